Context: an optimization exercise on an open-source flow, tuned for small area, a short achievable clock period and few clock cycles per item. The choices shown serve that exercise and are no tape-out recipe. Where RTL was checked, it was by simulation tests only, not by an equivalence proof against the original. Runs are listed by start time; runs that overlapped did not see each other's results, and the first one shown may already differ from the original design. Not every run is shown, and edits may drop behaviour that the tests do not exercise. The RTL of runs 4 and 5 was laid out without a check of its function. No activity file was given, so power comes from the tool's default toggle rates.

--- flow/run.sh ---
#!/bin/bash
# synth_recipe.tcl (not shown) runs the flow's synth.tcl, then flattens the netlist and writes it again
# the make line also repeats each setting of config.mk as NAME=value (left out here)
make -C /OpenROAD-flow-scripts/flow DESIGN_CONFIG=/design/flow/config.mk WORK_HOME=/design/flow/orfs CLKGATE_MAP_FILE= SYNTH_SCRIPT=/design/flow/synth_recipe.tcl finish
--- flow/config.mk ---
export PLATFORM = sky130hd
export DESIGN_NAME = alu_vec_pipe
export DESIGN_NICKNAME = alu_vec_pipe
export VERILOG_FILES = /design/flow/design.v
export SDC_FILE = /design/flow/constraint.sdc
export NUM_CORES = 4
export LEC_CHECK = 0
export CAP_MARGIN = 20
export CORE_MARGIN = 2
export CORE_UTILIZATION = 40
export PLACE_DENSITY = 0.6
export SLEW_MARGIN = 20
--- flow/constraint.sdc ---
create_clock -name core_clock -period 11.0 [get_ports {clk}]
set_input_delay 2.2000 -clock core_clock [delete_from_list [all_inputs] [get_ports {clk}]]
set_output_delay 2.2000 -clock core_clock [all_outputs]
set_load 0.01 [all_outputs]
--- flow/design.v ---
`default_nettype none
module alu_vec_pipe #(
    parameter int LANES = 4,
    parameter int WIDTH = 16,
    parameter int DEPTH = 2
) (
    input  logic                     clk,
    input  logic                     rst,
    input  logic                     in_valid,
    output logic                     in_ready,
    input  logic [3:0]               opcode,
    input  logic [LANES-1:0]         lane_mask,
    input  logic [LANES*WIDTH-1:0]   a,
    input  logic [LANES*WIDTH-1:0]   b,
    input  logic                     signed_mode,
    output logic                     out_valid,
    input  logic                     out_ready,
    output logic [LANES*2*WIDTH-1:0] result,
    output logic [LANES-1:0]         a_greater,
    output logic [LANES-1:0]         a_equal,
    output logic [LANES-1:0]         a_less,
    output logic [LANES-1:0]         out_mask
);
    localparam int RW  = 2 * WIDTH;
    localparam int SHW = $clog2(WIDTH) + 1;
    localparam logic [3:0] OP_ADD  = 4'd0;
    localparam logic [3:0] OP_SUB  = 4'd1;
    localparam logic [3:0] OP_MUL  = 4'd2;
    localparam logic [3:0] OP_AND  = 4'd3;
    localparam logic [3:0] OP_OR   = 4'd4;
    localparam logic [3:0] OP_XOR  = 4'd5;
    localparam logic [3:0] OP_NOT  = 4'd6;
    localparam logic [3:0] OP_SHL  = 4'd7;
    localparam logic [3:0] OP_SHR  = 4'd8;
    localparam logic [3:0] OP_MIN  = 4'd9;
    localparam logic [3:0] OP_MAX  = 4'd10;
    localparam logic [3:0] OP_PASS = 4'd11;
    localparam logic [3:0] OP_MAC  = 4'd12;
    localparam logic [3:0] OP_CLR  = 4'd13;
    logic             sgn;
    logic             accept;
    logic             go;
    logic [DEPTH-1:0] move;
    logic [LANES*RW-1:0] lane_res;
    logic [LANES-1:0]    lane_gt;
    logic [LANES-1:0]    lane_eq;
    logic [LANES-1:0]    lane_lt;
    logic [DEPTH-1:0]    vld_q, vld_d;
    logic [LANES*RW-1:0] res_q [DEPTH];
    logic [LANES*RW-1:0] res_d [DEPTH];
    logic [LANES-1:0]    gt_q  [DEPTH];
    logic [LANES-1:0]    gt_d  [DEPTH];
    logic [LANES-1:0]    eq_q  [DEPTH];
    logic [LANES-1:0]    eq_d  [DEPTH];
    logic [LANES-1:0]    lt_q  [DEPTH];
    logic [LANES-1:0]    lt_d  [DEPTH];
    logic [LANES-1:0]    msk_q [DEPTH];
    logic [LANES-1:0]    msk_d [DEPTH];
    assign sgn = signed_mode;
    always_comb begin
        move = '0;
        go   = out_ready;
        for (int k = DEPTH - 1; k >= 0; k--) begin
            move[k] = vld_q[k] & go;
            go      = ~vld_q[k] | move[k];
        end
    end
    assign in_ready = ~rst & (~vld_q[0] | move[0]);
    assign accept   = in_valid & in_ready;
    for (genvar l = 0; l < LANES; l++) begin : g_lane
        logic [WIDTH-1:0] op_a, op_b;
        logic [RW-1:0]    ax, bx, prod, res;
        logic [RW-1:0]    acc_q, acc_d;
        logic [SHW-1:0]   sh;
        logic             a_lt, a_eq;
        assign op_a = a[l*WIDTH +: WIDTH];
        assign op_b = b[l*WIDTH +: WIDTH];
        assign ax   = sgn ? {{WIDTH{op_a[WIDTH-1]}}, op_a} : {{WIDTH{1'b0}}, op_a};
        assign bx   = sgn ? {{WIDTH{op_b[WIDTH-1]}}, op_b} : {{WIDTH{1'b0}}, op_b};
        assign sh   = op_b[SHW-1:0];
        assign prod = ax * bx;
        assign a_lt = $signed(ax) < $signed(bx);
        assign a_eq = (ax == bx);
        always_comb begin
            res   = '0;
            acc_d = acc_q;
            case (opcode)
                OP_ADD:  res = ax + bx;
                OP_SUB:  res = ax - bx;
                OP_MUL:  res = prod;
                OP_AND:  res = ax & bx;
                OP_OR:   res = ax | bx;
                OP_XOR:  res = ax ^ bx;
                OP_NOT:  res = {{WIDTH{1'b0}}, ~op_a};
                OP_SHL:  res = ax << sh;
                OP_SHR:  res = $signed(ax) >>> sh;
                OP_MIN:  res = a_lt ? ax : bx;
                OP_MAX:  res = a_lt ? bx : ax;
                OP_PASS: res = bx;
                OP_MAC: begin
                    res = acc_q + prod;
                    if (accept) acc_d = res;
                end
                OP_CLR: begin
                    res = '0;
                    if (accept) acc_d = '0;
                end
                default: res = '0;
            endcase
            if (!lane_mask[l]) begin
                res   = '0;
                acc_d = acc_q;
            end
        end
        always_ff @(posedge clk) begin
            if (rst) acc_q <= '0;
            else     acc_q <= acc_d;
        end
        assign lane_res[l*RW +: RW] = res;
        assign lane_gt[l] = lane_mask[l] & ~a_lt & ~a_eq;
        assign lane_eq[l] = lane_mask[l] & a_eq;
        assign lane_lt[l] = lane_mask[l] & a_lt;
    end
    always_comb begin
        vld_d = vld_q;
        for (int k = 0; k < DEPTH; k++) begin
            res_d[k] = res_q[k];
            gt_d[k]  = gt_q[k];
            eq_d[k]  = eq_q[k];
            lt_d[k]  = lt_q[k];
            msk_d[k] = msk_q[k];
        end
        if (accept) begin
            vld_d[0] = 1'b1;
            res_d[0] = lane_res;
            gt_d[0]  = lane_gt;
            eq_d[0]  = lane_eq;
            lt_d[0]  = lane_lt;
            msk_d[0] = lane_mask;
        end else if (move[0]) begin
            vld_d[0] = 1'b0;
        end
        for (int k = 1; k < DEPTH; k++) begin
            if (move[k-1]) begin
                vld_d[k] = 1'b1;
                res_d[k] = res_q[k-1];
                gt_d[k]  = gt_q[k-1];
                eq_d[k]  = eq_q[k-1];
                lt_d[k]  = lt_q[k-1];
                msk_d[k] = msk_q[k-1];
            end else if (move[k]) begin
                vld_d[k] = 1'b0;
            end
        end
    end
    always_ff @(posedge clk) begin
        if (rst) begin
            vld_q <= '0;
            for (int k = 0; k < DEPTH; k++) begin
                res_q[k] <= '0;
                gt_q[k]  <= '0;
                eq_q[k]  <= '0;
                lt_q[k]  <= '0;
                msk_q[k] <= '0;
            end
        end else begin
            vld_q <= vld_d;
            for (int k = 0; k < DEPTH; k++) begin
                res_q[k] <= res_d[k];
                gt_q[k]  <= gt_d[k];
                eq_q[k]  <= eq_d[k];
                lt_q[k]  <= lt_d[k];
                msk_q[k] <= msk_d[k];
            end
        end
    end
    assign out_valid = vld_q[DEPTH-1];
    assign result    = res_q[DEPTH-1];
    assign a_greater = gt_q[DEPTH-1];
    assign a_equal   = eq_q[DEPTH-1];
    assign a_less    = lt_q[DEPTH-1];
    assign out_mask  = msk_q[DEPTH-1];
endmodule
`default_nettype wire
==> summary.txt, run 1 <==
* RSZ-0062 raised after global routing: no
* Most common cell after layout, fill and taps aside: inv_1
* Clock Sinks at 418
* Cells after Synth at 10884
* Worst path bufs/invs at 11
* Actual slew at the worst max-slew pin at 1.205 ns
* GRT Overall Usage at 34.24%
* Status: finished clean
* Grt ovf at 0
* Async set-reset flop share out of synthesis at 0%
* DRC Markers at 0
* CP max-delay cell: fa_1
* DIE WIDTH at around 480 um
* Vias in the first global route at about 90000
* Ratio of cells with drive above 1 in the final layout at 13.43%
* Fmax at 92.88 MHz
* Final period util at 97.87%
* Total I/O pin count at 287
* Most used cell along the critical path: fa_1
* Final Util at between 40% and 50%
* Total CTS buffers at 51
* Final-report setup violation count at 0
* Mapped cell area at 89660 sq um
* Syn_area_per_cell at 8.238 sq um
* Type of origin of the critical path: input port
* Layout filler cell count at 22062
* Initial DRC count at between 8000 and 9000
* GPL Wtd Cong at between 1 and 1.5
* Die ar. at 228000 sq um
* Most used DFF post-synth: dfxtp_1
* Clock buffer depth at 3
* Hold Violations, Final at 0
* Site Rows at between 150 and 200
* Area Overhead vs Synth at 17.93%
* Layout Nets at 14203
* Core area at 222500 sq um
* Initial antenna violation count at 17
* CP Data Required Time at 11.58 ns
* Kind of critical path: input port to register
* EDFF count, synth at 0
* ANT nets after route at 0
* Final HPWL from detailed placement at approximately 330000 um
* Cts-stage hold buffer count at 0
* Largest net degree at the start of global routing at 90
* Initial Util at approximately two fifths
* Final Max Slew Viols at 0
* First-pass GRT wire length at between 500000 and 600000 um
* Cell family with most CP delay: adder cells
* CTS tree: done
* Die H at 477.5 um
* Setup crit end kind: register
* Vias per cell at 5.788
* Clk root buf: clkbuf_16
* # Post-CTS Setup Buffers at 0
* IO buf count at roughly 290
* MaxCap Viol Count at 0
* Yosys Warn Count at 11
* Clk_skew at 0.03624 ns
* Via count at 86108
* Clock transition at the registers of the reported paths at ~0.060 ns
* Sequential area share after synthesis at 9.333%
* Fin crit period at 10.77 ns
* Netlist cell types at about 110
* Placed inst area at 103800 sq um
* CTS resizes at 0
* Worst hold slack at 0.4369 ns
* Finished Cell Area at 105700 sq um
* Yosys reg bits at 418
* Worst path max stage delay at 0.57 ns
* Worst-skew pair later-pin latency at 0.70 ns
* Final WL at 399800 um
* Critical Path Fanout Max at 10
* Hold Path Class: register to register
* R2R Setup Slk at 6.98 ns
* Max transition margin at 19.03%
* Synth Net Count at 13231
* Routed len/inst at 26.87 um
* Drt pass-1 iters at 6
* CTS HTree Levels at 2
* Arrival time at the worst endpoint at 11.35 ns
* Most frequent cells in the layout: inv_1 (1525), fa_1 (1397), nor2_1 (1354)
[worst reg2reg max path, stage by stage (launching register included)]
cell and delay (ns):
dfxtp_1 0.36, ha_1 0.25, inv_1 0.08, fa_1 0.44, nor2b_1 0.13, o21a_1 0.24, o21ai_0 0.27, a2111oi_0 0.88
a21o_1 0.33, buf_4 0.14, nand3_1 0.09, nand3_1 0.16, a21oi_1 0.09, nor3b_1 0.30, o31ai_1 0.11
[cells by family (layout without fill, tap and decap cells)]
kind of cell | count (synthesis) | count (layout) | share of synthesized area, %
XOR/XNOR | 344 | 344 | 3.392
other | 0 | 7 | 0
buffers and inverters | 2207 | 3219 | 9.310
AO/OA/AOI/OAI | 2442 | 2442 | 18.05
AND/OR/NAND/NOR | 3067 | 3067 | 14.21
flip-flops | 418 | 418 | 9.333
adder cells (fa/ha/maj) | 2206 | 2206 | 42.50
multiplexers | 200 | 200 | 3.196
[Yosys cell counts (75+ instances only)]
library cell  count  share of area (%)
a211oi_1        128                1.1
inv_1          1527                6.4
xnor2_1         262                2.6
buf_1           107               0.45
nand2b_1         75               0.52
dfxtp_1         418                9.3
clkbuf_1        490                2.1
xor2_1           80               0.78
nor2_1         1360                5.7
mux2i_1         122                1.4
ha_1            806                 11
o21ai_0         394                2.2
nand2_1        1158                4.8
a21oi_1         742                4.1
a221oi_1        127                1.2
fa_1           1400                 31
nor3_1           95               0.53
nand3_1         114               0.64
a21o_1          149                1.2
a22oi_1         147                1.2
[per-stage QoR]
step | setup TNS [ns] | setup WS, ns | cells
floorplan | -0.0001581 | -0.0001581 | 10884
global placement | -9.481 | -0.4455 | 14778
detailed placement | -12.92 | -0.4921 | 14778
CTS | 0 | 0.1995 | 14871
global route | 0 | 0.002719 | 14872
finish | 0 | 0.2338 | 14878
[cell type report]
class	instances	area, sq um	area share, %
tap	2975	3722	3.520
clock buffer	61	1364	1.290
multi-input combinational	8259	73160	69.19
antenna	7	17.52	0.01657
sequential	418	8368	7.913
timing repair buffer	1562	12780	12.09
inverter	1564	5872	5.553
clock inverter	32	459.2	0.4342
[path summary, 6_finish.rpt]
path | from | cells past startpoint | endpoint
min reg2reg | res_q[0][74]$_SDFFE_PP0P_ | 2 | res_q[1][74]$_SDFFE_PP0P_
min | res_q[0][74]$_SDFFE_PP0P_ | 2 | res_q[1][74]$_SDFFE_PP0P_
max reg2reg | g_lane[3].acc_q[0]$_SDFFE_PP0P_ | 14 | g_lane[3].acc_q[30]$_SDFFE_PP0P_
max | signed_mode | 35 | res_q[0][30]$_SDFFE_PP0P_
[state kept, by name, summed over array words and instances, names as in the netlist]
register and count:
eq_q 8, g_lane.acc_q 128, gt_q 8, lt_q 8, msk_q 8, res_q 256
vld_q 2
[routing by layer]
metal  global-route usage, %  wire (um)  vias up
met5                       0        109        -
met4                   15.48      21380       16
met3                   5.764      33220      811
met2                   54.40     179500     4001
met1                   45.61     165600    43259
li1                        -          -    38021
Testbench counts, summed over its fixed seeds: cycles 16,016, items 16,000.
Power of run 1 is left out: the tool's default activity adds up to more than one toggle a clock period on the data nets, which glitch-free logic cannot reach.
==> run 2, diff against run 1 <==
==> flow/design.v (replaced) <==
`default_nettype none
module alu_vec_pipe (
    input  logic         clk,
    input  logic         rst,
    input  logic         in_valid,
    output logic         in_ready,
    input  logic [3:0]   opcode,
    input  logic [3:0]   lane_mask,
    input  logic [63:0]  a,
    input  logic [63:0]  b,
    input  logic         signed_mode,
    output logic         out_valid,
    input  logic         out_ready,
    output logic [127:0] result,
    output logic [3:0]   a_greater,
    output logic [3:0]   a_equal,
    output logic [3:0]   a_less,
    output logic [3:0]   out_mask
);
    localparam logic [3:0] OP_ADD  = 4'd0;
    localparam logic [3:0] OP_SUB  = 4'd1;
    localparam logic [3:0] OP_MUL  = 4'd2;
    localparam logic [3:0] OP_AND  = 4'd3;
    localparam logic [3:0] OP_OR   = 4'd4;
    localparam logic [3:0] OP_XOR  = 4'd5;
    localparam logic [3:0] OP_NOT  = 4'd6;
    localparam logic [3:0] OP_SHL  = 4'd7;
    localparam logic [3:0] OP_SHR  = 4'd8;
    localparam logic [3:0] OP_MIN  = 4'd9;
    localparam logic [3:0] OP_MAX  = 4'd10;
    localparam logic [3:0] OP_PASS = 4'd11;
    localparam logic [3:0] OP_MAC  = 4'd12;
    localparam logic [3:0] OP_CLR  = 4'd13;
    logic sgn;
    assign sgn = signed_mode;
    logic v0, v1, go0, go1;
    assign go1      = ~v1 | out_ready;
    assign go0      = ~v0 | go1;
    assign in_ready = go0;
    always_ff @(posedge clk) begin
        if (rst) begin
            v0 <= 1'b0;
            v1 <= 1'b0;
        end else begin
            if (go0) v0 <= in_valid;
            if (go1) v1 <= v0;
        end
    end
    logic [3:0]  op_q;
    logic [3:0]  msk_q;
    logic [63:0] a_q, b_q;
    logic        sgn_q;
    always_ff @(posedge clk) begin
        if (go0) begin
            op_q  <= opcode;
            msk_q <= lane_mask;
            a_q   <= a;
            b_q   <= b;
            sgn_q <= sgn;
        end
    end
    wire acc_step = v0 & go1;
    logic [127:0] res_d;
    logic [3:0]   gt_d, eq_d, lt_d;
    for (genvar l = 0; l < 4; l++) begin : g_lane
        logic [15:0] ua, ub;
        logic [16:0] ax, bx;
        logic [31:0] axw, acc_q, mac_s, mac_c, prod;
        logic [17:0] addsub;
        logic [4:0]  sh;
        logic        a_lt, a_eq, s;
        logic [31:0] res;
        assign ua  = a_q[16*l +: 16];
        assign ub  = b_q[16*l +: 16];
        assign ax  = {sgn_q & ua[15], ua};
        assign bx  = {sgn_q & ub[15], ub};
        assign s   = ax[16];
        assign axw = {{15{s}}, ax};
        assign sh  = ub[4:0];
        csa_mac u_mac (
            .a(ax), .b(bx),
            .d((op_q == OP_MAC) ? acc_q : 32'd0),
            .s(mac_s), .c(mac_c)
        );
        assign prod = mac_s + mac_c;
        assign addsub = {ax[16], ax} + ((op_q == OP_SUB) ? ~{bx[16], bx} : {bx[16], bx})
                        + {17'd0, op_q == OP_SUB};
        assign a_lt = $signed(ax) < $signed(bx);
        assign a_eq = (ua == ub);
        always_comb begin
            case (op_q)
                OP_ADD, OP_SUB: res = {{14{addsub[17]}}, addsub};
                OP_MUL, OP_MAC: res = prod;
                OP_AND:  res = {{15{ax[16] & bx[16]}}, ax & bx};
                OP_OR:   res = {{15{ax[16] | bx[16]}}, ax | bx};
                OP_XOR:  res = {{15{ax[16] ^ bx[16]}}, ax ^ bx};
                OP_NOT:  res = {16'd0, ~ua};
                OP_SHL:  res = axw << sh;
                OP_SHR:  res = $signed(axw) >>> sh;
                OP_MIN:  res = a_lt ? axw : {{15{bx[16]}}, bx};
                OP_MAX:  res = a_lt ? {{15{bx[16]}}, bx} : axw;
                OP_PASS: res = {{15{bx[16]}}, bx};
                default: res = 32'd0;
            endcase
            if (!msk_q[l]) res = 32'd0;
        end
        always_ff @(posedge clk) begin
            if (rst)
                acc_q <= 32'd0;
            else if (acc_step & msk_q[l] & (op_q == OP_MAC))
                acc_q <= prod;
            else if (acc_step & msk_q[l] & (op_q == OP_CLR))
                acc_q <= 32'd0;
        end
        assign res_d[32*l +: 32] = res;
        assign lt_d[l] = msk_q[l] & a_lt;
        assign eq_d[l] = msk_q[l] & a_eq;
        assign gt_d[l] = msk_q[l] & ~a_lt & ~a_eq;
    end
    always_ff @(posedge clk) begin
        if (go1) begin
            result    <= res_d;
            a_greater <= gt_d;
            a_equal   <= eq_d;
            a_less    <= lt_d;
            out_mask  <= msk_q;
        end
    end
    assign out_valid = v1;
endmodule
module csa_mac (
    input  wire [16:0] a,
    input  wire [16:0] b,
    input  wire [31:0] d,
    output wire [31:0] s,
    output wire [31:0] c
);
    wire t1 = (a[0] & b[0]);
    wire t2 = (a[1] & b[0]);
    wire t3 = (a[2] & b[0]);
    wire t4 = (a[3] & b[0]);
    wire t5 = (a[4] & b[0]);
    wire t6 = (a[5] & b[0]);
    wire t7 = (a[6] & b[0]);
    wire t8 = (a[7] & b[0]);
    wire t9 = (a[8] & b[0]);
    wire t10 = (a[9] & b[0]);
    wire t11 = (a[10] & b[0]);
    wire t12 = (a[11] & b[0]);
    wire t13 = (a[12] & b[0]);
    wire t14 = (a[13] & b[0]);
    wire t15 = (a[14] & b[0]);
    wire t16 = (a[15] & b[0]);
    wire t17 = ~(a[16] & b[0]);
    wire t18 = (a[0] & b[1]);
    wire t19 = (a[1] & b[1]);
    wire t20 = (a[2] & b[1]);
    wire t21 = (a[3] & b[1]);
    wire t22 = (a[4] & b[1]);
    wire t23 = (a[5] & b[1]);
    wire t24 = (a[6] & b[1]);
    wire t25 = (a[7] & b[1]);
    wire t26 = (a[8] & b[1]);
    wire t27 = (a[9] & b[1]);
    wire t28 = (a[10] & b[1]);
    wire t29 = (a[11] & b[1]);
    wire t30 = (a[12] & b[1]);
    wire t31 = (a[13] & b[1]);
    wire t32 = (a[14] & b[1]);
    wire t33 = (a[15] & b[1]);
    wire t34 = ~(a[16] & b[1]);
    wire t35 = (a[0] & b[2]);
    wire t36 = (a[1] & b[2]);
    wire t37 = (a[2] & b[2]);
    wire t38 = (a[3] & b[2]);
    wire t39 = (a[4] & b[2]);
    wire t40 = (a[5] & b[2]);
    wire t41 = (a[6] & b[2]);
    wire t42 = (a[7] & b[2]);
    wire t43 = (a[8] & b[2]);
    wire t44 = (a[9] & b[2]);
    wire t45 = (a[10] & b[2]);
    wire t46 = (a[11] & b[2]);
    wire t47 = (a[12] & b[2]);
    wire t48 = (a[13] & b[2]);
    wire t49 = (a[14] & b[2]);
    wire t50 = (a[15] & b[2]);
    wire t51 = ~(a[16] & b[2]);
    wire t52 = (a[0] & b[3]);
    wire t53 = (a[1] & b[3]);
    wire t54 = (a[2] & b[3]);
    wire t55 = (a[3] & b[3]);
    wire t56 = (a[4] & b[3]);
    wire t57 = (a[5] & b[3]);
    wire t58 = (a[6] & b[3]);
    wire t59 = (a[7] & b[3]);
    wire t60 = (a[8] & b[3]);
    wire t61 = (a[9] & b[3]);
    wire t62 = (a[10] & b[3]);
    wire t63 = (a[11] & b[3]);
    wire t64 = (a[12] & b[3]);
    wire t65 = (a[13] & b[3]);
    wire t66 = (a[14] & b[3]);
    wire t67 = (a[15] & b[3]);
    wire t68 = ~(a[16] & b[3]);
    wire t69 = (a[0] & b[4]);
    wire t70 = (a[1] & b[4]);
    wire t71 = (a[2] & b[4]);
    wire t72 = (a[3] & b[4]);
    wire t73 = (a[4] & b[4]);
    wire t74 = (a[5] & b[4]);
    wire t75 = (a[6] & b[4]);
    wire t76 = (a[7] & b[4]);
    wire t77 = (a[8] & b[4]);
    wire t78 = (a[9] & b[4]);
    wire t79 = (a[10] & b[4]);
    wire t80 = (a[11] & b[4]);
    wire t81 = (a[12] & b[4]);
    wire t82 = (a[13] & b[4]);
    wire t83 = (a[14] & b[4]);
    wire t84 = (a[15] & b[4]);
    wire t85 = ~(a[16] & b[4]);
    wire t86 = (a[0] & b[5]);
    wire t87 = (a[1] & b[5]);
    wire t88 = (a[2] & b[5]);
    wire t89 = (a[3] & b[5]);
    wire t90 = (a[4] & b[5]);
    wire t91 = (a[5] & b[5]);
    wire t92 = (a[6] & b[5]);
    wire t93 = (a[7] & b[5]);
    wire t94 = (a[8] & b[5]);
    wire t95 = (a[9] & b[5]);
    wire t96 = (a[10] & b[5]);
    wire t97 = (a[11] & b[5]);
    wire t98 = (a[12] & b[5]);
    wire t99 = (a[13] & b[5]);
    wire t100 = (a[14] & b[5]);
    wire t101 = (a[15] & b[5]);
    wire t102 = ~(a[16] & b[5]);
    wire t103 = (a[0] & b[6]);
    wire t104 = (a[1] & b[6]);
    wire t105 = (a[2] & b[6]);
    wire t106 = (a[3] & b[6]);
    wire t107 = (a[4] & b[6]);
    wire t108 = (a[5] & b[6]);
    wire t109 = (a[6] & b[6]);
    wire t110 = (a[7] & b[6]);
    wire t111 = (a[8] & b[6]);
    wire t112 = (a[9] & b[6]);
    wire t113 = (a[10] & b[6]);
    wire t114 = (a[11] & b[6]);
    wire t115 = (a[12] & b[6]);
    wire t116 = (a[13] & b[6]);
    wire t117 = (a[14] & b[6]);
    wire t118 = (a[15] & b[6]);
    wire t119 = ~(a[16] & b[6]);
    wire t120 = (a[0] & b[7]);
    wire t121 = (a[1] & b[7]);
    wire t122 = (a[2] & b[7]);
    wire t123 = (a[3] & b[7]);
    wire t124 = (a[4] & b[7]);
    wire t125 = (a[5] & b[7]);
    wire t126 = (a[6] & b[7]);
    wire t127 = (a[7] & b[7]);
    wire t128 = (a[8] & b[7]);
    wire t129 = (a[9] & b[7]);
    wire t130 = (a[10] & b[7]);
    wire t131 = (a[11] & b[7]);
    wire t132 = (a[12] & b[7]);
    wire t133 = (a[13] & b[7]);
    wire t134 = (a[14] & b[7]);
    wire t135 = (a[15] & b[7]);
    wire t136 = ~(a[16] & b[7]);
    wire t137 = (a[0] & b[8]);
    wire t138 = (a[1] & b[8]);
    wire t139 = (a[2] & b[8]);
    wire t140 = (a[3] & b[8]);
    wire t141 = (a[4] & b[8]);
    wire t142 = (a[5] & b[8]);
    wire t143 = (a[6] & b[8]);
    wire t144 = (a[7] & b[8]);
    wire t145 = (a[8] & b[8]);
    wire t146 = (a[9] & b[8]);
    wire t147 = (a[10] & b[8]);
    wire t148 = (a[11] & b[8]);
    wire t149 = (a[12] & b[8]);
    wire t150 = (a[13] & b[8]);
    wire t151 = (a[14] & b[8]);
    wire t152 = (a[15] & b[8]);
    wire t153 = ~(a[16] & b[8]);
    wire t154 = (a[0] & b[9]);
    wire t155 = (a[1] & b[9]);
    wire t156 = (a[2] & b[9]);
    wire t157 = (a[3] & b[9]);
    wire t158 = (a[4] & b[9]);
    wire t159 = (a[5] & b[9]);
    wire t160 = (a[6] & b[9]);
    wire t161 = (a[7] & b[9]);
    wire t162 = (a[8] & b[9]);
    wire t163 = (a[9] & b[9]);
    wire t164 = (a[10] & b[9]);
    wire t165 = (a[11] & b[9]);
    wire t166 = (a[12] & b[9]);
    wire t167 = (a[13] & b[9]);
    wire t168 = (a[14] & b[9]);
    wire t169 = (a[15] & b[9]);
    wire t170 = ~(a[16] & b[9]);
    wire t171 = (a[0] & b[10]);
    wire t172 = (a[1] & b[10]);
    wire t173 = (a[2] & b[10]);
    wire t174 = (a[3] & b[10]);
    wire t175 = (a[4] & b[10]);
    wire t176 = (a[5] & b[10]);
    wire t177 = (a[6] & b[10]);
    wire t178 = (a[7] & b[10]);
    wire t179 = (a[8] & b[10]);
    wire t180 = (a[9] & b[10]);
    wire t181 = (a[10] & b[10]);
    wire t182 = (a[11] & b[10]);
    wire t183 = (a[12] & b[10]);
    wire t184 = (a[13] & b[10]);
    wire t185 = (a[14] & b[10]);
    wire t186 = (a[15] & b[10]);
    wire t187 = ~(a[16] & b[10]);
    wire t188 = (a[0] & b[11]);
    wire t189 = (a[1] & b[11]);
    wire t190 = (a[2] & b[11]);
    wire t191 = (a[3] & b[11]);
    wire t192 = (a[4] & b[11]);
    wire t193 = (a[5] & b[11]);
    wire t194 = (a[6] & b[11]);
    wire t195 = (a[7] & b[11]);
    wire t196 = (a[8] & b[11]);
    wire t197 = (a[9] & b[11]);
    wire t198 = (a[10] & b[11]);
    wire t199 = (a[11] & b[11]);
    wire t200 = (a[12] & b[11]);
    wire t201 = (a[13] & b[11]);
    wire t202 = (a[14] & b[11]);
    wire t203 = (a[15] & b[11]);
    wire t204 = ~(a[16] & b[11]);
    wire t205 = (a[0] & b[12]);
    wire t206 = (a[1] & b[12]);
    wire t207 = (a[2] & b[12]);
    wire t208 = (a[3] & b[12]);
    wire t209 = (a[4] & b[12]);
    wire t210 = (a[5] & b[12]);
    wire t211 = (a[6] & b[12]);
    wire t212 = (a[7] & b[12]);
    wire t213 = (a[8] & b[12]);
    wire t214 = (a[9] & b[12]);
    wire t215 = (a[10] & b[12]);
    wire t216 = (a[11] & b[12]);
    wire t217 = (a[12] & b[12]);
    wire t218 = (a[13] & b[12]);
    wire t219 = (a[14] & b[12]);
    wire t220 = (a[15] & b[12]);
    wire t221 = ~(a[16] & b[12]);
    wire t222 = (a[0] & b[13]);
    wire t223 = (a[1] & b[13]);
    wire t224 = (a[2] & b[13]);
    wire t225 = (a[3] & b[13]);
    wire t226 = (a[4] & b[13]);
    wire t227 = (a[5] & b[13]);
    wire t228 = (a[6] & b[13]);
    wire t229 = (a[7] & b[13]);
    wire t230 = (a[8] & b[13]);
    wire t231 = (a[9] & b[13]);
    wire t232 = (a[10] & b[13]);
    wire t233 = (a[11] & b[13]);
    wire t234 = (a[12] & b[13]);
    wire t235 = (a[13] & b[13]);
    wire t236 = (a[14] & b[13]);
    wire t237 = (a[15] & b[13]);
    wire t238 = ~(a[16] & b[13]);
    wire t239 = (a[0] & b[14]);
    wire t240 = (a[1] & b[14]);
    wire t241 = (a[2] & b[14]);
    wire t242 = (a[3] & b[14]);
    wire t243 = (a[4] & b[14]);
    wire t244 = (a[5] & b[14]);
    wire t245 = (a[6] & b[14]);
    wire t246 = (a[7] & b[14]);
    wire t247 = (a[8] & b[14]);
    wire t248 = (a[9] & b[14]);
    wire t249 = (a[10] & b[14]);
    wire t250 = (a[11] & b[14]);
    wire t251 = (a[12] & b[14]);
    wire t252 = (a[13] & b[14]);
    wire t253 = (a[14] & b[14]);
    wire t254 = (a[15] & b[14]);
    wire t255 = ~(a[16] & b[14]);
    wire t256 = (a[0] & b[15]);
    wire t257 = (a[1] & b[15]);
    wire t258 = (a[2] & b[15]);
    wire t259 = (a[3] & b[15]);
    wire t260 = (a[4] & b[15]);
    wire t261 = (a[5] & b[15]);
    wire t262 = (a[6] & b[15]);
    wire t263 = (a[7] & b[15]);
    wire t264 = (a[8] & b[15]);
    wire t265 = (a[9] & b[15]);
    wire t266 = (a[10] & b[15]);
    wire t267 = (a[11] & b[15]);
    wire t268 = (a[12] & b[15]);
    wire t269 = (a[13] & b[15]);
    wire t270 = (a[14] & b[15]);
    wire t271 = (a[15] & b[15]);
    wire t272 = ~(a[16] & b[15]);
    wire t273 = ~(a[0] & b[16]);
    wire t274 = ~(a[1] & b[16]);
    wire t275 = ~(a[2] & b[16]);
    wire t276 = ~(a[3] & b[16]);
    wire t277 = ~(a[4] & b[16]);
    wire t278 = ~(a[5] & b[16]);
    wire t279 = ~(a[6] & b[16]);
    wire t280 = ~(a[7] & b[16]);
    wire t281 = ~(a[8] & b[16]);
    wire t282 = ~(a[9] & b[16]);
    wire t283 = ~(a[10] & b[16]);
    wire t284 = ~(a[11] & b[16]);
    wire t285 = ~(a[12] & b[16]);
    wire t286 = ~(a[13] & b[16]);
    wire t287 = ~(a[14] & b[16]);
    wire t288 = ~(a[15] & b[16]);
    wire t289 = t13 ^ t29;
    wire t290 = t13 & t29;
    wire t291 = t14 ^ t30 ^ t46;
    wire t292 = (t14 & t30) | (t14 & t46) | (t30 & t46);
    wire t293 = t62 ^ t78;
    wire t294 = t62 & t78;
    wire t295 = t15 ^ t31 ^ t47;
    wire t296 = (t15 & t31) | (t15 & t47) | (t31 & t47);
    wire t297 = t63 ^ t79 ^ t95;
    wire t298 = (t63 & t79) | (t63 & t95) | (t79 & t95);
    wire t299 = t111 ^ t127;
    wire t300 = t111 & t127;
    wire t301 = t16 ^ t32 ^ t48;
    wire t302 = (t16 & t32) | (t16 & t48) | (t32 & t48);
    wire t303 = t64 ^ t80 ^ t96;
    wire t304 = (t64 & t80) | (t64 & t96) | (t80 & t96);
    wire t305 = t112 ^ t128 ^ t144;
    wire t306 = (t112 & t128) | (t112 & t144) | (t128 & t144);
    wire t307 = t160 ^ t176;
    wire t308 = t160 & t176;
    wire t309 = t17 ^ t33 ^ t49;
    wire t310 = (t17 & t33) | (t17 & t49) | (t33 & t49);
    wire t311 = t65 ^ t81 ^ t97;
    wire t312 = (t65 & t81) | (t65 & t97) | (t81 & t97);
    wire t313 = t113 ^ t129 ^ t145;
    wire t314 = (t113 & t129) | (t113 & t145) | (t129 & t145);
    wire t315 = t161 ^ t177 ^ t193;
    wire t316 = (t161 & t177) | (t161 & t193) | (t177 & t193);
    wire t317 = t209 ^ t225;
    wire t318 = t209 & t225;
    wire t319 = t34 ^ t50 ^ t66;
    wire t320 = (t34 & t50) | (t34 & t66) | (t50 & t66);
    wire t321 = t82 ^ t98 ^ t114;
    wire t322 = (t82 & t98) | (t82 & t114) | (t98 & t114);
    wire t323 = t130 ^ t146 ^ t162;
    wire t324 = (t130 & t146) | (t130 & t162) | (t146 & t162);
    wire t325 = t178 ^ t194 ^ t210;
    wire t326 = (t178 & t194) | (t178 & t210) | (t194 & t210);
    wire t327 = t226 ^ t242 ^ t258;
    wire t328 = (t226 & t242) | (t226 & t258) | (t242 & t258);
    wire t329 = t51 ^ t67 ^ t83;
    wire t330 = (t51 & t67) | (t51 & t83) | (t67 & t83);
    wire t331 = t99 ^ t115 ^ t131;
    wire t332 = (t99 & t115) | (t99 & t131) | (t115 & t131);
    wire t333 = t147 ^ t163 ^ t179;
    wire t334 = (t147 & t163) | (t147 & t179) | (t163 & t179);
    wire t335 = t195 ^ t211 ^ t227;
    wire t336 = (t195 & t211) | (t195 & t227) | (t211 & t227);
    wire t337 = t68 ^ t84 ^ t100;
    wire t338 = (t68 & t84) | (t68 & t100) | (t84 & t100);
    wire t339 = t116 ^ t132 ^ t148;
    wire t340 = (t116 & t132) | (t116 & t148) | (t132 & t148);
    wire t341 = t164 ^ t180 ^ t196;
    wire t342 = (t164 & t180) | (t164 & t196) | (t180 & t196);
    wire t343 = t85 ^ t101 ^ t117;
    wire t344 = (t85 & t101) | (t85 & t117) | (t101 & t117);
    wire t345 = t133 ^ t149 ^ t165;
    wire t346 = (t133 & t149) | (t133 & t165) | (t149 & t165);
    wire t347 = t102 ^ t118 ^ t134;
    wire t348 = (t102 & t118) | (t102 & t134) | (t118 & t134);
    wire t349 = t9 ^ t25;
    wire t350 = t9 & t25;
    wire t351 = t10 ^ t26 ^ t42;
    wire t352 = (t10 & t26) | (t10 & t42) | (t26 & t42);
    wire t353 = t58 ^ t74;
    wire t354 = t58 & t74;
    wire t355 = t11 ^ t27 ^ t43;
    wire t356 = (t11 & t27) | (t11 & t43) | (t27 & t43);
    wire t357 = t59 ^ t75 ^ t91;
    wire t358 = (t59 & t75) | (t59 & t91) | (t75 & t91);
    wire t359 = t107 ^ t123;
    wire t360 = t107 & t123;
    wire t361 = t12 ^ t28 ^ t44;
    wire t362 = (t12 & t28) | (t12 & t44) | (t28 & t44);
    wire t363 = t60 ^ t76 ^ t92;
    wire t364 = (t60 & t76) | (t60 & t92) | (t76 & t92);
    wire t365 = t108 ^ t124 ^ t140;
    wire t366 = (t108 & t124) | (t108 & t140) | (t124 & t140);
    wire t367 = t156 ^ t172;
    wire t368 = t156 & t172;
    wire t369 = t289 ^ t45 ^ t61;
    wire t370 = (t289 & t45) | (t289 & t61) | (t45 & t61);
    wire t371 = t77 ^ t93 ^ t109;
    wire t372 = (t77 & t93) | (t77 & t109) | (t93 & t109);
    wire t373 = t125 ^ t141 ^ t157;
    wire t374 = (t125 & t141) | (t125 & t157) | (t141 & t157);
    wire t375 = t173 ^ t189 ^ t205;
    wire t376 = (t173 & t189) | (t173 & t205) | (t189 & t205);
    wire t377 = t291 ^ t293 ^ t94;
    wire t378 = (t291 & t293) | (t291 & t94) | (t293 & t94);
    wire t379 = t110 ^ t126 ^ t142;
    wire t380 = (t110 & t126) | (t110 & t142) | (t126 & t142);
    wire t381 = t158 ^ t174 ^ t190;
    wire t382 = (t158 & t174) | (t158 & t190) | (t174 & t190);
    wire t383 = t206 ^ t222 ^ d[13];
    wire t384 = (t206 & t222) | (t206 & d[13]) | (t222 & d[13]);
    wire t385 = t295 ^ t297 ^ t299;
    wire t386 = (t295 & t297) | (t295 & t299) | (t297 & t299);
    wire t387 = t143 ^ t159 ^ t175;
    wire t388 = (t143 & t159) | (t143 & t175) | (t159 & t175);
    wire t389 = t191 ^ t207 ^ t223;
    wire t390 = (t191 & t207) | (t191 & t223) | (t207 & t223);
    wire t391 = t239 ^ d[14] ^ t292;
    wire t392 = (t239 & d[14]) | (t239 & t292) | (d[14] & t292);
    wire t393 = t301 ^ t303 ^ t305;
    wire t394 = (t301 & t303) | (t301 & t305) | (t303 & t305);
    wire t395 = t307 ^ t192 ^ t208;
    wire t396 = (t307 & t192) | (t307 & t208) | (t192 & t208);
    wire t397 = t224 ^ t240 ^ t256;
    wire t398 = (t224 & t240) | (t224 & t256) | (t240 & t256);
    wire t399 = d[15] ^ t296 ^ t298;
    wire t400 = (d[15] & t296) | (d[15] & t298) | (t296 & t298);
    wire t401 = t309 ^ t311 ^ t313;
    wire t402 = (t309 & t311) | (t309 & t313) | (t311 & t313);
    wire t403 = t315 ^ t317 ^ t241;
    wire t404 = (t315 & t317) | (t315 & t241) | (t317 & t241);
    wire t405 = t257 ^ t273 ^ d[16];
    wire t406 = (t257 & t273) | (t257 & d[16]) | (t273 & d[16]);
    wire t407 = t302 ^ t304 ^ t306;
    wire t408 = (t302 & t304) | (t302 & t306) | (t304 & t306);
    wire t409 = t319 ^ t321 ^ t323;
    wire t410 = (t319 & t321) | (t319 & t323) | (t321 & t323);
    wire t411 = t325 ^ t327 ^ t274;
    wire t412 = (t325 & t327) | (t325 & t274) | (t327 & t274);
    wire t413 = 1'b1 ^ d[17] ^ t310;
    wire t414 = (1'b1 & d[17]) | (1'b1 & t310) | (d[17] & t310);
    wire t415 = t312 ^ t314 ^ t316;
    wire t416 = (t312 & t314) | (t312 & t316) | (t314 & t316);
    wire t417 = t329 ^ t331 ^ t333;
    wire t418 = (t329 & t331) | (t329 & t333) | (t331 & t333);
    wire t419 = t335 ^ t243 ^ t259;
    wire t420 = (t335 & t243) | (t335 & t259) | (t243 & t259);
    wire t421 = t275 ^ d[18] ^ t320;
    wire t422 = (t275 & d[18]) | (t275 & t320) | (d[18] & t320);
    wire t423 = t322 ^ t324 ^ t326;
    wire t424 = (t322 & t324) | (t322 & t326) | (t324 & t326);
    wire t425 = t337 ^ t339 ^ t341;
    wire t426 = (t337 & t339) | (t337 & t341) | (t339 & t341);
    wire t427 = t212 ^ t228 ^ t244;
    wire t428 = (t212 & t228) | (t212 & t244) | (t228 & t244);
    wire t429 = t260 ^ t276 ^ d[19];
    wire t430 = (t260 & t276) | (t260 & d[19]) | (t276 & d[19]);
    wire t431 = t330 ^ t332 ^ t334;
    wire t432 = (t330 & t332) | (t330 & t334) | (t332 & t334);
    wire t433 = t343 ^ t345 ^ t181;
    wire t434 = (t343 & t345) | (t343 & t181) | (t345 & t181);
    wire t435 = t197 ^ t213 ^ t229;
    wire t436 = (t197 & t213) | (t197 & t229) | (t213 & t229);
    wire t437 = t245 ^ t261 ^ t277;
    wire t438 = (t245 & t261) | (t245 & t277) | (t261 & t277);
    wire t439 = d[20] ^ t338 ^ t340;
    wire t440 = (d[20] & t338) | (d[20] & t340) | (t338 & t340);
    wire t441 = t347 ^ t150 ^ t166;
    wire t442 = (t347 & t150) | (t347 & t166) | (t150 & t166);
    wire t443 = t182 ^ t198 ^ t214;
    wire t444 = (t182 & t198) | (t182 & t214) | (t198 & t214);
    wire t445 = t230 ^ t246 ^ t262;
    wire t446 = (t230 & t246) | (t230 & t262) | (t246 & t262);
    wire t447 = t278 ^ d[21] ^ t344;
    wire t448 = (t278 & d[21]) | (t278 & t344) | (d[21] & t344);
    wire t449 = t119 ^ t135 ^ t151;
    wire t450 = (t119 & t135) | (t119 & t151) | (t135 & t151);
    wire t451 = t167 ^ t183 ^ t199;
    wire t452 = (t167 & t183) | (t167 & t199) | (t183 & t199);
    wire t453 = t215 ^ t231 ^ t247;
    wire t454 = (t215 & t231) | (t215 & t247) | (t231 & t247);
    wire t455 = t263 ^ t279 ^ d[22];
    wire t456 = (t263 & t279) | (t263 & d[22]) | (t279 & d[22]);
    wire t457 = t136 ^ t152 ^ t168;
    wire t458 = (t136 & t152) | (t136 & t168) | (t152 & t168);
    wire t459 = t184 ^ t200 ^ t216;
    wire t460 = (t184 & t200) | (t184 & t216) | (t200 & t216);
    wire t461 = t232 ^ t248 ^ t264;
    wire t462 = (t232 & t248) | (t232 & t264) | (t248 & t264);
    wire t463 = t153 ^ t169 ^ t185;
    wire t464 = (t153 & t169) | (t153 & t185) | (t169 & t185);
    wire t465 = t201 ^ t217 ^ t233;
    wire t466 = (t201 & t217) | (t201 & t233) | (t217 & t233);
    wire t467 = t170 ^ t186 ^ t202;
    wire t468 = (t170 & t186) | (t170 & t202) | (t186 & t202);
    wire t469 = t6 ^ t22;
    wire t470 = t6 & t22;
    wire t471 = t7 ^ t23 ^ t39;
    wire t472 = (t7 & t23) | (t7 & t39) | (t23 & t39);
    wire t473 = t55 ^ t71;
    wire t474 = t55 & t71;
    wire t475 = t8 ^ t24 ^ t40;
    wire t476 = (t8 & t24) | (t8 & t40) | (t24 & t40);
    wire t477 = t56 ^ t72 ^ t88;
    wire t478 = (t56 & t72) | (t56 & t88) | (t72 & t88);
    wire t479 = t104 ^ t120;
    wire t480 = t104 & t120;
    wire t481 = t349 ^ t41 ^ t57;
    wire t482 = (t349 & t41) | (t349 & t57) | (t41 & t57);
    wire t483 = t73 ^ t89 ^ t105;
    wire t484 = (t73 & t89) | (t73 & t105) | (t89 & t105);
    wire t485 = t121 ^ t137 ^ d[8];
    wire t486 = (t121 & t137) | (t121 & d[8]) | (t137 & d[8]);
    wire t487 = t351 ^ t353 ^ t90;
    wire t488 = (t351 & t353) | (t351 & t90) | (t353 & t90);
    wire t489 = t106 ^ t122 ^ t138;
    wire t490 = (t106 & t122) | (t106 & t138) | (t122 & t138);
    wire t491 = t154 ^ d[9] ^ t350;
    wire t492 = (t154 & d[9]) | (t154 & t350) | (d[9] & t350);
    wire t493 = t355 ^ t357 ^ t359;
    wire t494 = (t355 & t357) | (t355 & t359) | (t357 & t359);
    wire t495 = t139 ^ t155 ^ t171;
    wire t496 = (t139 & t155) | (t139 & t171) | (t155 & t171);
    wire t497 = d[10] ^ t352 ^ t354;
    wire t498 = (d[10] & t352) | (d[10] & t354) | (t352 & t354);
    wire t499 = t361 ^ t363 ^ t365;
    wire t500 = (t361 & t363) | (t361 & t365) | (t363 & t365);
    wire t501 = t367 ^ t188 ^ d[11];
    wire t502 = (t367 & t188) | (t367 & d[11]) | (t188 & d[11]);
    wire t503 = t356 ^ t358 ^ t360;
    wire t504 = (t356 & t358) | (t356 & t360) | (t358 & t360);
    wire t505 = t369 ^ t371 ^ t373;
    wire t506 = (t369 & t371) | (t369 & t373) | (t371 & t373);
    wire t507 = t375 ^ d[12] ^ t362;
    wire t508 = (t375 & d[12]) | (t375 & t362) | (d[12] & t362);
    wire t509 = t364 ^ t366 ^ t368;
    wire t510 = (t364 & t366) | (t364 & t368) | (t366 & t368);
    wire t511 = t377 ^ t379 ^ t381;
    wire t512 = (t377 & t379) | (t377 & t381) | (t379 & t381);
    wire t513 = t383 ^ t290 ^ t370;
    wire t514 = (t383 & t290) | (t383 & t370) | (t290 & t370);
    wire t515 = t372 ^ t374 ^ t376;
    wire t516 = (t372 & t374) | (t372 & t376) | (t374 & t376);
    wire t517 = t385 ^ t387 ^ t389;
    wire t518 = (t385 & t387) | (t385 & t389) | (t387 & t389);
    wire t519 = t391 ^ t294 ^ t378;
    wire t520 = (t391 & t294) | (t391 & t378) | (t294 & t378);
    wire t521 = t380 ^ t382 ^ t384;
    wire t522 = (t380 & t382) | (t380 & t384) | (t382 & t384);
    wire t523 = t393 ^ t395 ^ t397;
    wire t524 = (t393 & t395) | (t393 & t397) | (t395 & t397);
    wire t525 = t399 ^ t300 ^ t386;
    wire t526 = (t399 & t300) | (t399 & t386) | (t300 & t386);
    wire t527 = t388 ^ t390 ^ t392;
    wire t528 = (t388 & t390) | (t388 & t392) | (t390 & t392);
    wire t529 = t401 ^ t403 ^ t405;
    wire t530 = (t401 & t403) | (t401 & t405) | (t403 & t405);
    wire t531 = t407 ^ t308 ^ t394;
    wire t532 = (t407 & t308) | (t407 & t394) | (t308 & t394);
    wire t533 = t396 ^ t398 ^ t400;
    wire t534 = (t396 & t398) | (t396 & t400) | (t398 & t400);
    wire t535 = t409 ^ t411 ^ t413;
    wire t536 = (t409 & t411) | (t409 & t413) | (t411 & t413);
    wire t537 = t415 ^ t318 ^ t402;
    wire t538 = (t415 & t318) | (t415 & t402) | (t318 & t402);
    wire t539 = t404 ^ t406 ^ t408;
    wire t540 = (t404 & t406) | (t404 & t408) | (t406 & t408);
    wire t541 = t417 ^ t419 ^ t421;
    wire t542 = (t417 & t419) | (t417 & t421) | (t419 & t421);
    wire t543 = t423 ^ t328 ^ t410;
    wire t544 = (t423 & t328) | (t423 & t410) | (t328 & t410);
    wire t545 = t412 ^ t414 ^ t416;
    wire t546 = (t412 & t414) | (t412 & t416) | (t414 & t416);
    wire t547 = t425 ^ t427 ^ t429;
    wire t548 = (t425 & t427) | (t425 & t429) | (t427 & t429);
    wire t549 = t431 ^ t336 ^ t418;
    wire t550 = (t431 & t336) | (t431 & t418) | (t336 & t418);
    wire t551 = t420 ^ t422 ^ t424;
    wire t552 = (t420 & t422) | (t420 & t424) | (t422 & t424);
    wire t553 = t433 ^ t435 ^ t437;
    wire t554 = (t433 & t435) | (t433 & t437) | (t435 & t437);
    wire t555 = t439 ^ t342 ^ t426;
    wire t556 = (t439 & t342) | (t439 & t426) | (t342 & t426);
    wire t557 = t428 ^ t430 ^ t432;
    wire t558 = (t428 & t430) | (t428 & t432) | (t430 & t432);
    wire t559 = t441 ^ t443 ^ t445;
    wire t560 = (t441 & t443) | (t441 & t445) | (t443 & t445);
    wire t561 = t447 ^ t346 ^ t434;
    wire t562 = (t447 & t346) | (t447 & t434) | (t346 & t434);
    wire t563 = t436 ^ t438 ^ t440;
    wire t564 = (t436 & t438) | (t436 & t440) | (t438 & t440);
    wire t565 = t449 ^ t451 ^ t453;
    wire t566 = (t449 & t451) | (t449 & t453) | (t451 & t453);
    wire t567 = t455 ^ t348 ^ t442;
    wire t568 = (t455 & t348) | (t455 & t442) | (t348 & t442);
    wire t569 = t444 ^ t446 ^ t448;
    wire t570 = (t444 & t446) | (t444 & t448) | (t446 & t448);
    wire t571 = t457 ^ t459 ^ t461;
    wire t572 = (t457 & t459) | (t457 & t461) | (t459 & t461);
    wire t573 = t280 ^ d[23] ^ t450;
    wire t574 = (t280 & d[23]) | (t280 & t450) | (d[23] & t450);
    wire t575 = t452 ^ t454 ^ t456;
    wire t576 = (t452 & t454) | (t452 & t456) | (t454 & t456);
    wire t577 = t463 ^ t465 ^ t249;
    wire t578 = (t463 & t465) | (t463 & t249) | (t465 & t249);
    wire t579 = t265 ^ t281 ^ d[24];
    wire t580 = (t265 & t281) | (t265 & d[24]) | (t281 & d[24]);
    wire t581 = t458 ^ t460 ^ t462;
    wire t582 = (t458 & t460) | (t458 & t462) | (t460 & t462);
    wire t583 = t467 ^ t218 ^ t234;
    wire t584 = (t467 & t218) | (t467 & t234) | (t218 & t234);
    wire t585 = t250 ^ t266 ^ t282;
    wire t586 = (t250 & t266) | (t250 & t282) | (t266 & t282);
    wire t587 = d[25] ^ t464 ^ t466;
    wire t588 = (d[25] & t464) | (d[25] & t466) | (t464 & t466);
    wire t589 = t187 ^ t203 ^ t219;
    wire t590 = (t187 & t203) | (t187 & t219) | (t203 & t219);
    wire t591 = t235 ^ t251 ^ t267;
    wire t592 = (t235 & t251) | (t235 & t267) | (t251 & t267);
    wire t593 = t283 ^ d[26] ^ t468;
    wire t594 = (t283 & d[26]) | (t283 & t468) | (d[26] & t468);
    wire t595 = t204 ^ t220 ^ t236;
    wire t596 = (t204 & t220) | (t204 & t236) | (t220 & t236);
    wire t597 = t252 ^ t268 ^ t284;
    wire t598 = (t252 & t268) | (t252 & t284) | (t268 & t284);
    wire t599 = t221 ^ t237 ^ t253;
    wire t600 = (t221 & t237) | (t221 & t253) | (t237 & t253);
    wire t601 = t4 ^ t20;
    wire t602 = t4 & t20;
    wire t603 = t5 ^ t21 ^ t37;
    wire t604 = (t5 & t21) | (t5 & t37) | (t21 & t37);
    wire t605 = t53 ^ t69;
    wire t606 = t53 & t69;
    wire t607 = t469 ^ t38 ^ t54;
    wire t608 = (t469 & t38) | (t469 & t54) | (t38 & t54);
    wire t609 = t70 ^ t86 ^ d[5];
    wire t610 = (t70 & t86) | (t70 & d[5]) | (t86 & d[5]);
    wire t611 = t471 ^ t473 ^ t87;
    wire t612 = (t471 & t473) | (t471 & t87) | (t473 & t87);
    wire t613 = t103 ^ d[6] ^ t470;
    wire t614 = (t103 & d[6]) | (t103 & t470) | (d[6] & t470);
    wire t615 = t475 ^ t477 ^ t479;
    wire t616 = (t475 & t477) | (t475 & t479) | (t477 & t479);
    wire t617 = d[7] ^ t472 ^ t474;
    wire t618 = (d[7] & t472) | (d[7] & t474) | (t472 & t474);
    wire t619 = t481 ^ t483 ^ t485;
    wire t620 = (t481 & t483) | (t481 & t485) | (t483 & t485);
    wire t621 = t476 ^ t478 ^ t480;
    wire t622 = (t476 & t478) | (t476 & t480) | (t478 & t480);
    wire t623 = t487 ^ t489 ^ t491;
    wire t624 = (t487 & t489) | (t487 & t491) | (t489 & t491);
    wire t625 = t482 ^ t484 ^ t486;
    wire t626 = (t482 & t484) | (t482 & t486) | (t484 & t486);
    wire t627 = t493 ^ t495 ^ t497;
    wire t628 = (t493 & t495) | (t493 & t497) | (t495 & t497);
    wire t629 = t488 ^ t490 ^ t492;
    wire t630 = (t488 & t490) | (t488 & t492) | (t490 & t492);
    wire t631 = t499 ^ t501 ^ t503;
    wire t632 = (t499 & t501) | (t499 & t503) | (t501 & t503);
    wire t633 = t494 ^ t496 ^ t498;
    wire t634 = (t494 & t496) | (t494 & t498) | (t496 & t498);
    wire t635 = t505 ^ t507 ^ t509;
    wire t636 = (t505 & t507) | (t505 & t509) | (t507 & t509);
    wire t637 = t500 ^ t502 ^ t504;
    wire t638 = (t500 & t502) | (t500 & t504) | (t502 & t504);
    wire t639 = t511 ^ t513 ^ t515;
    wire t640 = (t511 & t513) | (t511 & t515) | (t513 & t515);
    wire t641 = t506 ^ t508 ^ t510;
    wire t642 = (t506 & t508) | (t506 & t510) | (t508 & t510);
    wire t643 = t517 ^ t519 ^ t521;
    wire t644 = (t517 & t519) | (t517 & t521) | (t519 & t521);
    wire t645 = t512 ^ t514 ^ t516;
    wire t646 = (t512 & t514) | (t512 & t516) | (t514 & t516);
    wire t647 = t523 ^ t525 ^ t527;
    wire t648 = (t523 & t525) | (t523 & t527) | (t525 & t527);
    wire t649 = t518 ^ t520 ^ t522;
    wire t650 = (t518 & t520) | (t518 & t522) | (t520 & t522);
    wire t651 = t529 ^ t531 ^ t533;
    wire t652 = (t529 & t531) | (t529 & t533) | (t531 & t533);
    wire t653 = t524 ^ t526 ^ t528;
    wire t654 = (t524 & t526) | (t524 & t528) | (t526 & t528);
    wire t655 = t535 ^ t537 ^ t539;
    wire t656 = (t535 & t537) | (t535 & t539) | (t537 & t539);
    wire t657 = t530 ^ t532 ^ t534;
    wire t658 = (t530 & t532) | (t530 & t534) | (t532 & t534);
    wire t659 = t541 ^ t543 ^ t545;
    wire t660 = (t541 & t543) | (t541 & t545) | (t543 & t545);
    wire t661 = t536 ^ t538 ^ t540;
    wire t662 = (t536 & t538) | (t536 & t540) | (t538 & t540);
    wire t663 = t547 ^ t549 ^ t551;
    wire t664 = (t547 & t549) | (t547 & t551) | (t549 & t551);
    wire t665 = t542 ^ t544 ^ t546;
    wire t666 = (t542 & t544) | (t542 & t546) | (t544 & t546);
    wire t667 = t553 ^ t555 ^ t557;
    wire t668 = (t553 & t555) | (t553 & t557) | (t555 & t557);
    wire t669 = t548 ^ t550 ^ t552;
    wire t670 = (t548 & t550) | (t548 & t552) | (t550 & t552);
    wire t671 = t559 ^ t561 ^ t563;
    wire t672 = (t559 & t561) | (t559 & t563) | (t561 & t563);
    wire t673 = t554 ^ t556 ^ t558;
    wire t674 = (t554 & t556) | (t554 & t558) | (t556 & t558);
    wire t675 = t565 ^ t567 ^ t569;
    wire t676 = (t565 & t567) | (t565 & t569) | (t567 & t569);
    wire t677 = t560 ^ t562 ^ t564;
    wire t678 = (t560 & t562) | (t560 & t564) | (t562 & t564);
    wire t679 = t571 ^ t573 ^ t575;
    wire t680 = (t571 & t573) | (t571 & t575) | (t573 & t575);
    wire t681 = t566 ^ t568 ^ t570;
    wire t682 = (t566 & t568) | (t566 & t570) | (t568 & t570);
    wire t683 = t577 ^ t579 ^ t581;
    wire t684 = (t577 & t579) | (t577 & t581) | (t579 & t581);
    wire t685 = t572 ^ t574 ^ t576;
    wire t686 = (t572 & t574) | (t572 & t576) | (t574 & t576);
    wire t687 = t583 ^ t585 ^ t587;
    wire t688 = (t583 & t585) | (t583 & t587) | (t585 & t587);
    wire t689 = t578 ^ t580 ^ t582;
    wire t690 = (t578 & t580) | (t578 & t582) | (t580 & t582);
    wire t691 = t589 ^ t591 ^ t593;
    wire t692 = (t589 & t591) | (t589 & t593) | (t591 & t593);
    wire t693 = t584 ^ t586 ^ t588;
    wire t694 = (t584 & t586) | (t584 & t588) | (t586 & t588);
    wire t695 = t595 ^ t597 ^ d[27];
    wire t696 = (t595 & t597) | (t595 & d[27]) | (t597 & d[27]);
    wire t697 = t590 ^ t592 ^ t594;
    wire t698 = (t590 & t592) | (t590 & t594) | (t592 & t594);
    wire t699 = t599 ^ t269 ^ t285;
    wire t700 = (t599 & t269) | (t599 & t285) | (t269 & t285);
    wire t701 = d[28] ^ t596 ^ t598;
    wire t702 = (d[28] & t596) | (d[28] & t598) | (t596 & t598);
    wire t703 = t238 ^ t254 ^ t270;
    wire t704 = (t238 & t254) | (t238 & t270) | (t254 & t270);
    wire t705 = t286 ^ d[29] ^ t600;
    wire t706 = (t286 & d[29]) | (t286 & t600) | (d[29] & t600);
    wire t707 = t255 ^ t271 ^ t287;
    wire t708 = (t255 & t271) | (t255 & t287) | (t271 & t287);
    wire t709 = t3 ^ t19;
    wire t710 = t3 & t19;
    wire t711 = t601 ^ t36 ^ t52;
    wire t712 = (t601 & t36) | (t601 & t52) | (t36 & t52);
    wire t713 = t603 ^ t605 ^ d[4];
    wire t714 = (t603 & t605) | (t603 & d[4]) | (t605 & d[4]);
    wire t715 = t607 ^ t609 ^ t604;
    wire t716 = (t607 & t609) | (t607 & t604) | (t609 & t604);
    wire t717 = t611 ^ t613 ^ t608;
    wire t718 = (t611 & t613) | (t611 & t608) | (t613 & t608);
    wire t719 = t615 ^ t617 ^ t612;
    wire t720 = (t615 & t617) | (t615 & t612) | (t617 & t612);
    wire t721 = t619 ^ t621 ^ t616;
    wire t722 = (t619 & t621) | (t619 & t616) | (t621 & t616);
    wire t723 = t623 ^ t625 ^ t620;
    wire t724 = (t623 & t625) | (t623 & t620) | (t625 & t620);
    wire t725 = t627 ^ t629 ^ t624;
    wire t726 = (t627 & t629) | (t627 & t624) | (t629 & t624);
    wire t727 = t631 ^ t633 ^ t628;
    wire t728 = (t631 & t633) | (t631 & t628) | (t633 & t628);
    wire t729 = t635 ^ t637 ^ t632;
    wire t730 = (t635 & t637) | (t635 & t632) | (t637 & t632);
    wire t731 = t639 ^ t641 ^ t636;
    wire t732 = (t639 & t641) | (t639 & t636) | (t641 & t636);
    wire t733 = t643 ^ t645 ^ t640;
    wire t734 = (t643 & t645) | (t643 & t640) | (t645 & t640);
    wire t735 = t647 ^ t649 ^ t644;
    wire t736 = (t647 & t649) | (t647 & t644) | (t649 & t644);
    wire t737 = t651 ^ t653 ^ t648;
    wire t738 = (t651 & t653) | (t651 & t648) | (t653 & t648);
    wire t739 = t655 ^ t657 ^ t652;
    wire t740 = (t655 & t657) | (t655 & t652) | (t657 & t652);
    wire t741 = t659 ^ t661 ^ t656;
    wire t742 = (t659 & t661) | (t659 & t656) | (t661 & t656);
    wire t743 = t663 ^ t665 ^ t660;
    wire t744 = (t663 & t665) | (t663 & t660) | (t665 & t660);
    wire t745 = t667 ^ t669 ^ t664;
    wire t746 = (t667 & t669) | (t667 & t664) | (t669 & t664);
    wire t747 = t671 ^ t673 ^ t668;
    wire t748 = (t671 & t673) | (t671 & t668) | (t673 & t668);
    wire t749 = t675 ^ t677 ^ t672;
    wire t750 = (t675 & t677) | (t675 & t672) | (t677 & t672);
    wire t751 = t679 ^ t681 ^ t676;
    wire t752 = (t679 & t681) | (t679 & t676) | (t681 & t676);
    wire t753 = t683 ^ t685 ^ t680;
    wire t754 = (t683 & t685) | (t683 & t680) | (t685 & t680);
    wire t755 = t687 ^ t689 ^ t684;
    wire t756 = (t687 & t689) | (t687 & t684) | (t689 & t684);
    wire t757 = t691 ^ t693 ^ t688;
    wire t758 = (t691 & t693) | (t691 & t688) | (t693 & t688);
    wire t759 = t695 ^ t697 ^ t692;
    wire t760 = (t695 & t697) | (t695 & t692) | (t697 & t692);
    wire t761 = t699 ^ t701 ^ t696;
    wire t762 = (t699 & t701) | (t699 & t696) | (t701 & t696);
    wire t763 = t703 ^ t705 ^ t700;
    wire t764 = (t703 & t705) | (t703 & t700) | (t705 & t700);
    wire t765 = t707 ^ d[30] ^ t704;
    wire t766 = (t707 & d[30]) | (t707 & t704) | (d[30] & t704);
    wire t767 = t272 ^ t288 ^ d[31];
    wire t768 = (t272 & t288) | (t272 & d[31]) | (t288 & d[31]);
    wire t769 = t2 ^ t18;
    wire t770 = t2 & t18;
    wire t771 = t709 ^ t35 ^ d[2];
    wire t772 = (t709 & t35) | (t709 & d[2]) | (t35 & d[2]);
    wire t773 = t711 ^ d[3] ^ t710;
    wire t774 = (t711 & d[3]) | (t711 & t710) | (d[3] & t710);
    wire t775 = t713 ^ t602 ^ t712;
    wire t776 = (t713 & t602) | (t713 & t712) | (t602 & t712);
    wire t777 = t715 ^ t606 ^ t714;
    wire t778 = (t715 & t606) | (t715 & t714) | (t606 & t714);
    wire t779 = t717 ^ t610 ^ t716;
    wire t780 = (t717 & t610) | (t717 & t716) | (t610 & t716);
    wire t781 = t719 ^ t614 ^ t718;
    wire t782 = (t719 & t614) | (t719 & t718) | (t614 & t718);
    wire t783 = t721 ^ t618 ^ t720;
    wire t784 = (t721 & t618) | (t721 & t720) | (t618 & t720);
    wire t785 = t723 ^ t622 ^ t722;
    wire t786 = (t723 & t622) | (t723 & t722) | (t622 & t722);
    wire t787 = t725 ^ t626 ^ t724;
    wire t788 = (t725 & t626) | (t725 & t724) | (t626 & t724);
    wire t789 = t727 ^ t630 ^ t726;
    wire t790 = (t727 & t630) | (t727 & t726) | (t630 & t726);
    wire t791 = t729 ^ t634 ^ t728;
    wire t792 = (t729 & t634) | (t729 & t728) | (t634 & t728);
    wire t793 = t731 ^ t638 ^ t730;
    wire t794 = (t731 & t638) | (t731 & t730) | (t638 & t730);
    wire t795 = t733 ^ t642 ^ t732;
    wire t796 = (t733 & t642) | (t733 & t732) | (t642 & t732);
    wire t797 = t735 ^ t646 ^ t734;
    wire t798 = (t735 & t646) | (t735 & t734) | (t646 & t734);
    wire t799 = t737 ^ t650 ^ t736;
    wire t800 = (t737 & t650) | (t737 & t736) | (t650 & t736);
    wire t801 = t739 ^ t654 ^ t738;
    wire t802 = (t739 & t654) | (t739 & t738) | (t654 & t738);
    wire t803 = t741 ^ t658 ^ t740;
    wire t804 = (t741 & t658) | (t741 & t740) | (t658 & t740);
    wire t805 = t743 ^ t662 ^ t742;
    wire t806 = (t743 & t662) | (t743 & t742) | (t662 & t742);
    wire t807 = t745 ^ t666 ^ t744;
    wire t808 = (t745 & t666) | (t745 & t744) | (t666 & t744);
    wire t809 = t747 ^ t670 ^ t746;
    wire t810 = (t747 & t670) | (t747 & t746) | (t670 & t746);
    wire t811 = t749 ^ t674 ^ t748;
    wire t812 = (t749 & t674) | (t749 & t748) | (t674 & t748);
    wire t813 = t751 ^ t678 ^ t750;
    wire t814 = (t751 & t678) | (t751 & t750) | (t678 & t750);
    wire t815 = t753 ^ t682 ^ t752;
    wire t816 = (t753 & t682) | (t753 & t752) | (t682 & t752);
    wire t817 = t755 ^ t686 ^ t754;
    wire t818 = (t755 & t686) | (t755 & t754) | (t686 & t754);
    wire t819 = t757 ^ t690 ^ t756;
    wire t820 = (t757 & t690) | (t757 & t756) | (t690 & t756);
    wire t821 = t759 ^ t694 ^ t758;
    wire t822 = (t759 & t694) | (t759 & t758) | (t694 & t758);
    wire t823 = t761 ^ t698 ^ t760;
    wire t824 = (t761 & t698) | (t761 & t760) | (t698 & t760);
    wire t825 = t763 ^ t702 ^ t762;
    wire t826 = (t763 & t702) | (t763 & t762) | (t702 & t762);
    wire t827 = t765 ^ t706 ^ t764;
    wire t828 = (t765 & t706) | (t765 & t764) | (t706 & t764);
    wire t829 = t767 ^ t708 ^ t766;
    wire t830 = (t767 & t708) | (t767 & t766) | (t708 & t766);
    assign s[0] = t1;
    assign c[0] = d[0];
    assign s[1] = t769;
    assign c[1] = d[1];
    assign s[2] = t771;
    assign c[2] = t770;
    assign s[3] = t773;
    assign c[3] = t772;
    assign s[4] = t775;
    assign c[4] = t774;
    assign s[5] = t777;
    assign c[5] = t776;
    assign s[6] = t779;
    assign c[6] = t778;
    assign s[7] = t781;
    assign c[7] = t780;
    assign s[8] = t783;
    assign c[8] = t782;
    assign s[9] = t785;
    assign c[9] = t784;
    assign s[10] = t787;
    assign c[10] = t786;
    assign s[11] = t789;
    assign c[11] = t788;
    assign s[12] = t791;
    assign c[12] = t790;
    assign s[13] = t793;
    assign c[13] = t792;
    assign s[14] = t795;
    assign c[14] = t794;
    assign s[15] = t797;
    assign c[15] = t796;
    assign s[16] = t799;
    assign c[16] = t798;
    assign s[17] = t801;
    assign c[17] = t800;
    assign s[18] = t803;
    assign c[18] = t802;
    assign s[19] = t805;
    assign c[19] = t804;
    assign s[20] = t807;
    assign c[20] = t806;
    assign s[21] = t809;
    assign c[21] = t808;
    assign s[22] = t811;
    assign c[22] = t810;
    assign s[23] = t813;
    assign c[23] = t812;
    assign s[24] = t815;
    assign c[24] = t814;
    assign s[25] = t817;
    assign c[25] = t816;
    assign s[26] = t819;
    assign c[26] = t818;
    assign s[27] = t821;
    assign c[27] = t820;
    assign s[28] = t823;
    assign c[28] = t822;
    assign s[29] = t825;
    assign c[29] = t824;
    assign s[30] = t827;
    assign c[30] = t826;
    assign s[31] = t829;
    assign c[31] = t828;
endmodule
`default_nettype wire
==> run 2 against run 1 <==
- global-route usage decreased by 1.2 points
- core utilization decreased by 3.2 points
- sequential share of layout area increased by 6.5 points
- non-clock buffer count decreased by 1075
- synthesized cell count decreased by 25%
- via count decreased by 26%
- clock skew increased by 0.027 ns
- critical path depth decreased by 13
- maximum frequency increased by 35%
- final cell count decreased by 29%
- setup slack improved by 2.8 ns
==> summary.txt, run 2 <==
* First-pass GRT wire length at 436400 um
* Vias in the first global route at ~65000
* Yosys reg bits at between 400 and 500
* Ratio of cells with drive above 1 in the final layout at 6.028%
* Core area at 173200 sq um
* Initial DRC count at just over 8000
* Top routing layer used: met5
* # Post-CTS Setup Buffers at 0
* Via count at 63643
* Top post-synthesis cells by area: fa_1 (29%), edfxtp_1 (12%), ha_1 (8.3%)
* Worst path max stage delay at 0.95 ns
* Worst hold slack at 0.4743 ns
* Die H at 420.9 um
* Yosys top cell area share at 29.25%
* Die ar. at 177200 sq um
* Hold path start: g_lane[2].acc_q[24]$_SDFFE_PP0P_
* Largest net degree at the start of global routing at 100
* GPL Wtd Cong at 0.9910
* GRT Overall Usage at 33.06%
* Cell family with most CP delay: adder cells
* Reg-to-reg critical path startpoint: op_q[0]$_DFFE_PP_
* Sequential area share after synthesis at 15.88%
* Routed len/inst at 28.25 um
* Grt ovf at 0
* Initial Util at 40.13%
* CP cell instances: buf_4 -> nor2_4 -> buf_4 -> buf_4 -> and3_1 -> fa_1 -> fa_1 -> inv_1 -> fa_1 -> fa_1 -> inv_1 -> ha_1 -> and3_1 -> nand3_1 -> or3_1 -> a31oi_4 -> nand2_1 -> nand2b_1 -> a21oi_1 -> xnor2_1 -> a221oi_1 -> nor2_1
* Kind of critical path: register to register
* Most common cell after layout, fill and taps aside: inv_1
* Final HPWL from detailed placement at 215300 um
* Clock buffer depth at 3
* Drt pass-1 iters at 10
* DIE WIDTH at between 400 and 500 um
* Clk root buf: clkbuf_16
* Final Util at 44.34%
* Hold Violations, Final at 0
* WL met2 at 129700 um
* ANT nets after route at 0
* Area Overhead vs Synth at 10.48%
* Cells after Synth at 8122
* Top cells by count, synth: inv_1 (1270), nor2_1 (1070), fa_1 (1016), nand2_1 (889), ha_1 (464)
* CP Data Required Time at about 11 ns
* WL met1 at 111600 um
* Clock transition at the registers of the reported paths at roughly 0.07 ns
* Clk_skew at about 0.064 ns
* Actual slew at the worst max-slew pin at around 1.2 ns
* Async set-reset flop share out of synthesis at 0%
* Initial antenna violation count at 11
* Setup WS pre-CTS at 3.085 ns
* Most frequent cells in the layout: inv_1 (1269), nor2_1 (1069), fa_1 (1016)
* Type of origin of the critical path: register
* Fmax at 125.0 MHz
* Final period util at 72.75%
* CTS resizes at 0
* Setup_tns at 0 ns
* RSZ-0062 raised after global routing: no
* Site Rows at around 150
* Most frequent cell after synthesis: inv_1
* Total I/O pin count at roughly 290
* Status: finished clean
* CP max-delay cell: a221oi_1
* Total CTS buffers at between 50 and 60
* R2r worst-path depth at 22
* Final setup margin at 2.997 ns
* Hold Path Class: register to register
* Layout Nets at 9768
* Worst Hold Depth at 2
* Arrival time at the worst endpoint at approximately 8.4 ns
* WL met3 at 31310 um
* Hold Crit Endpoint: g_lane[2].acc_q[24]$_SDFFE_PP0P_
* CTS tree: done
* MaxCap Viol Count at 0
* Final Max Slew Viols at 0
* Final WL at 297400 um
* Fin crit period at 8.003 ns
* CTS HTree Levels at 2
* DRC Markers at 0
* Worst path bufs/invs at 5
* Yosys Warn Count at 1
* Most used DFF post-synth: edfxtp_1
* Syn_area_per_cell at between 8 and 9 sq um
* IO buf count at 286
* Top Registers: g_lane.acc_q: 128 flops, result: 128 flops
* Synth Net Count at 9743
* Cts-stage hold buffer count at 0
* Setup crit end kind: register
* EDFF count, synth at 281
* Clock Sinks at 411
* Worst-skew pair later-pin latency at ~0.74 ns
* Worst r2r dst: result[79]$_SDFFCE_PN0N_
* Vias per cell at 6.047
* Netlist cell types at 99
* Most used cell along the critical path: fa_1
* Critical Path Fanout Max at 49
* Mapped cell area at 69530 sq um
* Area leader, netlist: fa_1
* Max transition margin at 17.85%
* Final-report setup violation count at 0
* R2R Setup Slk at between 2 and 3 ns
## run 2: changes by cell type in the layout (fill, tap and decap cells not counted), sizes merged, moves of 103 or more
cell	change
buf	-1092
nor2	-291
inv	-248
edfxtp	+281
o21ai	-103
fa	-384
dfxtp	-288
ha	-342
nand2	-269
a21oi	-339
## run 2: cell type report
class | count | area (sq um)
repair buffers | 487 | 4385
diodes | 4 | 10.01
inverters | 1322 | 4967
flip-flops and latches | 411 | 11040
fillers | 17045 | 96430
multi-input cells | 5868 | 51600
well taps | 2325 | 2909
clock inverters | 41 | 441.7
clock buffers | 66 | 1460
## run 2: how the worst max path moves through the flow
stage                      startpoint                       end  slack (ns)  cells past startpoint
global route          sgn_q$_DFFE_PP_  result[94]$_SDFFCE_PN0N_        2.62                     26
global placement      sgn_q$_DFFE_PP_  result[94]$_SDFFCE_PN0N_        3.29                     26
floorplan                   out_ready                  in_ready        3.59                      2
finish              op_q[0]$_DFFE_PP_  result[79]$_SDFFCE_PN0N_        3.00                     22
detailed placement    sgn_q$_DFFE_PP_  result[94]$_SDFFCE_PN0N_        3.08                     26
CTS                   sgn_q$_DFFE_PP_  result[94]$_SDFFCE_PN0N_        3.14                     26
## run 2: logic make-up after synthesis
logic type	synth area share, %
AO/OA/AOI/OAI	15.06
multiplexers	4.079
adder cells (fa/ha/maj)	37.60
buffers and inverters	10.05
AND/OR/NAND/NOR	14.33
flip-flops	15.88
XOR/XNOR	2.998
## run 2: metrics by stage
stage / instance area, sq um / cells
after floorplan: 69530 / 8122
after global placement: 74890 / 10413
after detailed placement: 74890 / 10413
after CTS: 76790 / 10520
after global routing: 76820 / 10524
final: 76820 / 10524
## run 2: routing by layer
| layer | vias up | GRT usage, % |
|---|---|---|
| met5 | - | 0 |
| met4 | 6 | 22.59 |
| met2 | 4150 | 50.67 |
| met3 | 1097 | 6.768 |
| met1 | 31722 | 42.01 |
| li1 | 26668 | - |
## run 2: worst register-to-register path: stages (launching register included)
cell	delay, ns
edfxtp_1	0.36
buf_4	0.37
nor2_4	0.24
buf_4	0.55
buf_4	0.61
and3_1	0.28
fa_1	0.46
fa_1	0.55
inv_1	0.05
fa_1	0.47
fa_1	0.50
inv_1	0.05
ha_1	0.35
and3_1	0.24
nand3_1	0.09
or3_1	0.44
a31oi_4	0.38
nand2_1	0.16
nand2b_1	0.10
a21oi_1	0.07
xnor2_1	0.38
a221oi_1	0.96
nor2_1	0.08
Testbench counts for the RTL of run 2, summed over its fixed seeds: cycles 16,016, items 16,000.
Power of run 2 is not shown: the default activity estimate is doubtful for this run.
==> run 3, diff against run 2 <==
--- a/flow/design.v
+++ b/flow/design.v
@@ -46,76 +46,112 @@
             if (go1) v1 <= v0;
         end
     end
-    logic [3:0]  op_q;
-    logic [3:0]  msk_q;
-    logic [63:0] a_q, b_q;
-    logic        sgn_q;
-    always_ff @(posedge clk) begin
-        if (go0) begin
-            op_q  <= opcode;
-            msk_q <= lane_mask;
-            a_q   <= a;
-            b_q   <= b;
-            sgn_q <= sgn;
-        end
-    end
+    logic [3:0] msk_q;
+    always_ff @(posedge clk) if (go0) msk_q <= lane_mask;
     wire acc_step = v0 & go1;
     logic [127:0] res_d;
     logic [3:0]   gt_d, eq_d, lt_d;
     for (genvar l = 0; l < 4; l++) begin : g_lane
         logic [15:0] ua, ub;
-        logic [16:0] ax, bx;
-        logic [31:0] axw, acc_q, mac_s, mac_c, prod;
-        logic [17:0] addsub;
+        logic [16:0] ax, bx, lval, af_n, bm_n;
         logic [4:0]  sh;
-        logic        a_lt, a_eq, s;
-        logic [31:0] res;
-        assign ua  = a_q[16*l +: 16];
-        assign ub  = b_q[16*l +: 16];
-        assign ax  = {sgn_q & ua[15], ua};
-        assign bx  = {sgn_q & ub[15], ub};
-        assign s   = ax[16];
-        assign axw = {{15{s}}, ax};
-        assign sh  = ub[4:0];
-        csa_mac u_mac (
-            .a(ax), .b(bx),
-            .d((op_q == OP_MAC) ? acc_q : 32'd0),
-            .s(mac_s), .c(mac_c)
-        );
-        assign prod = mac_s + mac_c;
-        assign addsub = {ax[16], ax} + ((op_q == OP_SUB) ? ~{bx[16], bx} : {bx[16], bx})
-                        + {17'd0, op_q == OP_SUB};
-        assign a_lt = $signed(ax) < $signed(bx);
-        assign a_eq = (ua == ub);
+        logic [15:0] pw_l, pw_r;
+        logic        m, lt, eq;
+        logic        c_mac, c_clr, c_add, c_sub, c_d, c_shr, c_shl;
+        assign ua = a[16*l +: 16];
+        assign ub = b[16*l +: 16];
+        assign m  = lane_mask[l];
+        assign ax = {sgn & ua[15], ua};
+        assign bx = {sgn & ub[15], ub};
+        assign sh = ub[4:0];
+        assign lt = $signed(ax) < $signed(bx);
+        assign eq = (ua == ub);
+        always_comb begin
+            pw_l = 16'd0;
+            pw_r = 16'd0;
+            pw_l[sh[3:0]] = 1'b1;
+            pw_r[5'd16 - {1'b0, sh[3:0]}] = 1'b1;
+        end
+        always_comb begin
+            lval = 17'd0;
+            case (opcode)
+                OP_AND:  lval = ax & bx;
+                OP_OR:   lval = ax | bx;
+                OP_XOR:  lval = ax ^ bx;
+                OP_NOT:  lval = {1'b0, ~ua};
+                OP_MIN:  lval = lt ? ax : bx;
+                OP_MAX:  lval = lt ? bx : ax;
+                OP_PASS: lval = bx;
+                default: lval = 17'd0;
+            endcase
+        end
         always_comb begin
-            case (op_q)
-                OP_ADD, OP_SUB: res = {{14{addsub[17]}}, addsub};
-                OP_MUL, OP_MAC: res = prod;
-                OP_AND:  res = {{15{ax[16] & bx[16]}}, ax & bx};
-                OP_OR:   res = {{15{ax[16] | bx[16]}}, ax | bx};
-                OP_XOR:  res = {{15{ax[16] ^ bx[16]}}, ax ^ bx};
-                OP_NOT:  res = {16'd0, ~ua};
-                OP_SHL:  res = axw << sh;
-                OP_SHR:  res = $signed(axw) >>> sh;
-                OP_MIN:  res = a_lt ? axw : {{15{bx[16]}}, bx};
-                OP_MAX:  res = a_lt ? {{15{bx[16]}}, bx} : axw;
-                OP_PASS: res = {{15{bx[16]}}, bx};
-                default: res = 32'd0;
+            af_n = ax;
+            bm_n = 17'd0;
+            case (opcode)
+                OP_ADD, OP_SUB, OP_MUL, OP_MAC: bm_n = bx;
+                OP_SHL: bm_n = {1'b0, pw_l};
+                OP_SHR: bm_n = (sh[4] || sh[3:0] == 4'd0) ? 17'd1 : {1'b0, pw_r};
+                default: begin
+                    af_n = lval;
+                    bm_n = 17'd0;
+                end
             endcase
-            if (!msk_q[l]) res = 32'd0;
+            if (!m) begin
+                af_n = 17'd0;
+                bm_n = 17'd0;
+            end
+        end
+        assign c_mac = m & (opcode == OP_MAC);
+        assign c_clr = m & (opcode == OP_CLR);
+        assign c_add = m & (opcode == OP_ADD);
+        assign c_sub = m & (opcode == OP_SUB);
+        assign c_d   = m & ~(opcode == OP_MUL || opcode == OP_MAC ||
+                             opcode == OP_SHL || opcode == OP_SHR);
+        assign c_shr = m & (opcode == OP_SHR) & (sh != 5'd0);
+        assign c_shl = m & (opcode == OP_SHL) & sh[4];
+        logic [16:0] af_q, bm_q;
+        logic        mac_q, clr_q, add_q, sub_q, d_q, shr_q, shl_q;
+        logic        lt_q, eq_q, gt_q;
+        always_ff @(posedge clk) begin
+            if (go0) begin
+                af_q  <= af_n;
+                bm_q  <= bm_n;
+                mac_q <= c_mac;
+                clr_q <= c_clr;
+                add_q <= c_add;
+                sub_q <= c_sub;
+                d_q   <= c_d;
+                shr_q <= c_shr;
+                shl_q <= c_shl;
+                lt_q  <= m & lt;
+                eq_q  <= m & eq;
+                gt_q  <= m & ~lt & ~eq;
+            end
+        end
+        logic [16:0] a_eff;
+        logic [31:0] acc_q, dv, t_s, t_c, p, res;
+        assign a_eff = sub_q ? 17'h1ffff : add_q ? 17'h00001 : af_q;
+        assign dv    = mac_q ? acc_q : d_q ? {{15{af_q[16]}}, af_q} : 32'd0;
+        csa_mac u_mac (.a(a_eff), .b(bm_q), .d(dv), .s(t_s), .c(t_c));
+        assign p = t_s + t_c;
+        always_comb begin
+            res = p;
+            if (shr_q) res = {{16{af_q[16]}}, p[31:16]};
+            if (shl_q) res = {p[15:0], 16'd0};
         end
         always_ff @(posedge clk) begin
             if (rst)
                 acc_q <= 32'd0;
-            else if (acc_step & msk_q[l] & (op_q == OP_MAC))
-                acc_q <= prod;
-            else if (acc_step & msk_q[l] & (op_q == OP_CLR))
+            else if (acc_step & mac_q)
+                acc_q <= p;
+            else if (acc_step & clr_q)
                 acc_q <= 32'd0;
         end
         assign res_d[32*l +: 32] = res;
-        assign lt_d[l] = msk_q[l] & a_lt;
-        assign eq_d[l] = msk_q[l] & a_eq;
-        assign gt_d[l] = msk_q[l] & ~a_lt & ~a_eq;
+        assign lt_d[l] = lt_q;
+        assign eq_d[l] = eq_q;
+        assign gt_d[l] = gt_q;
     end
     always_ff @(posedge clk) begin
         if (go1) begin
==> run 3 against run 2 <==
- still clean on timing, DRC and antenna
- maximum frequency is 1.4% higher
- clock skew is 0.0023 ns lower
- worst hold slack worse by 0.057 ns
- largest cell class unchanged
- final cell count shrank 11%
- core utilization rose by 0.12 points
- area after synthesis decreased by 6.8%
- critical path type unchanged
- sequential share of layout area grew 2.9 points
- sequential cell count increased by 43
- setup slack improved by 0.11 ns
- via count shrank 17%
- register-to-register slack better by 0.11 ns
- highest routed layer unchanged
==> summary.txt, run 3 <==
* Final WL at between 200000 and 250000 um
* Initial DRC count at 5159
* Most used DFF post-synth: edfxtp_1
* Most common cell after layout, fill and taps aside: inv_1
* Hold Violations, Final at 0
* Cells after Synth at ~7200
* Site Rows at between 100 and 150
* Largest net degree at the start of global routing at between 60 and 70
* MaxCap Viol Count at 0
* Clock buffer depth at 3
* CP Data Required Time at 11.37 ns
* Number of stages on the worst setup path at 21
* Vias in the first global route at around 54000
* DIE WIDTH at 406.4 um
* DRC Markers at 0
* Drt pass-1 iters at 9
* Kind of critical path: register to register
* EDFF count, synth at 324
* Setup_tns at 0 ns
* Netlist cell types at 89
* Syn_area_per_cell at 9.049 sq um
* GRT Overall Usage at 26.46%
* Final HPWL from detailed placement at between 150000 and 200000 um
* Max transition margin at 26.32%
* R2r worst-path depth at 21
* ANT nets after route at 0
* Clk_skew at between 0.06 and 0.07 ns
* Total I/O pin count at 287
* Ratio of cells with drive above 1 in the final layout at 2.815%
* Die ar. at 165200 sq um
* Layout Nets at between 8000 and 9000
* Static Leak at 32.76 nW
* Power Dens Cells at between 100 and 150 nW/um^2
* CTS HTree Levels at 2
* Mapped cell area at 64780 sq um
* Final-report setup violation count at 0
* Hold Path Class: register to register
* Core area at 160800 sq um
* IO buf count at 286
* Final Max Slew Viols at 0
* Fmax at 126.7 MHz
* Worst hold slack at between 0.4 and 0.5 ns
* Die H at 406.4 um
* Worst path max stage delay at roughly 0.71 ns
* Arrival time at the worst endpoint at 8.27 ns
* Async set-reset flop share out of synthesis at 0%
* Yosys top cell area share at 31.27%
* Area leader, netlist: fa_1
* GPL Wtd Cong at 0.9373
* Top Registers: g_lane.acc_q: 128 flops, result: 128 flops
* # Post-CTS Setup Buffers at 0
* Peak VDD IR at 0.1309 mV
* Most used cell along the critical path: fa_1
* CP max-delay cell: a21o_1
* Placed inst area at 69480 sq um
* Grt ovf at 0
* Finished Cell Area at 71470 sq um
* Worst path bufs/invs at 4
* Cell family with most CP delay: adder cells
* Setup crit end kind: register
* Total CTS buffers at 57
* Worst-skew pair later-pin latency at 0.69 ns
* First-pass GRT wire length at 332500 um
* Top cells by count, synth: inv_1 (1169), fa_1 (1012), nand2_1 (900), and2_1 (645), nor2_1 (414)
* Via count at 52579
* Initial antenna violation count at 38
* Dpl cells at 9298
* Fin crit period at 7.893 ns
* CP cell instances: inv_1 -> a21o_1 -> nand2_1 -> fa_1 -> inv_1 -> fa_1 -> fa_1 -> fa_1 -> inv_1 -> fa_1 -> inv_1 -> fa_1 -> ha_1 -> and3_1 -> nor2b_1 -> nand2_1 -> a221oi_1 -> or2_2 -> a21oi_2 -> a311oi_1 -> o21ai_0
* Synth Net Count at 8721
* Status: finished clean
* Actual slew at the worst max-slew pin at between 1 and 1.5 ns
* Clock Sinks at 454
* Clk root buf: clkbuf_16
* Worst Hold Depth at 0
* Final period util at between 70 and 80%
* Critical Path Fanout Max at 17
* Routed len/inst at 23.15 um
* Most frequent cell after synthesis: inv_1
* Post-route insts no fill at 9416
* Final setup margin at 3.107 ns
* Top post-synthesis cells by area: fa_1 (31%), edfxtp_1 (15%), ha_1 (7.9%)
* Yosys reg bits at around 450
* Area Overhead vs Synth at 10.33%
* Vias per cell at 5.584
* Setup WS pre-CTS at 3.265 ns
* Cts-stage hold buffer count at 0
* RSZ-0062 raised after global routing: no
* CTS tree: done
* Initial Util at 40.30%
* Most frequent cells in the layout: inv_1 (1168), fa_1 (1012), nand2_1 (898)
* Type of origin of the critical path: register
* CTS resizes at 0
* Clock transition at the registers of the reported paths at 0.06 ns
* Yosys Warn Count at 1
* Sequential area share after synthesis at between 10% and 20%
run 3: cell count changes in the layout (fill, tap and decap cells not counted), sizes merged, moves of 57 or more:
cell,before,now
a221oi,115,26
mux4,60,0
nor2,1070,414
and3,100,35
and2,29,646
xnor2,178,86
o21ai,302,211
buf,202,64
inv,1301,1176
mux2i,106,49
run 3: worst paths after layout:
kind,start,slack [ns],endpoint
max,g_lane[3].add_q$_DFFE_PP_,3.11,result[108]$_SDFFCE_PP0N_
min,g_lane[0].gt_q$_DFFE_PP_,0.42,a_greater[0]$_DFFE_PN_
max reg2reg,g_lane[3].add_q$_DFFE_PP_,3.11,result[108]$_SDFFCE_PP0N_
min reg2reg,g_lane[0].gt_q$_DFFE_PP_,0.42,a_greater[0]$_DFFE_PN_
run 3: final cells by class:
type / instances / area, sq um
Inverter: 1171 / 4400
Tap cell: 2160 / 2703
Timing Repair Buffer: 349 / 3366
Fill cell: 15642 / 89280
Sequential cell: 454 / 12330
Clock inverter: 31 / 332.8
Clock buffer: 77 / 1584
Antenna cell: 8 / 20.02
Multi-Input combinational cell: 5166 / 46730
run 3: worst register-to-register path, delay by kind of cell, from the launching register on:
kind                     cells  cell delay, ns
AO/OA/AOI/OAI                5            2.29
buffers and inverters        4            0.54
AND/OR/NAND/NOR              5            0.96
adder cells (fa/ha/maj)      7            3.44
flip-flops                   1            0.38
run 3: per-stage QoR:
step / util [%] / power [W]
finish: 44.46 / 0.008845
CTS: 44.42 / 0.008828
global placement: 43.22 / 0.006808
detailed placement: 43.22 / 0.006847
global route: 44.45 / 0.009369
floorplan: - / 0.005128
run 3: metal layers:
| layer | track usage (%) | vias up | part of all wire [%] |
|---|---|---|---|
| li1 | - | 23193 | - |
| met1 | 35.61 | 26748 | 42 |
| met2 | 42.80 | 2190 | 46 |
| met3 | 5.509 | 418 | 8.4 |
| met4 | 7.979 | 30 | 3.1 |
| met5 | 0 | - | 0.085 |
run 3: kinds of logic (layout without fill, tap and decap cells):
family	after synthesis	after routing	share of synthesized area, %
mux	53	53	0.8267
fa+ha+maj	1421	1421	39.17
buf+inv	1539	1628	8.935
xor+xnor	137	137	1.852
other cells	0	8	0
compound gates	1252	1252	13.10
simple gates	2303	2303	17.08
flops	454	454	19.04
run 3: report_power, final:
group	internal [W]	total [W]	leakage, nW	switching, W
registers	0.00218	0.00234	4.79	0.000169
clock network	0.00112	0.00195	0.933	0.000838
logic	0.00175	0.00455	27.0	0.00280
Testbench counts for the RTL of run 3, summed over its fixed seeds: cycles 16,016, items 16,000.
==> run 4, diff against run 3 <==
--- a/flow/design.v
+++ b/flow/design.v
@@ -33,22 +33,26 @@
     localparam logic [3:0] OP_CLR  = 4'd13;
     logic sgn;
     assign sgn = signed_mode;
-    logic v0, v1, go0, go1;
-    assign go1      = ~v1 | out_ready;
+    logic v0, v1, v2, go0, go1, go2;
+    assign go2      = ~v2 | out_ready;
+    assign go1      = ~v1 | go2;
     assign go0      = ~v0 | go1;
     assign in_ready = go0;
     always_ff @(posedge clk) begin
         if (rst) begin
             v0 <= 1'b0;
             v1 <= 1'b0;
+            v2 <= 1'b0;
         end else begin
             if (go0) v0 <= in_valid;
             if (go1) v1 <= v0;
+            if (go2) v2 <= v1;
         end
     end
-    logic [3:0] msk_q;
+    logic [3:0] msk_q, msk_1;
     always_ff @(posedge clk) if (go0) msk_q <= lane_mask;
-    wire acc_step = v0 & go1;
+    always_ff @(posedge clk) if (go1) msk_1 <= msk_q;
+    wire acc_step = v1 & go2;
     logic [127:0] res_d;
     logic [3:0]   gt_d, eq_d, lt_d;
     for (genvar l = 0; l < 4; l++) begin : g_lane
@@ -130,39 +134,64 @@
             end
         end
         logic [16:0] a_eff;
-        logic [31:0] acc_q, dv, t_s, t_c, p, res;
+        logic [31:0] dv, t_s, t_c;
         assign a_eff = sub_q ? 17'h1ffff : add_q ? 17'h00001 : af_q;
-        assign dv    = mac_q ? acc_q : d_q ? {{15{af_q[16]}}, af_q} : 32'd0;
+        assign dv    = d_q ? {{15{af_q[16]}}, af_q} : 32'd0;
         csa_mac u_mac (.a(a_eff), .b(bm_q), .d(dv), .s(t_s), .c(t_c));
-        assign p = t_s + t_c;
+        logic [31:0] s_1, c_1;
+        logic        mac_1, clr_1, shr_1, shl_1, sg_1, lt_1, eq_1, gt_1;
+        always_ff @(posedge clk) begin
+            if (go1) begin
+                s_1   <= t_s;
+                c_1   <= t_c;
+                mac_1 <= mac_q;
+                clr_1 <= clr_q;
+                shr_1 <= shr_q;
+                shl_1 <= shl_q;
+                sg_1  <= af_q[16];
+                lt_1  <= lt_q;
+                eq_1  <= eq_q;
+                gt_1  <= gt_q;
+            end
+        end
+        logic [31:0] acc_q, av, x_s, x_c, p, res;
+        assign av = mac_1 ? acc_q : 32'd0;
+        for (genvar k = 0; k < 32; k++) begin : g_fa
+            assign x_s[k] = s_1[k] ^ c_1[k] ^ av[k];
+            if (k < 31) begin : g_c
+                assign x_c[k+1] = (s_1[k] & c_1[k]) | (s_1[k] & av[k]) | (c_1[k] & av[k]);
+            end
+        end
+        assign x_c[0] = 1'b0;
+        assign p = x_s + x_c;
         always_comb begin
             res = p;
-            if (shr_q) res = {{16{af_q[16]}}, p[31:16]};
-            if (shl_q) res = {p[15:0], 16'd0};
+            if (shr_1) res = {{16{sg_1}}, p[31:16]};
+            if (shl_1) res = {p[15:0], 16'd0};
         end
         always_ff @(posedge clk) begin
             if (rst)
                 acc_q <= 32'd0;
-            else if (acc_step & mac_q)
+            else if (acc_step & mac_1)
                 acc_q <= p;
-            else if (acc_step & clr_q)
+            else if (acc_step & clr_1)
                 acc_q <= 32'd0;
         end
         assign res_d[32*l +: 32] = res;
-        assign lt_d[l] = lt_q;
-        assign eq_d[l] = eq_q;
-        assign gt_d[l] = gt_q;
+        assign lt_d[l] = lt_1;
+        assign eq_d[l] = eq_1;
+        assign gt_d[l] = gt_1;
     end
     always_ff @(posedge clk) begin
-        if (go1) begin
+        if (go2) begin
             result    <= res_d;
             a_greater <= gt_d;
             a_equal   <= eq_d;
             a_less    <= lt_d;
-            out_mask  <= msk_q;
+            out_mask  <= msk_1;
         end
     end
-    assign out_valid = v1;
+    assign out_valid = v2;
 endmodule
 module csa_mac (
     input  wire [16:0] a,
--- a/flow/config.mk
+++ b/flow/config.mk
@@ -9,4 +9,5 @@
 export CORE_MARGIN = 2
 export CORE_UTILIZATION = 40
 export PLACE_DENSITY = 0.6
+export SETUP_SLACK_MARGIN = 4
 export SLEW_MARGIN = 20
==> run 4 against run 3 <==
- highest routed layer unchanged
- critical path depth down 17
- sequential power up 59%
- area after synthesis up 17%
- final area up 18%
- final cell count up 8.9%
- still clean on timing, DRC and antenna
- critical endpoint is now in_ready
- via count up 5.0%
- maximum frequency up 25%
- global-route usage down 2.5 points
- clock power up 68%
- clock skew down 0.0098 ns
- setup slack better by 1.6 ns
- sequential cell count up 293
==> summary.txt, run 4 <==
* Core area at 188000 sq um
* Fmax at between 150 and 200 MHz
* Hold Path Class: register to register
* Critical Path Fanout Max at 6
* Final Util at 44.86%
* Yosys Warn Count at 1
* Final Max Slew Viols at 0
* GPL Wtd Cong at between 0.9 and 1
* # Post-CTS Setup Buffers at 0
* Actual slew at the worst max-slew pin at 1.064 ns
* Power Dens Cells at 123.8 nW/um^2
* Most common cell after layout, fill and taps aside: inv_1
* Grt ovf at 0
* Total CTS buffers at 92
* MaxCap Viol Count at 0
* Cells after Synth at 7576
* Max transition margin at 28.71%
* Vias per cell at 5.384
* Ratio of cells with drive above 1 in the final layout at 3.322%
* CTS tree: done
* Arrival time at the worst endpoint at 4.09 ns
* Vias in the first global route at ~58000
* Final-report setup violation count at 0
* Setup WS pre-CTS at 4.325 ns
* DIE WIDTH at between 400 and 500 um
* Total I/O pin count at about 290
* Most frequent cells in the layout: inv_1 (1319), fa_1 (1136), nand2_1 (874)
* IO buf count at 286
* Layout filler cell count at approximately 18000
* Yosys top cell area share at 30.02%
* Clock Sinks at 747
* Drt pass-1 iters at 9
* Syn_area_per_cell at 10.00 sq um
* R2r worst-path depth at 12
* Initial antenna violation count at 24
* Final WL at 229900 um
* Placed inst area at a little over 80000 sq um
* ANT nets after route at 0
* Status: finished clean
* Clk_skew at 0.05160 ns
* Most frequent cell after synthesis: inv_1
* Initial Util at 40.30%
* Layout Nets at approximately 9300
* Yosys reg bits at around 750
* Kind of critical path: input port to output pin
* Most used DFF post-synth: edfxtp_1
* Die H at between 400 and 500 um
* CTS HTree Levels at 3
* Finished Cell Area at 84330 sq um
* CP Data Required Time at between 8 and 9 ns
* Top post-synthesis cells by area: fa_1 (30%), edfxtp_1 (24%), ha_1 (6.7%)
* Final period util at 57.19%
* DRC Markers at 0
* Fin crit period at around 6.3 ns
* Final setup margin at 4.709 ns
* Netlist cell types at 78
* Clock buffer depth at 3
* Worst Hold Depth at 0
* Routed len/inst at approximately 22 um
* R2R Setup Slk at 5.40 ns
* Synth Net Count at 9259
* EDFF count, synth at just over 600
* Cts-stage hold buffer count at 0
* Initial DRC count at about 4600
* Largest net degree at the start of global routing at 142
* CTS resizes at 0
* Setup_tns at 0 ns
* First-pass GRT wire length at 353900 um
* RSZ-0062 raised after global routing: no
* Site Rows at 159
* Die ar. at 192900 sq um
* Type of origin of the critical path: input port
* Mapped cell area at 75760 sq um
* Worst-skew pair later-pin latency at 0.76 ns
* Top cells by count, synth: inv_1 (1320), fa_1 (1136), nand2_1 (877), and2_1 (694), edfxtp_1 (616)
* Setup crit end kind: output pin
* Hold Violations, Final at 0
* Via count at 55193
* Tot Pwr at 0.01044 W
* Clock transition at the registers of the reported paths at 0.06 ns
* Clk root buf: clkbuf_16
* Sequential area share after synthesis at between 20 and 30%
* Static Leak at 38.12 nW
* GRT Overall Usage at 23.98%
* Area Overhead vs Synth at 11.31%
* Async set-reset flop share out of synthesis at 0%
* Final HPWL from detailed placement at 171400 um
* Area leader, netlist: fa_1
* Peak VDD IR at 0.1287 mV
## run 4: kinds of logic (layout without fill, tap and decap cells)
kind of cell / Yosys count / after routing / share of synthesized area [%]
mux: 52 / 52 / 0.6953
compound gates: 1134 / 1134 / 10.33
buf+inv: 1682 / 1843 / 8.336
xor+xnor: 138 / 138 / 1.595
fa+ha+maj: 1542 / 1542 / 36.72
other cells: 0 / 19 / 0
simple gates: 2281 / 2281 / 14.45
flops: 747 / 747 / 27.88
## run 4: final cells by class
type	count	area, sq um	share of cell area (%)
timing repair buffer	347	3343	3.964
clock buffer	114	2425	2.875
tap	2495	3122	3.702
sequential	747	21120	25.04
antenna	19	47.55	0.05638
inverter	1322	4967	5.890
clock inverter	60	825.8	0.9792
multi-input combinational	5147	48480	57.49
## run 4: final timing paths
kind,to,from
setup / recovery,in_ready,out_ready
hold / removal,g_lane[3].clr_1$_DFFE_PP_,g_lane[3].clr_q$_DFFE_PP_
setup reg to reg,g_lane[3].s_1[13]$_DFFE_PP_,g_lane[3].add_q$_DFFE_PP_
hold reg to reg,g_lane[3].clr_1$_DFFE_PP_,g_lane[3].clr_q$_DFFE_PP_
## run 4: routing by layer
layer  track usage (%)  wire (um)  up-vias
li1                  -          -    24519
met5                 0         27        -
met4             11.14      10780        4
met3             3.915      15520      517
met1             30.54      93220    27987
met2             39.92     110400     2166
## run 4: worst max-delay path, stage by stage
cell	delay [ns]
clkdlybuf4s50_1	0.43
nor2b_2	0.53
nand3_4	0.33
clkdlybuf4s50_1	0.59
## run 4: power by group
group / internal, W / leakage (nW) / switching, W
sequential: 0.00350 / 8.20 / 0.000215
clock: 0.00190 / 1.55 / 0.00137
combinational: 0.00135 / 28.4 / 0.00210
total: 0.00676 / 38.1 / 0.00369
## run 4: through the flow
step,hold slack [ns],instances
2_1_floorplan,0.4003,7576
3_3_place_gp,0.4018,10057
3_5_place_dp,0.4045,10057
4_1_cts,0.4027,10231
5_1_grt,0.4184,10244
6_report,0.4138,10251
==> run 5, diff against run 4 <==
--- a/flow/config.mk
+++ b/flow/config.mk
@@ -9,5 +9,5 @@
 export CORE_MARGIN = 2
 export CORE_UTILIZATION = 40
 export PLACE_DENSITY = 0.6
-export SETUP_SLACK_MARGIN = 4
+export SETUP_SLACK_MARGIN = 5
 export SLEW_MARGIN = 20
==> run 5 against run 4 <==
- via count hardly changed
- first-iteration DRC count is 7.9% higher
- clock-buffer cell count is 7 higher
- final area is 0.29% lower
- register-to-register slack better by 0.09 ns
- highest routed layer is now met4
- clock skew is 0.0021 ns higher
==> summary.txt, run 5 <==
* Initial Util at 40.30%
* Clk pwr share at 30.0%
* Fin crit period at 5.884 ns
* Clk root buf: clkbuf_16
* Total I/O pin count at about 290
* Critical Path Fanout Max at 2
* Setup crit end kind: output pin
* Die ar. at 192900 sq um
* DRC Markers at 0
* Cells after Synth at 7576
* Hold Violations, Final at 0
* Combinational power share at 33.9%
* Syn_area_per_cell at approximately 10 sq um
* Worst-skew pair later-pin latency at 0.75 ns
* Yosys reg bits at 747
* Final period util at 53.49%
* Multiplexer share of the synthesized area at 0.6953%
* Async set-reset flop share out of synthesis at 0%
* Initial antenna violation count at 19
* ANT nets after route at 0
* MaxCap Viol Count at 0
* RSZ-0062 raised after global routing: no
* EDFF count, synth at 616
* Arrival time at the worst endpoint at 3.68 ns
* Most used DFF post-synth: edfxtp_1
* Final Max Slew Viols at 0
* Final-report setup violation count at 0
* Clock buffer depth at 3
* Actual slew at the worst max-slew pin at roughly 1.2 ns
* Netlist cell types at 78
* Largest net degree at the start of global routing at 153
* Routed len/inst at roughly 23 um
* IO buf count at about 290
* Mapped cell area at 75760 sq um
* Initial DRC count at 5017
* Final HPWL from detailed placement at 172600 um
* Most frequent cell after synthesis: inv_1
* Final WL at 232100 um
* Largest family of logic cells by synthesized area: adder cells
* Final Util at between 40 and 50%
* Sequential area share after synthesis at between 20 and 30%
* Internal power at 0.006617 W
* Yosys top cell area share at ~30%
* GRT Overall Usage at 24.16%
* Layout Nets at 9337
* Synth Net Count at 9259
* Type of origin of the critical path: input port
* Clock transition at the registers of the reported paths at ~0.060 ns
* R2r worst-path depth at 12
* Setup_tns at 0 ns
* First-pass GRT wire length at 355900 um
* Grt ovf at 0
* Vias per cell at roughly 5.4
* Area leader, netlist: fa_1
* Max transition margin at 20.84%
* GPL Wtd Cong at 0.9294
* Drt pass-1 iters at 10
* Top cells by count, synth: inv_1 (1320), fa_1 (1136), nand2_1 (877), and2_1 (694), edfxtp_1 (616)
* Layout filler cell count at ~18000
* Most frequent cells in the layout: inv_1 (1319), fa_1 (1136), nand2_1 (874)
* Compound-Gate Fraction of Synth Area at 10.33%
* Peak VDD IR at 0.1309 mV
* Status: finished clean
* Core area at 188000 sq um
* Via count at 55202
* Hold Path Class: register to register
* Site Rows at 159
* Power Dens Cells at 122.2 nW/um^2
* Total CTS buffers at 90
* Kind of critical path: input port to output pin
* Most common cell after layout, fill and taps aside: inv_1
* Fmax at around 170 MHz
* Simple-gate portion of the synthesized area at 14.45%
* Worst Hold Depth at 0
* Top post-synthesis cells by area: fa_1 (30%), edfxtp_1 (24%), ha_1 (6.7%)
* Clock Sinks at approximately 750
* CTS tree: done
* Clk_skew at 0.05372 ns
* Psw at around 0.0037 W
* Switching share of power at 35.61%
* Area Overhead vs Synth at 10.98%
* Ratio of cells with drive above 1 in the final layout at under 10%
* CTS HTree Levels at 3
* CP Data Required Time at 8.80 ns
* DIE WIDTH at 439.2 um
* Static Leak at 38.01 nW
* Sequential Power Share at ~36%
* Tot Pwr at 0.01028 W
* Adder-cell share of the synthesized area at a little under two fifths
* Area share of xor/xnor cells in the synthesized design at about 1.6%
* Yosys Warn Count at 1
* Vias in the first global route at 58621
* Die H at 439.2 um
-- run 5: worst paths after layout --
check                       startpoint                     endpoint  slack, ns
max                          out_ready                     in_ready       5.12
min           g_lane[0].eq_1$_DFFE_PP_         a_equal[0]$_DFFE_PN_       0.42
max reg2reg  g_lane[3].add_q$_DFFE_PP_  g_lane[3].s_1[13]$_DFFE_PP_       5.49
min reg2reg   g_lane[0].eq_1$_DFFE_PP_         a_equal[0]$_DFFE_PN_       0.42
-- run 5: layout make-up --
type	instances	area, sq um	area share, %
sequential	747	21120	25.12
timing repair buffer	346	3323	3.952
inverter	1322	4967	5.907
clock inverter	48	529.3	0.6294
tap	2495	3122	3.713
clock buffer	121	2502	2.976
antenna	10	25.02	0.02976
multi-input combinational	5147	48500	57.67
-- run 5: critical path, cell delays in order --
cell and delay [ns]:
clkdlybuf4s50_1 0.45, nor2b_4 0.17, nand3_4 0.25, clkdlybuf4s50_1 0.58
-- run 5: cell families after synthesis --
kind of cell / count (synthesis)
xor gates and xnor gates: 138
AOI/OAI and AO/OA: 1134
adders and majority gates: 1542
muxes: 52
DFF: 747
and+or+nand+nor: 2281
buffers and inverters: 1682
-- run 5: metrics by stage --
stage,area [sq um],setup WS [ns],cells,hold slack [ns]
5_1_grt,84080,5.059,10235,0.4237
3_5_place_dp,81000,4.536,10056,0.4045
6_report,84080,5.116,10236,0.4167
4_1_cts,84040,5.107,10226,0.4180
2_1_floorplan,75790,5.051,7576,0.4003
3_3_place_gp,81000,4.588,10056,0.4009
-- run 5: routing by layer --
layer,GRT usage (%),up-vias,wire (um)
met2,39.65,2202,110200
met4,12.11,0,11640
met1,31.31,27971,95060
met5,0,-,0
met3,3.366,524,15220
li1,-,24505,-
-- run 5: power by group through the flow --
stage                     Sequential, W  Clock, W  Combinational (W)
after global routing            0.00374   0.00325            0.00382
after detailed placement        0.00378         0            0.00345
final                           0.00372   0.00308            0.00348
after global placement          0.00378         0            0.00340
after floorplan                 0.00374         0            0.00207
after CTS                       0.00372   0.00316            0.00346
-- run 5: repair_timing --
| action | in CTS | in global routing |
|---|---|---|
| setup buffers | 1 | 0 |
| resized for setup | 0 | 2 |
| pin swaps | 1 | 0 |
| hold endpoints to repair | 0 | 0 |
| hold buffers | 0 | 0 |
| cloned | 0 | 0 |
| endpoints found under the setup margin | 1 | 21 |

separate check: timing with driven ports:
The results above use ideal ports. As a check the final layouts listed here were re-extracted and re-timed, cells and wires unchanged. Step 1 assumes that a clkbuf_16 drives the clock port and a buf_2 every other input. Step 2, shift: input delay + t, output delay - t, t = (earliest + latest rising clock arrival at the registers) / 2. This alone moves slack from input paths to output paths. Slacks: ideal ports / drivers / drivers and shift; pairs: ideal ports / drivers.
| run | t, ns | setup slack, ns | worst setup path after step 2 | pins driven straight from the clock port |
|---|---|---|---|---|
| run 1 | 0.766 | 0.234 / 0.290 / -0.475 | input to register | 1 |
| run 2 | 0.786 | 2.997 / 2.997 / 2.997 | register to register | 1 |
| run 3 | 0.736 | 3.107 / 3.107 / 3.107 | register to register | 1 |
| run 4 | 0.805 | 4.709 / 4.685 / 4.435 | input to register | 1 |
| run 5 | 0.803 | 5.116 / 5.091 / 4.456 | input to register | 1 |
Met with ideal ports but missed after step 2: setup timing in run 1. The setup slack of run 1, which loses most, moves by +0.056 ns with the drivers and by -0.709 ns with both steps.
